This design comes from an exercise in tuning for a short achievable clock period and few clock cycles on the open sky130 flow, not from production work.
RTL that was checked went through simulation tests only; none was proved equivalent to the original.
Order is by start time. A run may have started before the one above it ended, and the first run may already hold edits.
The series may have gaps, and a smaller design here may also do less where the tests do not look.
For run 2, only the layout was checked, not whether the RTL still works.

==> run.sh <==
#!/bin/bash
# synth_recipe.tcl (not shown) runs the flow's synth.tcl, then flattens the netlist and writes it again
# the make line also repeats each setting of config.mk as NAME=value (left out here)
make -C /OpenROAD-flow-scripts/flow DESIGN_CONFIG=/design/flow/config.mk WORK_HOME=/design/flow/orfs CLKGATE_MAP_FILE= SYNTH_SCRIPT=/design/flow/synth_recipe.tcl finish
==> config.mk <==
export PLATFORM = sky130hd
export DESIGN_NAME = memmap_nbank
export DESIGN_NICKNAME = memmap_nbank
export VERILOG_FILES = /design/flow/design.v
export SDC_FILE = /design/flow/constraint.sdc
export NUM_CORES = 4
export LEC_CHECK = 0
export CAP_MARGIN = 20
export CORE_MARGIN = 2
export CORE_UTILIZATION = 40
export SLEW_MARGIN = 20
==> constraint.sdc <==
create_clock -name core_clock -period 5.5 [get_ports {Clk}]
set_input_delay 1.1000 -clock core_clock [delete_from_list [all_inputs] [get_ports {Clk}]]
set_output_delay 1.1000 -clock core_clock [all_outputs]
set_load 0.01 [all_outputs]
==> design.v <==
package memmap_pkg;
  localparam int C_SLOT_W = 3;
  typedef logic [C_SLOT_W-1:0] slot_t;
  typedef enum logic [1:0] {
    RD_IDLE  = 2'd0,
    RD_PEND  = 2'd1,
    RD_ISSUE = 2'd2,
    RD_RET   = 2'd3
  } rd_state_t;
  function automatic logic slot_mapped(input slot_t slot, input integer nbanks);
    slot_mapped = ({{(32-C_SLOT_W){1'b0}}, slot} < nbanks);
  endfunction
endpackage
module cheby_dpssram #(
  parameter int g_data_width = 16,
  parameter int g_addr_width = 6
) (
  input  logic                    clk_i,
  input  logic [g_addr_width-1:0] addr_a_i,
  input  logic [g_data_width-1:0] data_a_i,
  input  logic                    rd_a_i,
  input  logic                    wr_a_i,
  output logic [g_data_width-1:0] data_a_o,
  input  logic [g_addr_width-1:0] addr_b_i,
  input  logic                    rd_b_i,
  output logic [g_data_width-1:0] data_b_o
);
  logic [g_data_width-1:0] mem_q [2**g_addr_width];
  logic [g_data_width-1:0] data_a_q, data_a_d;
  logic [g_data_width-1:0] data_b_q, data_b_d;
  always_comb begin
    data_a_d = rd_a_i ? mem_q[addr_a_i] : data_a_q;
    data_b_d = rd_b_i ? mem_q[addr_b_i] : data_b_q;
  end
  always_ff @(posedge clk_i) begin
    if (wr_a_i) mem_q[addr_a_i] <= data_a_i;
    data_a_q <= data_a_d;
    data_b_q <= data_b_d;
  end
  assign data_a_o = data_a_q;
  assign data_b_o = data_b_q;
endmodule
module memmap_bank #(
  parameter int G_DATA_WIDTH = 16,
  parameter int G_BANK_AW    = 6
) (
  input  logic                    Clk,
  input  logic                    rst_n,
  input  logic [G_BANK_AW-1:0]    addr_a_i,
  input  logic [G_DATA_WIDTH-1:0] dat_a_i,
  input  logic                    rd_a_i,
  input  logic                    wr_a_i,
  output logic [G_DATA_WIDTH-1:0] dat_a_o,
  output logic                    rack_o,
  input  logic [G_BANK_AW-1:0]    addr_b_i,
  input  logic                    rd_b_i,
  output logic [G_DATA_WIDTH-1:0] dat_b_o
);
  logic rack_q, rack_d;
  cheby_dpssram #(
    .g_data_width(G_DATA_WIDTH),
    .g_addr_width(G_BANK_AW)
  ) u_ram (
    .clk_i   (Clk),
    .addr_a_i(addr_a_i),
    .data_a_i(dat_a_i),
    .rd_a_i  (rd_a_i),
    .wr_a_i  (wr_a_i),
    .data_a_o(dat_a_o),
    .addr_b_i(addr_b_i),
    .rd_b_i  (rd_b_i),
    .data_b_o(dat_b_o)
  );
  always_comb rack_d = rd_a_i;
  always_ff @(posedge Clk or negedge rst_n) begin
    if (!rst_n) rack_q <= 1'b0;
    else        rack_q <= rack_d;
  end
  assign rack_o = rack_q;
endmodule
module memmap_nbank #(
  parameter int G_NBANKS     = 2,
  parameter int G_DATA_WIDTH = 16,
  parameter int G_BANK_AW    = 6
) (
  input  logic                             Clk,
  input  logic                             rst_n,
  input  logic [G_BANK_AW+4:2]             VMEAddr,
  input  logic [31:0]                      VMEWrData,
  input  logic                             VMERdMem,
  input  logic                             VMEWrMem,
  output logic [31:0]                      VMERdData,
  output logic                             VMERdDone,
  output logic                             VMEWrDone,
  output logic                             VMEErr,
  input  logic [G_NBANKS*G_BANK_AW-1:0]    bank_adr_i,
  input  logic [G_NBANKS-1:0]              bank_rd_i,
  output logic [G_NBANKS*G_DATA_WIDTH-1:0] bank_dat_o
);
  logic                    wr_req_d0_q, wr_req_d0_d;
  logic [G_BANK_AW+4:2]    wr_adr_q, wr_adr_d;
  logic [G_DATA_WIDTH-1:0] wr_dat_q, wr_dat_d;
  memmap_pkg::rd_state_t               rd_state_q, rd_state_d;
  logic [G_BANK_AW+4:2]    rd_adr_q, rd_adr_d;
  logic [31:0]             rd_data_q, rd_data_d;
  logic                    rd_done_q, rd_done_d;
  memmap_pkg::slot_t                   wr_slot, rd_slot, pa_slot;
  logic [G_BANK_AW+4:2]    issue_adr, pa_adr;
  logic [G_BANK_AW-1:0]    pa_word;
  logic                    rd_issue;
  logic                    idle;
  logic [G_DATA_WIDTH-1:0] rd_mux;
  logic [G_DATA_WIDTH-1:0] bank_dat_a [G_NBANKS];
  logic [G_NBANKS-1:0]     bank_rack;
  logic                    unused_wr_hi;
  assign unused_wr_hi = ^VMEWrData;
  always_comb begin
    idle      = (rd_state_q == memmap_pkg::RD_IDLE);
    wr_slot   = wr_adr_q[G_BANK_AW+4:G_BANK_AW+2];
    rd_slot   = rd_adr_q[G_BANK_AW+4:G_BANK_AW+2];
    issue_adr = (rd_state_q == memmap_pkg::RD_PEND) ? rd_adr_q : VMEAddr;
    rd_issue  = ((idle && VMERdMem) || (rd_state_q == memmap_pkg::RD_PEND)) && !wr_req_d0_q;
    pa_adr    = wr_req_d0_q ? wr_adr_q : issue_adr;
    pa_slot   = pa_adr[G_BANK_AW+4:G_BANK_AW+2];
    pa_word   = pa_adr[G_BANK_AW+1:2];
  end
  always_comb begin
    wr_req_d0_d = VMEWrMem && idle;
    wr_adr_d    = wr_req_d0_d ? VMEAddr : wr_adr_q;
    wr_dat_d    = wr_req_d0_d ? VMEWrData[G_DATA_WIDTH-1:0] : wr_dat_q;
  end
  always_comb begin
    rd_state_d = rd_state_q;
    rd_adr_d   = rd_adr_q;
    case (rd_state_q)
      memmap_pkg::RD_IDLE: if (VMERdMem) begin
        rd_adr_d   = VMEAddr;
        rd_state_d = wr_req_d0_q ? memmap_pkg::RD_PEND : memmap_pkg::RD_ISSUE;
      end
      memmap_pkg::RD_PEND:  if (!wr_req_d0_q) rd_state_d = memmap_pkg::RD_ISSUE;
      memmap_pkg::RD_ISSUE: rd_state_d = memmap_pkg::RD_RET;
      default:  rd_state_d = memmap_pkg::RD_IDLE;
    endcase
  end
  always_comb begin
    rd_mux = '0;
    for (int k = 0; k < G_NBANKS; k++)
      if (bank_rack[k]) rd_mux = rd_mux | bank_dat_a[k];
    rd_done_d = (rd_state_q == memmap_pkg::RD_ISSUE);
    rd_data_d = rd_done_d ? {{(32-G_DATA_WIDTH){1'b0}}, rd_mux} : 32'd0;
  end
  always_ff @(posedge Clk or negedge rst_n) begin
    if (!rst_n) begin
      wr_req_d0_q <= 1'b0;
      wr_adr_q    <= '0;
      wr_dat_q    <= '0;
      rd_state_q  <= memmap_pkg::RD_IDLE;
      rd_adr_q    <= '0;
      rd_data_q   <= '0;
      rd_done_q   <= 1'b0;
    end else begin
      wr_req_d0_q <= wr_req_d0_d;
      wr_adr_q    <= wr_adr_d;
      wr_dat_q    <= wr_dat_d;
      rd_state_q  <= rd_state_d;
      rd_adr_q    <= rd_adr_d;
      rd_data_q   <= rd_data_d;
      rd_done_q   <= rd_done_d;
    end
  end
  for (genvar k = 0; k < G_NBANKS; k++) begin : g_bank
    memmap_bank #(
      .G_DATA_WIDTH(G_DATA_WIDTH),
      .G_BANK_AW   (G_BANK_AW)
    ) u_bank (
      .Clk     (Clk),
      .rst_n   (rst_n),
      .addr_a_i(pa_word),
      .dat_a_i (wr_dat_q),
      .rd_a_i  (rd_issue && ({{(32-memmap_pkg::C_SLOT_W){1'b0}}, pa_slot} == k)),
      .wr_a_i  (wr_req_d0_q && ({{(32-memmap_pkg::C_SLOT_W){1'b0}}, wr_slot} == k)),
      .dat_a_o (bank_dat_a[k]),
      .rack_o  (bank_rack[k]),
      .addr_b_i(bank_adr_i[k*G_BANK_AW +: G_BANK_AW]),
      .rd_b_i  (bank_rd_i[k]),
      .dat_b_o (bank_dat_o[k*G_DATA_WIDTH +: G_DATA_WIDTH])
    );
  end
  assign VMERdData = rd_data_q;
  assign VMERdDone = rd_done_q;
  assign VMEWrDone = wr_req_d0_q;
  logic rd_err_q, rd_err_d;
  always_comb rd_err_d = (rd_state_q == memmap_pkg::RD_ISSUE) && !memmap_pkg::slot_mapped(rd_slot, G_NBANKS);
  always_ff @(posedge Clk or negedge rst_n) begin
    if (!rst_n) rd_err_q <= 1'b0;
    else        rd_err_q <= rd_err_d;
  end
  assign VMEErr = rd_err_q | (wr_req_d0_q && !memmap_pkg::slot_mapped(wr_slot, G_NBANKS));
endmodule
==> results of run 1 <==
## final cells by class
class | instances | share of cell area
flip-flops and latches | 2169 | 0.567
multi-input cells | 2934 | 0.283
clock buffers | 268 | 0.0510
repair buffers | 568 | 0.0473
well taps | 3220 | 0.0352
clock inverters | 142 | 0.0156
inverters | 15 | 0.000492
diodes | 20 | 0.000437
## registers in the layout, indices dropped and copies added (netlist names), 9 cells and up
name	cells
wr_dat_q	16
rd_adr_q	9
g_bank.u_bank.u_ram.mem_q	2048
rd_data_q	16
wr_adr_q	9
g_bank.u_bank.u_ram.data_a_q	32
g_bank.u_bank.u_ram.data_b_q	32
## cell usage in the layout (no fill, tap or decap), types with 119 or more instances in the layout
master                      instances
sky130_fd_sc_hd__edfxtp_1        2112
sky130_fd_sc_hd__mux4_2           712
sky130_fd_sc_hd__buf_4            405
sky130_fd_sc_hd__a22oi_1          371
sky130_fd_sc_hd__nand2_1          291
sky130_fd_sc_hd__mux2i_1          233
sky130_fd_sc_hd__clkbuf_16        222
sky130_fd_sc_hd__mux2_2           176
sky130_fd_sc_hd__nor2_2           131
sky130_fd_sc_hd__a21oi_1          119
## worst reg2reg max path: stages, from the launching register on
cell and delay, ps:
sky130_fd_sc_hd__dfrtp_1 400, sky130_fd_sc_hd__inv_1 130, sky130_fd_sc_hd__ha_1 850, sky130_fd_sc_hd__mux2_2 480, sky130_fd_sc_hd__o21ai_4 660, sky130_fd_sc_hd__nor3_2 200
sky130_fd_sc_hd__buf_12 320, sky130_fd_sc_hd__buf_4 290, sky130_fd_sc_hd__a22o_1 210, sky130_fd_sc_hd__nor3_1 800, sky130_fd_sc_hd__buf_4 250, sky130_fd_sc_hd__o2111ai_1 100
sky130_fd_sc_hd__or4_1 430
## routing by layer
| metal | part of all wire | track usage |
|---|---|---|
| met3 | 0.14 | 0.0859 |
| met5 | 0.00046 | 0 |
| met2 | 0.44 | 0.422 |
| met4 | 0.059 | 0.151 |
| met1 | 0.36 | 0.388 |
## kinds of logic after synthesis
| family | after synthesis |
|---|---|
| buffers and inverters | 482 |
| muxes | 1126 |
| AOI/OAI and AO/OA | 1096 |
| other | 1 |
| and+or+nand+nor | 692 |
| adders and majority gates | 4 |
| DFF | 2169 |
## per-stage QoR
step	worst slack [ps]	area [µm²]	util
3_3_place_gp	204	107000	0.434
6_report	123	114000	0.465
4_1_cts	248	114000	0.465
5_1_grt	176	114000	0.465
3_5_place_dp	169	107000	0.434
2_1_floorplan	1510	99000	-
## path summary, 6_finish.rpt
check	end	slack (ps)	cells past startpoint
max in group asynchronous	wr_dat_q[15]$_DFFE_PN0P_	4370	1
min	rd_data_q[4]$_DFF_PN0_	230	1
min in group core_clock	rd_adr_q[5]$_DFFE_PN0P_	510	1
min reg2reg	rd_adr_q[5]$_DFFE_PN0P_	510	1
max	g_bank[1].u_bank.u_ram.data_a_q[13]$_DFFE_PP_	120	12
max reg2reg	g_bank[1].u_bank.u_ram.data_a_q[13]$_DFFE_PP_	120	12
==> impl_metrics.yaml, run 1 <==
setup_path:
  timing.critical_path.to_type: "register"
  slowest_delay_ps: 850
  buffers_plus_inverters_on_the_worst_setup_path: 4
  crit_chain: "inv_1 -> ha_1 -> mux2_2 -> o21ai_4 -> nor3_2 -> buf_12 -> buf_4 -> a22o_1 -> nor3_1 -> buf_4 -> o2111ai_1 -> or4_1"
  classification_of_the_worst_setup_path: "register to register"
  critPathLaunch: "rd_state_q[1]$_DFFE_PN0P_"
  timing.rr.start: "rd_state_q[1]$_DFFE_PN0P_"
  critPathMostFrequentCell: "sky130_fd_sc_hd__buf_4"
  cp_top_family: "simple AND/OR/NAND/NOR gates"
  cp.required_ps: 6150
  setup.worst_path.start_class: "register"
  critical_path_peak_fanout: 48
  timing.critical_path.arrival_ps: 6030
  cell_type_of_the_slowest_stage_on_the_worst_timing_path: "sky130_fd_sc_hd__ha_1"
run:
  drv.max_cap_violation_count: 0
yosys:
  top_flip_flop_cell_by_instance_count_after_synthesis: "sky130_fd_sc_hd__edfxtp_1"
  synthMostInstantiatedCell: "sky130_fd_sc_hd__edfxtp_1"
  post_synth_inst_count: 5570
  synth.distinct_cells: 77
  synth_area_um2: 98900
  synth_commonest_cells: "sky130_fd_sc_hd__edfxtp_1, sky130_fd_sc_hd__mux4_2, sky130_fd_sc_hd__a22oi_1, sky130_fd_sc_hd__nand2_1, sky130_fd_sc_hd__mux2i_1"
  largest_family_of_logic_cells_by_synthesized_area: "multiplexers"
  yosysSeqAreaShare: 0.655
  synth-seq-cells: 2169
  synth_top_area_frac: 0.641
  synth_area_leader_cell: "sky130_fd_sc_hd__edfxtp_1"
  ys_top_cells_by_area: "sky130_fd_sc_hd__edfxtp_1, sky130_fd_sc_hd__mux4_2, sky130_fd_sc_hd__a22oi_1"
  synth-compound-area-share: 0.0819
  synth-xor-area-share: 0
  post_synth_fa_ha_maj_area_fraction: 0.000506
  synthArstFlopShare: 0.0263
  synth_mux_area_frac: 0.206
  synth_area_per_cell_um2: 17.8
  ys_warn_count: 4
  post_synth_and_or_nand_nor_area_fraction: 0.0317
  synth_edf_count: 2112
cells_and_area:
  net_count_of_the_finished_layout: 5970
  drive_gt1_frac: 0.314
  area_taken_by_multi_input_logic_gates_um2: 32300
  layout.area.seq_um2: 64900
  area_delta_synth_final_pct: 15.6
  post_layout_nonfiller_instances: 9336
  final.fill_count: 20560
cts:
  cts.sinks: 2169
  clkLatencyLatePin_ps: 920
  cts_resized: 0
  clock_path_buffers: 3
  numCtsBuffers: 219
  cts_max_level: 4
  cts_tree: "done"
  post-cts-setup-buffer-count: 0
  path_clk_slew_ps: 60
  root_buffer: "sky130_fd_sc_hd__clkbuf_16"
  cts_hold_buf: 0
floorplanning:
  placement_rows: 182
  starting_density_of_the_core: 0.402
  die_h_um: 501
  die_x_um: 501
  die_area_um2: 251000
  number_of_placed_i_o_pins: 126
  core-area_um2: 246000
timing:
  fmax_achieved_ghz: 0.186
  hold_viol_final: 0
  period_share: 0.978
  worst-slew-pin-transition_ps: 1180
  final.setup_skew_ps: 50.2
  layout_min_cycle_time_ps: 5380
  slew_viol_final: 0
  timing.setup.tns_ps: 0
  timing.final.setup_violations: 0
  final.hold.worst_slack_ps: 229
  grt_setup_unrepaired: "false"
  slew-limit-headroom: 0.211
routing:
  antenna_violating_nets_post_route: 0
  route.final.wire_length_um: 367000
  first_pass_iters: 8
  drt_drc_violations_left: 0
  route.detailed.vias_per_inst: 6.84
  detail_route.wl_per_cell_um: 39.3
  dr_total_vias: 63872
  initialDrtViolationCount: 10320
global_route:
  grt_antenna_before_repair: 41
  globalRouteOverflowTotal: 0
  global_route.usage.total: 0.288
  grt_first_pass_wirelength_um: 502000
  grt_pass1_vias: 61167
  grt_start_max_net_pins: 106
status:
  status: "timing/DRC/antenna clean"
place:
  finalWeightedCongestion: 0.973
  detailed_place_hpwl_um: 236000
  portBuffers: 93
  dpl.cell_count: 8905
min_path:
  min-delay-path-class: "input port to asynchronous set/reset pin"
Testbench counts, summed over its fixed seeds: cycles 40,112.
Power of run 1 is not shown: the default activity estimate is doubtful for this run.
==> run 2: changes to the inputs <==
==> design.v (replaced) <==
package memmap_pkg;
  localparam int C_SLOT_W = 3;
  typedef logic [C_SLOT_W-1:0] slot_t;
  function automatic logic slot_mapped(input slot_t slot, input integer nbanks);
    slot_mapped = ({{(32-C_SLOT_W){1'b0}}, slot} < nbanks);
  endfunction
endpackage
module cheby_dpssram #(
  parameter int g_data_width = 16,
  parameter int g_addr_width = 6
) (
  input  logic                       clk_i,
  input  logic [2**g_addr_width-1:0] wr_i,
  input  logic [g_data_width-1:0]    wr_data_i,
  input  logic [g_addr_width-1:0]    addr_a_i,
  output logic [g_data_width-1:0]    rd_a_o,
  input  logic [g_addr_width-1:0]    addr_b_i,
  input  logic                       rd_b_i,
  output logic [g_data_width-1:0]    data_b_o
);
  localparam int NW = 2**g_addr_width;
  logic [g_data_width-1:0] mem_q [NW];
  logic [g_data_width-1:0] data_b_q;
  for (genvar i = 0; i < NW; i++) begin : g_word
    always_ff @(posedge clk_i)
      if (wr_i[i]) mem_q[i] <= wr_data_i;
  end
  assign rd_a_o = mem_q[addr_a_i];
  always_ff @(posedge clk_i)
    if (rd_b_i) data_b_q <= mem_q[addr_b_i];
  assign data_b_o = data_b_q;
endmodule
module memmap_bank #(
  parameter int G_DATA_WIDTH = 16,
  parameter int G_BANK_AW    = 6
) (
  input  logic                    Clk,
  input  logic [2**G_BANK_AW-1:0] wr_i,
  input  logic [G_DATA_WIDTH-1:0] wr_data_i,
  input  logic [G_BANK_AW-1:0]    addr_a_i,
  output logic [G_DATA_WIDTH-1:0] rd_a_o,
  input  logic [G_BANK_AW-1:0]    addr_b_i,
  input  logic                    rd_b_i,
  output logic [G_DATA_WIDTH-1:0] dat_b_o
);
  cheby_dpssram #(
    .g_data_width(G_DATA_WIDTH),
    .g_addr_width(G_BANK_AW)
  ) u_ram (
    .clk_i    (Clk),
    .wr_i     (wr_i),
    .wr_data_i(wr_data_i),
    .addr_a_i (addr_a_i),
    .rd_a_o   (rd_a_o),
    .addr_b_i (addr_b_i),
    .rd_b_i   (rd_b_i),
    .data_b_o (dat_b_o)
  );
endmodule
module memmap_nbank #(
  parameter int G_NBANKS     = 2,
  parameter int G_DATA_WIDTH = 16,
  parameter int G_BANK_AW    = 6
) (
  input  logic                             Clk,
  input  logic                             rst_n,
  input  logic [G_BANK_AW+4:2]             VMEAddr,
  input  logic [31:0]                      VMEWrData,
  input  logic                             VMERdMem,
  input  logic                             VMEWrMem,
  output logic [31:0]                      VMERdData,
  output logic                             VMERdDone,
  output logic                             VMEWrDone,
  output logic                             VMEErr,
  input  logic [G_NBANKS*G_BANK_AW-1:0]    bank_adr_i,
  input  logic [G_NBANKS-1:0]              bank_rd_i,
  output logic [G_NBANKS*G_DATA_WIDTH-1:0] bank_dat_o
);
  localparam int NW = 2**G_BANK_AW;
  logic                    wr_done_q, rd_done_q, err_q;
  logic [NW-1:0]           wr_en_q [G_NBANKS];
  logic [G_DATA_WIDTH-1:0] wr_dat_q;
  logic [G_DATA_WIDTH-1:0] rd_dat_q;
  logic [G_DATA_WIDTH-1:0] rd_a [G_NBANKS];
  logic [G_DATA_WIDTH-1:0] rd_mux;
  memmap_pkg::slot_t       slot;
  logic [G_BANK_AW-1:0]    word;
  logic                    unused_wr_hi;
  assign unused_wr_hi = ^VMEWrData;
  assign slot = VMEAddr[G_BANK_AW+4:G_BANK_AW+2];
  assign word = VMEAddr[G_BANK_AW+1:2];
  always_ff @(posedge Clk or negedge rst_n) begin
    if (!rst_n) begin
      wr_done_q <= 1'b0;
      rd_done_q <= 1'b0;
      err_q     <= 1'b0;
      for (int k = 0; k < G_NBANKS; k++) wr_en_q[k] <= '0;
    end else begin
      wr_done_q <= VMEWrMem;
      rd_done_q <= VMERdMem;
      err_q     <= (VMEWrMem || VMERdMem) && !memmap_pkg::slot_mapped(slot, G_NBANKS);
      for (int k = 0; k < G_NBANKS; k++)
        for (int i = 0; i < NW; i++)
          wr_en_q[k][i] <= VMEWrMem && ({{(32-memmap_pkg::C_SLOT_W){1'b0}}, slot} == k) &&
                           ({{(32-G_BANK_AW){1'b0}}, word} == i);
    end
  end
  always_comb begin
    rd_mux = '0;
    for (int k = 0; k < G_NBANKS; k++)
      if ({{(32-memmap_pkg::C_SLOT_W){1'b0}}, slot} == k) rd_mux = rd_a[k];
  end
  always_ff @(posedge Clk) begin
    wr_dat_q <= VMEWrData[G_DATA_WIDTH-1:0];
    rd_dat_q <= rd_mux;
  end
  for (genvar k = 0; k < G_NBANKS; k++) begin : g_bank
    memmap_bank #(
      .G_DATA_WIDTH(G_DATA_WIDTH),
      .G_BANK_AW   (G_BANK_AW)
    ) u_bank (
      .Clk      (Clk),
      .wr_i     (wr_en_q[k]),
      .wr_data_i(wr_dat_q),
      .addr_a_i (word),
      .rd_a_o   (rd_a[k]),
      .addr_b_i (bank_adr_i[k*G_BANK_AW +: G_BANK_AW]),
      .rd_b_i   (bank_rd_i[k]),
      .dat_b_o  (bank_dat_o[k*G_DATA_WIDTH +: G_DATA_WIDTH])
    );
  end
  assign VMERdData = {{(32-G_DATA_WIDTH){1'b0}}, rd_dat_q};
  assign VMERdDone = rd_done_q;
  assign VMEWrDone = wr_done_q;
  assign VMEErr    = err_q;
endmodule
--- a/config.mk
+++ b/config.mk
@@ -6,6 +6,8 @@
 export NUM_CORES = 4
 export LEC_CHECK = 0
+export ABC_CLOCK_PERIOD_IN_PS = 2000
 export CAP_MARGIN = 20
 export CORE_MARGIN = 2
-export CORE_UTILIZATION = 40
+export CORE_UTILIZATION = 65
+export SETUP_SLACK_MARGIN = 3.2
 export SLEW_MARGIN = 20
==> run 2 against run 1 <==
Net effect: the run now fails in global routing (5_1_grt); synthesized cell count increased by 36%; synthesized area is 0.96% lower.
==> impl_metrics.yaml, run 2 <==
status:
  status: "aborted with a tool error"
  stop_stage: "global routing (5_1_grt)"
  error: "[ERROR GRT-0232] Routing congestion too high. Check the congestion heatmap in the GUI."
global_route:
  grt_antenna_before_repair: 98
  grt_start_max_net_pins: 145
  globalRouteOverflowTotal: 8
  global_route.usage.total: 0.841
place:
  finalWeightedCongestion: 1.16
  portBuffers: 93
  detailed_place_hpwl_um: 329000
yosys:
  synth_top_area_frac: 0.637
  synth_edf_count: 2080
  synthMostInstantiatedCell: "sky130_fd_sc_hd__edfxtp_1"
  post_synth_inst_count: 7572
  synthArstFlopShare: 0.0584
  synth_area_per_cell_um2: 12.9
  top_flip_flop_cell_by_instance_count_after_synthesis: "sky130_fd_sc_hd__edfxtp_1"
  ys_top_cells_by_area: "sky130_fd_sc_hd__edfxtp_1, sky130_fd_sc_hd__nand3_1, sky130_fd_sc_hd__a22oi_1"
  synth_commonest_cells: "sky130_fd_sc_hd__edfxtp_1, sky130_fd_sc_hd__nand3_1, sky130_fd_sc_hd__a22oi_1, sky130_fd_sc_hd__nand4_1, sky130_fd_sc_hd__clkbuf_1"
  yosysSeqAreaShare: 0.677
  synth-seq-cells: 2243
  synth_area_leader_cell: "sky130_fd_sc_hd__edfxtp_1"
  synth_area_um2: 98000
  ys_warn_count: 6
  synth.distinct_cells: 65
floorplanning:
  die_h_um: 392
  number_of_placed_i_o_pins: 126
  starting_density_of_the_core: 0.654
  die_x_um: 392
  placement_rows: 142
cts:
  numCtsBuffers: 220
  cts.sinks: 2243
  root_buffer: "sky130_fd_sc_hd__clkbuf_16"
  clock_path_buffers: 3
  cts_max_level: 4
timing:
  worst_endpoint_kind: "primary output"
  postGrtWorstEndpoint: "bank_dat_o[29]"
==> run 2: what timing repair did <==
action / CTS
cloned: 75
pin swaps: 272
hold buffers: 0
setup endpoints to repair: 198
setup buffers: 342
resized for setup: 1156
==> run 2: how the worst max path moves through the flow <==
stage	endpoint	startpoint
floorplan	rd_dat_q[14]$_DFF_P_	VMEAddr[5]
global placement	g_bank[1].u_bank.u_ram.data_b_q[8]$_DFFE_PP_	bank_adr_i[6]
detailed placement	g_bank[1].u_bank.u_ram.data_b_q[8]$_DFFE_PP_	bank_adr_i[9]
CTS	bank_dat_o[29]	g_bank[1].u_bank.u_ram.data_b_q[13]$_DFFE_PP_
==> run 2: layer usage <==
layer	track usage	GRT overflow
met5	0.695	0
met4	0.736	3
met1	0.875	0
met2	0.896	2
met3	0.804	3
==> run 2: kinds of logic after synthesis <==
kind of cell           Yosys count  share of synthesized area
muxes                           90                     0.0100
DFF                           2243                      0.677
AOI/OAI and AO/OA             1242                     0.0935
buffers and inverters          766                     0.0352
and+or+nand+nor               3230                      0.184
other                            1                  0.0000383
==> run 2: per-stage QoR <==
step / setup WS, ps / cells / instance area, µm² / hold slack (ps) / utilization
3_5_place_dp: 539 / 9487 / 104000 / 592 / 0.697
2_1_floorplan: 2750 / 7587 / 101000 / 521 / -
4_1_cts: 2580 / 10314 / 120000 / 306 / 0.800
3_3_place_gp: 413 / 9486 / 104000 / 557 / 0.696
==> run 3: changes to the inputs <==
--- a/design.v
+++ b/design.v
@@ -6,28 +6,96 @@
   endfunction
 endpackage
+module cheby_aoi22 (
+  input  logic a_i, b_i, c_i, d_i,
+  output logic y_o
+);
+  assign y_o = !((a_i && b_i) || (c_i && d_i));
+endmodule
+module cheby_nand4 (
+  input  logic a_i, b_i, c_i, d_i,
+  output logic y_o
+);
+  assign y_o = !(a_i && b_i && c_i && d_i);
+endmodule
+module cheby_aor #(
+  parameter int N = 8
+) (
+  input  logic [N-1:0] d_i,
+  input  logic [N-1:0] s_i,
+  output logic         y_o
+);
+  localparam int NP = N / 2;
+  localparam int NQ = NP / 4;
+  logic [NP-1:0] p;
+  logic [NQ-1:0] q;
+  for (genvar i = 0; i < NP; i++) begin : g_p
+    cheby_aoi22 u_p (.a_i(d_i[2*i]), .b_i(s_i[2*i]), .c_i(d_i[2*i+1]), .d_i(s_i[2*i+1]), .y_o(p[i]));
+  end
+  for (genvar i = 0; i < NQ; i++) begin : g_q
+    cheby_nand4 u_q (.a_i(p[4*i]), .b_i(p[4*i+1]), .c_i(p[4*i+2]), .d_i(p[4*i+3]), .y_o(q[i]));
+  end
+  assign y_o = |q;
+endmodule
+module cheby_dec3 (
+  input  logic [2:0] a_i,
+  output logic [7:0] y_o
+);
+  always_comb
+    for (int j = 0; j < 8; j++) y_o[j] = (a_i == j);
+endmodule
+module cheby_dpssram_grp #(
+  parameter int g_data_width = 16
+) (
+  input  logic                    clk_i,
+  input  logic [7:0]              wr_i,
+  input  logic [g_data_width-1:0] wr_data_i,
+  input  logic [2:0]              addr_a_i,
+  output logic [g_data_width-1:0] grp_a_o,
+  input  logic [2:0]              addr_b_i,
+  output logic [g_data_width-1:0] grp_b_o
+);
+  logic [g_data_width-1:0] mem_q [8];
+  logic [7:0]              sel_a, sel_b;
+  for (genvar i = 0; i < 8; i++) begin : g_word
+    always_ff @(posedge clk_i)
+      if (wr_i[i]) mem_q[i] <= wr_data_i;
+  end
+  cheby_dec3 u_dec_a (.a_i(addr_a_i), .y_o(sel_a));
+  cheby_dec3 u_dec_b (.a_i(addr_b_i), .y_o(sel_b));
+  for (genvar b = 0; b < g_data_width; b++) begin : g_bit
+    logic [7:0] col;
+    for (genvar j = 0; j < 8; j++) begin : g_col
+      assign col[j] = mem_q[j][b];
+    end
+    cheby_aor #(.N(8)) u_a (.d_i(col), .s_i(sel_a), .y_o(grp_a_o[b]));
+    cheby_aor #(.N(8)) u_b (.d_i(col), .s_i(sel_b), .y_o(grp_b_o[b]));
+  end
+endmodule
 module cheby_dpssram #(
   parameter int g_data_width = 16,
   parameter int g_addr_width = 6
 ) (
-  input  logic                       clk_i,
-  input  logic [2**g_addr_width-1:0] wr_i,
-  input  logic [g_data_width-1:0]    wr_data_i,
-  input  logic [g_addr_width-1:0]    addr_a_i,
-  output logic [g_data_width-1:0]    rd_a_o,
-  input  logic [g_addr_width-1:0]    addr_b_i,
-  input  logic                       rd_b_i,
-  output logic [g_data_width-1:0]    data_b_o
-);
-  localparam int NW = 2**g_addr_width;
-  logic [g_data_width-1:0] mem_q [NW];
-  logic [g_data_width-1:0] data_b_q;
-  for (genvar i = 0; i < NW; i++) begin : g_word
-    always_ff @(posedge clk_i)
-      if (wr_i[i]) mem_q[i] <= wr_data_i;
-  end
-  assign rd_a_o = mem_q[addr_a_i];
-  always_ff @(posedge clk_i)
-    if (rd_b_i) data_b_q <= mem_q[addr_b_i];
-  assign data_b_o = data_b_q;
+  input  logic                                          clk_i,
+  input  logic [2**g_addr_width-1:0]                    wr_i,
+  input  logic [g_data_width-1:0]                       wr_data_i,
+  input  logic [2:0]                                    addr_a_i,
+  output logic [2**(g_addr_width-3)*g_data_width-1:0]   grp_a_o,
+  input  logic [2:0]                                    addr_b_i,
+  output logic [2**(g_addr_width-3)*g_data_width-1:0]   grp_b_o
+);
+  localparam int NG = 2**(g_addr_width-3);
+  for (genvar g = 0; g < NG; g++) begin : g_grp
+    cheby_dpssram_grp #(
+      .g_data_width(g_data_width)
+    ) u_grp (
+      .clk_i    (clk_i),
+      .wr_i     (wr_i[g*8 +: 8]),
+      .wr_data_i(wr_data_i),
+      .addr_a_i (addr_a_i),
+      .grp_a_o  (grp_a_o[g*g_data_width +: g_data_width]),
+      .addr_b_i (addr_b_i),
+      .grp_b_o  (grp_b_o[g*g_data_width +: g_data_width])
+    );
+  end
 endmodule
 module memmap_bank #(
@@ -38,10 +106,17 @@
   input  logic [2**G_BANK_AW-1:0] wr_i,
   input  logic [G_DATA_WIDTH-1:0] wr_data_i,
-  input  logic [G_BANK_AW-1:0]    addr_a_i,
-  output logic [G_DATA_WIDTH-1:0] rd_a_o,
+  input  logic [2:0]              addr_a_i,
+  output logic [2**(G_BANK_AW-3)*G_DATA_WIDTH-1:0] grp_a_o,
   input  logic [G_BANK_AW-1:0]    addr_b_i,
   input  logic                    rd_b_i,
   output logic [G_DATA_WIDTH-1:0] dat_b_o
 );
+  localparam int NG = 2**(G_BANK_AW-3);
+  logic [NG-1:0]              grp_sel_b;
+  logic [NG*G_DATA_WIDTH-1:0] grp_b;
+  logic [G_DATA_WIDTH-1:0]    dat_b_q, dat_b_d;
+  always_comb
+    for (int g = 0; g < NG; g++)
+      grp_sel_b[g] = rd_b_i && ({{(32-G_BANK_AW+3){1'b0}}, addr_b_i[G_BANK_AW-1:3]} == g);
   cheby_dpssram #(
     .g_data_width(G_DATA_WIDTH),
@@ -52,9 +127,20 @@
     .wr_data_i(wr_data_i),
     .addr_a_i (addr_a_i),
-    .rd_a_o   (rd_a_o),
-    .addr_b_i (addr_b_i),
-    .rd_b_i   (rd_b_i),
-    .data_b_o (dat_b_o)
+    .grp_a_o  (grp_a_o),
+    .addr_b_i (addr_b_i[2:0]),
+    .grp_b_o  (grp_b)
   );
+  for (genvar b = 0; b < G_DATA_WIDTH; b++) begin : g_bit
+    logic [NG-1:0] db;
+    logic          y;
+    for (genvar g = 0; g < NG; g++) begin : g_grp
+      assign db[g] = grp_b[g*G_DATA_WIDTH+b];
+    end
+    cheby_aor #(.N(NG)) u_sel_b (.d_i(db), .s_i(grp_sel_b), .y_o(y));
+    assign dat_b_d[b] = y || (dat_b_q[b] && !rd_b_i);
+  end
+  always_ff @(posedge Clk)
+    dat_b_q <= dat_b_d;
+  assign dat_b_o = dat_b_q;
 endmodule
 module memmap_nbank #(
@@ -78,10 +164,11 @@
 );
   localparam int NW = 2**G_BANK_AW;
+  localparam int NG = NW / 8;
   logic                    wr_done_q, rd_done_q, err_q;
   logic [NW-1:0]           wr_en_q [G_NBANKS];
   logic [G_DATA_WIDTH-1:0] wr_dat_q;
-  logic [G_DATA_WIDTH-1:0] rd_dat_q;
-  logic [G_DATA_WIDTH-1:0] rd_a [G_NBANKS];
-  logic [G_DATA_WIDTH-1:0] rd_mux;
+  logic [G_DATA_WIDTH-1:0] rd_dat_q, rd_dat_d;
+  logic [NG-1:0]           grp_sel_a [G_NBANKS];
+  logic [NG*G_DATA_WIDTH-1:0] grp_a [G_NBANKS];
   memmap_pkg::slot_t       slot;
   logic [G_BANK_AW-1:0]    word;
@@ -90,4 +177,9 @@
   assign slot = VMEAddr[G_BANK_AW+4:G_BANK_AW+2];
   assign word = VMEAddr[G_BANK_AW+1:2];
+  always_comb
+    for (int k = 0; k < G_NBANKS; k++)
+      for (int g = 0; g < NG; g++)
+        grp_sel_a[k][g] = ({{(32-memmap_pkg::C_SLOT_W){1'b0}}, slot} == k) &&
+                          ({{(32-G_BANK_AW+3){1'b0}}, word[G_BANK_AW-1:3]} == g);
   always_ff @(posedge Clk or negedge rst_n) begin
     if (!rst_n) begin
@@ -106,12 +198,7 @@
     end
   end
-  always_comb begin
-    rd_mux = '0;
-    for (int k = 0; k < G_NBANKS; k++)
-      if ({{(32-memmap_pkg::C_SLOT_W){1'b0}}, slot} == k) rd_mux = rd_a[k];
-  end
   always_ff @(posedge Clk) begin
     wr_dat_q <= VMEWrData[G_DATA_WIDTH-1:0];
-    rd_dat_q <= rd_mux;
+    rd_dat_q <= rd_dat_d;
   end
   for (genvar k = 0; k < G_NBANKS; k++) begin : g_bank
@@ -123,6 +210,6 @@
       .wr_i     (wr_en_q[k]),
       .wr_data_i(wr_dat_q),
-      .addr_a_i (word),
-      .rd_a_o   (rd_a[k]),
+      .addr_a_i (word[2:0]),
+      .grp_a_o  (grp_a[k]),
       .addr_b_i (bank_adr_i[k*G_BANK_AW +: G_BANK_AW]),
       .rd_b_i   (bank_rd_i[k]),
@@ -130,4 +217,14 @@
     );
   end
+  for (genvar b = 0; b < G_DATA_WIDTH; b++) begin : g_rd_bit
+    logic [G_NBANKS*NG-1:0] d, s;
+    for (genvar k = 0; k < G_NBANKS; k++) begin : g_k
+      for (genvar g = 0; g < NG; g++) begin : g_g
+        assign d[k*NG+g] = grp_a[k][g*G_DATA_WIDTH+b];
+        assign s[k*NG+g] = grp_sel_a[k][g];
+      end
+    end
+    cheby_aor #(.N(G_NBANKS*NG)) u_sel (.d_i(d), .s_i(s), .y_o(rd_dat_d[b]));
+  end
   assign VMERdData = {{(32-G_DATA_WIDTH){1'b0}}, rd_dat_q};
   assign VMERdDone = rd_done_q;
--- a/config.mk
+++ b/config.mk
@@ -9,5 +9,7 @@
 export CAP_MARGIN = 20
 export CORE_MARGIN = 2
-export CORE_UTILIZATION = 65
+export CORE_UTILIZATION = 45
 export SETUP_SLACK_MARGIN = 3.2
 export SLEW_MARGIN = 20
+export SYNTH_HIERARCHICAL = 1
+export SYNTH_MINIMUM_KEEP_SIZE = 0
==> run 3 against run 2 <==
Net effect: synthesized cell count is 25% lower; now clean on timing, DRC and antenna; synthesized area is 4.8% higher.
==> impl_metrics.yaml, run 3 <==
cts:
  clkLatencyLatePin_ps: 900
  root_buffer: "sky130_fd_sc_hd__clkbuf_16"
  cts.sinks: 2243
  clock_path_buffers: 3
  path_clk_slew_ps: 60
  cts_hold_buf: 0
  cts_max_level: 4
  numCtsBuffers: 237
  cts_tree: "done"
cells_and_area:
  largest_reg_flops: 2048
  most_common_cell_after_layout_fill_and_taps_aside: "sky130_fd_sc_hd__a22oi_2"
  reg.largest.list: "g_bank.u_bank.u_ram.g_grp.u_grp.mem_q: 2048 flops, wr_en_q: 128 flops, g_bank.u_bank.dat_b_q: 32 flops"
  mostFrequentLayoutCells: "sky130_fd_sc_hd__a22oi_2, sky130_fd_sc_hd__edfxtp_1, sky130_fd_sc_hd__nand4_1"
  net_count_of_the_finished_layout: 6904
  area_delta_synth_final_pct: 23.7
  largest_register: "g_bank.u_bank.u_ram.g_grp.u_grp.mem_q"
  final.fill_count: 17530
  drive_gt1_frac: 0.573
place:
  detailed_place_hpwl_um: 225000
  portBuffers: 93
  pre_cts_ws_ps: 815
  finalWeightedCongestion: 0.900
routing:
  drt_drc_violations_left: 0
  initialDrtViolationCount: 8570
  route.final.wire_length_um: 401000
  route.detailed.vias_per_inst: 6.90
  antenna_violating_nets_post_route: 0
  first_pass_iters: 6
  dr_total_vias: 69565
  detail_route.wl_per_cell_um: 39.8
yosys:
  post_synth_inst_count: 5690
  synth-xor-area-share: 0
  synth_area_per_cell_um2: 18.0
  largest_family_of_logic_cells_by_synthesized_area: "compound AO/OA/AOI/OAI gates"
  synth-seq-cells: 2243
  synth_edf_count: 2048
  synth.distinct_cells: 29
  synthArstFlopShare: 0.0584
  synth_top_area_frac: 0.599
  synth_commonest_cells: "sky130_fd_sc_hd__a22oi_2, sky130_fd_sc_hd__edfxtp_1, sky130_fd_sc_hd__nand4_1, sky130_fd_sc_hd__dfrtp_1, sky130_fd_sc_hd__nor3_1"
  post_synth_fa_ha_maj_area_fraction: 0
  ys_warn_count: 16
  synth_area_leader_cell: "sky130_fd_sc_hd__edfxtp_1"
  synth-compound-area-share: 0.283
  post_synth_and_or_nand_nor_area_fraction: 0.0698
  synthMostInstantiatedCell: "sky130_fd_sc_hd__a22oi_2"
  top_flip_flop_cell_by_instance_count_after_synthesis: "sky130_fd_sc_hd__edfxtp_1"
  ys_top_cells_by_area: "sky130_fd_sc_hd__edfxtp_1, sky130_fd_sc_hd__a22oi_2, sky130_fd_sc_hd__nand4_1"
  synth_area_um2: 103000
  yosysSeqAreaShare: 0.643
  synth_mux_area_frac: 0
floorplanning:
  number_of_placed_i_o_pins: 126
  placement_rows: 175
  die_x_um: 482
  starting_density_of_the_core: 0.452
  die_area_um2: 232000
  core-area_um2: 227000
  die_h_um: 482
timing:
  slew-limit-headroom: 0.228
  timing.final.setup_violations: 0
  layout_min_cycle_time_ps: 3120
  fmax_achieved_ghz: 0.321
  final.hold.worst_slack_ps: 157
  finalWorstSetupSlack_ps: 2380
  timing.setup.tns_ps: 0
  final.setup_skew_ps: 38.0
  worst-slew-pin-transition_ps: 1160
  slew_viol_final: 0
  period_share: 0.567
  grt_setup_unrepaired: "true"
  hold_viol_final: 0
status:
  status: "timing/DRC/antenna clean"
global_route:
  globalRoute.busiestLayer: "met2"
  globalRouteOverflowTotal: 0
  grt.met2_usage: 0.520
  global_route.usage.total: 0.338
  grt_util_met3: 0.0739
  grt_pass1_vias: 68033
  grt_antenna_before_repair: 27
  met1_usage: 0.429
  grt_start_max_net_pins: 89
  grt_first_pass_wirelength_um: 545000
setup_path:
  buffers_plus_inverters_on_the_worst_setup_path: 2
  reg2reg_to: "rd_dat_q[3]$_DFF_P_"
  r2r_slack_ps: 2920
  cell_type_of_the_slowest_stage_on_the_worst_timing_path: "sky130_fd_sc_hd__a22oi_2"
  timing.rr.start: "g_bank[1].u_bank.u_ram.g_grp[7].u_grp.mem_q[4][3]$_DFFE_PP_"
  rr_worst_depth: 5
  setup.worst_path.start_class: "input port"
  classification_of_the_worst_setup_path: "input port to register"
  cp_top_family: "simple AND/OR/NAND/NOR gates"
  cp.required_ps: 6260
  critical_path_peak_fanout: 7
  timing.critical_path.to_type: "register"
  crit_chain: "buf_16 -> bufbuf_16 -> and3_4 -> a22oi_2 -> nand4_1 -> a22oi_2 -> nand4_1 -> or2_1"
  slowest_delay_ps: 740
  path_depth: 8
  timing.critical_path.arrival_ps: 3880
run:
  drv.max_cap_violation_count: 0
min_path:
  min-delay-path-class: "input port to asynchronous set/reset pin"
## run 3: changes by cell type after synthesis, sizes merged, moves of 140 or more
cell    delta
a22oi   +1386
nor4     -187
nor3     +157
nor2     -156
clkbuf   -359
and2     -140
buf      -342
nand3   -1681
## run 3: Yosys stat by module (local to each module, per instance), excerpt
module        cells inside  flip-flops and latches  copies in the design  cell area [µm²]
cheby_nand4              1                       0                   576             6.26
cheby_aoi22              1                       0                  2304             12.5
memmap_nbank           396                     163                     1             5550
cheby_dec3               8                       0                    32             65.1
## run 3: kinds of logic (layout without fill, tap and decap cells)
kind of cell	Yosys count	in the layout
AOI/OAI and AO/OA	2337	2337
other	1	33
DFF	2243	2243
and+or+nand+nor	1044	1075
buffers and inverters	65	1388
## run 3: cell type report
class                      count  area (µm²)  area share
tap                         3009        3760      0.0297
multi-input combinational   3428       38700       0.305
clock buffer                 345        6850      0.0540
timing repair buffer         933       10400      0.0821
antenna                       17        42.5    0.000335
sequential                  2243       66200       0.521
clock inverter               108         955     0.00752
inverter                       2        7.51   0.0000591
## run 3: worst max path at each step
stage / slack [ps] / endpoint / from
4_1_cts: 2790 / rd_dat_q[5]$_DFF_P_ / VMEAddr[4]
5_1_grt: 2560 / rd_dat_q[3]$_DFF_P_ / VMEAddr[2]
3_3_place_gp: 850 / rd_dat_q[13]$_DFF_P_ / VMEAddr[5]
2_1_floorplan: 2950 / rd_dat_q[0]$_DFF_P_ / VMEAddr[5]
3_5_place_dp: 820 / rd_dat_q[13]$_DFF_P_ / VMEAddr[5]
6_report: 2380 / rd_dat_q[3]$_DFF_P_ / VMEAddr[2]
## run 3: per-layer routing
layer  vias up  part of all wire  wire, µm
met5         -           0.00034       136
met4        20             0.082     32900
met3      1050             0.094     37800
met2      4112              0.45    181000
met1     36309              0.37    149000
li1      28074                 -         -
## run 3: what timing repair did
item | 4_1_cts | 5_1_grt
pin swaps | 240 | 177
setup endpoints to repair | 265 | 101
gates resized for setup | 668 | 76
gates cloned | 73 | 11
setup buffers | 410 | 155
## run 3: metrics by stage
step / utilization / cell area [µm²] / cells
after floorplan: - / 104000 / 5705
after global placement: 0.486 / 110000 / 8957
after detailed placement: 0.487 / 111000 / 8963
after CTS: 0.551 / 125000 / 9899
after global routing: 0.559 / 127000 / 10075
final: 0.559 / 127000 / 10085
Testbench counts for the RTL of run 3, summed over its fixed seeds: cycles 32,000.
Power of run 3 is not shown: the default activity estimate is doubtful for this run.
==> run 4: changes to the inputs <==
==> design.v (replaced) <==
package memmap_pkg;
  localparam int C_SLOT_W = 3;
  typedef logic [C_SLOT_W-1:0] slot_t;
  function automatic logic slot_mapped(input slot_t slot, input integer nbanks);
    slot_mapped = ({{(32-C_SLOT_W){1'b0}}, slot} < nbanks);
  endfunction
endpackage
module cheby_aoi22 (
  input  logic a_i, b_i, c_i, d_i,
  output logic y_o
);
  assign y_o = !((a_i && b_i) || (c_i && d_i));
endmodule
module cheby_nand4 (
  input  logic a_i, b_i, c_i, d_i,
  output logic y_o
);
  assign y_o = !(a_i && b_i && c_i && d_i);
endmodule
module cheby_aor #(
  parameter int N = 8
) (
  input  logic [N-1:0] d_i,
  input  logic [N-1:0] s_i,
  output logic         y_o
);
  localparam int NP = N / 2;
  localparam int NQ = NP / 4;
  logic [NP-1:0] p;
  logic [NQ-1:0] q;
  for (genvar i = 0; i < NP; i++) begin : g_p
    cheby_aoi22 u_p (.a_i(d_i[2*i]), .b_i(s_i[2*i]), .c_i(d_i[2*i+1]), .d_i(s_i[2*i+1]), .y_o(p[i]));
  end
  for (genvar i = 0; i < NQ; i++) begin : g_q
    cheby_nand4 u_q (.a_i(p[4*i]), .b_i(p[4*i+1]), .c_i(p[4*i+2]), .d_i(p[4*i+3]), .y_o(q[i]));
  end
  assign y_o = |q;
endmodule
module cheby_dec3 (
  input  logic [2:0] a_i,
  input  logic       en_i,
  output logic [7:0] y_o
);
  always_comb
    for (int j = 0; j < 8; j++) y_o[j] = en_i && ({29'd0, a_i} == j);
endmodule
module cheby_dpssram #(
  parameter int g_nbanks     = 2,
  parameter int g_addr_width = 6
) (
  input  logic                                 clk_i,
  input  logic [g_nbanks*2**g_addr_width-1:0]  wr_i,
  input  logic                                 wr_data_i,
  input  logic [2:0]                           slot_a_i,
  input  logic [g_addr_width-1:0]              addr_a_i,
  output logic                                 data_a_o,
  input  logic [g_nbanks*g_addr_width-1:0]     addr_b_i,
  input  logic [g_nbanks-1:0]                  rd_b_i,
  output logic [g_nbanks-1:0]                  data_b_o
);
  localparam int NW = 2**g_addr_width;
  localparam int NG = NW / 8;
  logic [7:0]             sel_a;
  logic [g_nbanks*NG-1:0] grp_sel_a;
  logic [g_nbanks*NG-1:0] grp_a;
  logic                   data_a_q, data_a_d;
  cheby_dec3 u_dec_a (.a_i(addr_a_i[2:0]), .en_i(1'b1), .y_o(sel_a));
  for (genvar k = 0; k < g_nbanks; k++) begin : g_bank
    cheby_dec3 u_dec_g (
      .a_i (addr_a_i[5:3]),
      .en_i({29'd0, slot_a_i} == k),
      .y_o (grp_sel_a[k*NG +: NG])
    );
    memmap_bank #(
      .G_BANK_AW(g_addr_width)
    ) u_bank (
      .Clk      (clk_i),
      .wr_i     (wr_i[k*NW +: NW]),
      .wr_data_i(wr_data_i),
      .sel_a_i  (sel_a),
      .grp_a_o  (grp_a[k*NG +: NG]),
      .addr_b_i (addr_b_i[k*g_addr_width +: g_addr_width]),
      .rd_b_i   (rd_b_i[k]),
      .dat_b_o  (data_b_o[k])
    );
  end
  cheby_aor #(.N(g_nbanks*NG)) u_sel_a (.d_i(grp_a), .s_i(grp_sel_a), .y_o(data_a_d));
  always_ff @(posedge clk_i)
    data_a_q <= data_a_d;
  assign data_a_o = data_a_q;
endmodule
module memmap_bank #(
  parameter int G_BANK_AW = 6
) (
  input  logic                         Clk,
  input  logic [2**G_BANK_AW-1:0]      wr_i,
  input  logic                         wr_data_i,
  input  logic [7:0]                   sel_a_i,
  output logic [2**(G_BANK_AW-3)-1:0]  grp_a_o,
  input  logic [G_BANK_AW-1:0]         addr_b_i,
  input  logic                         rd_b_i,
  output logic                         dat_b_o
);
  localparam int NW = 2**G_BANK_AW;
  localparam int NG = NW / 8;
  logic [NW-1:0] mem_q;
  logic [7:0]    sel_b;
  logic [NG-1:0] grp_sel_b;
  logic [NG-1:0] grp_b;
  logic          y_b;
  logic          dat_b_q, dat_b_d;
  for (genvar i = 0; i < NW; i++) begin : g_word
    always_ff @(posedge Clk)
      if (wr_i[i]) mem_q[i] <= wr_data_i;
  end
  cheby_dec3 u_dec_b (.a_i(addr_b_i[2:0]), .en_i(1'b1), .y_o(sel_b));
  cheby_dec3 u_dec_g (.a_i(addr_b_i[5:3]), .en_i(rd_b_i), .y_o(grp_sel_b));
  for (genvar g = 0; g < NG; g++) begin : g_grp
    cheby_aor #(.N(8)) u_a (.d_i(mem_q[g*8 +: 8]), .s_i(sel_a_i), .y_o(grp_a_o[g]));
    cheby_aor #(.N(8)) u_b (.d_i(mem_q[g*8 +: 8]), .s_i(sel_b),   .y_o(grp_b[g]));
  end
  cheby_aor #(.N(NG)) u_sel_b (.d_i(grp_b), .s_i(grp_sel_b), .y_o(y_b));
  assign dat_b_d = y_b || (dat_b_q && !rd_b_i);
  always_ff @(posedge Clk)
    dat_b_q <= dat_b_d;
  assign dat_b_o = dat_b_q;
endmodule
module memmap_nbank #(
  parameter int G_NBANKS     = 2,
  parameter int G_DATA_WIDTH = 16,
  parameter int G_BANK_AW    = 6
) (
  input  logic                             Clk,
  input  logic                             rst_n,
  input  logic [G_BANK_AW+4:2]             VMEAddr,
  input  logic [31:0]                      VMEWrData,
  input  logic                             VMERdMem,
  input  logic                             VMEWrMem,
  output logic [31:0]                      VMERdData,
  output logic                             VMERdDone,
  output logic                             VMEWrDone,
  output logic                             VMEErr,
  input  logic [G_NBANKS*G_BANK_AW-1:0]    bank_adr_i,
  input  logic [G_NBANKS-1:0]              bank_rd_i,
  output logic [G_NBANKS*G_DATA_WIDTH-1:0] bank_dat_o
);
  localparam int NW = 2**G_BANK_AW;
  logic                       wr_done_q, rd_done_q, err_q;
  logic [G_NBANKS*NW-1:0]     wr_en_q;
  logic [G_DATA_WIDTH-1:0]    wr_dat_q;
  logic [G_DATA_WIDTH-1:0]    rd_dat;
  logic [G_NBANKS-1:0]        dat_b [G_DATA_WIDTH];
  memmap_pkg::slot_t          slot;
  logic [G_BANK_AW-1:0]       word;
  logic                       unused_wr_hi;
  assign unused_wr_hi = ^VMEWrData;
  assign slot = VMEAddr[G_BANK_AW+4:G_BANK_AW+2];
  assign word = VMEAddr[G_BANK_AW+1:2];
  always_ff @(posedge Clk or negedge rst_n) begin
    if (!rst_n) begin
      wr_done_q <= 1'b0;
      rd_done_q <= 1'b0;
      err_q     <= 1'b0;
      wr_en_q   <= '0;
    end else begin
      wr_done_q <= VMEWrMem;
      rd_done_q <= VMERdMem;
      err_q     <= (VMEWrMem || VMERdMem) && !memmap_pkg::slot_mapped(slot, G_NBANKS);
      for (int k = 0; k < G_NBANKS; k++)
        for (int i = 0; i < NW; i++)
          wr_en_q[k*NW+i] <= VMEWrMem && ({{(32-memmap_pkg::C_SLOT_W){1'b0}}, slot} == k) &&
                             ({{(32-G_BANK_AW){1'b0}}, word} == i);
    end
  end
  always_ff @(posedge Clk)
    wr_dat_q <= VMEWrData[G_DATA_WIDTH-1:0];
  for (genvar b = 0; b < G_DATA_WIDTH; b++) begin : g_bit
    cheby_dpssram #(
      .g_nbanks    (G_NBANKS),
      .g_addr_width(G_BANK_AW)
    ) u_slice (
      .clk_i    (Clk),
      .wr_i     (wr_en_q),
      .wr_data_i(wr_dat_q[b]),
      .slot_a_i (slot),
      .addr_a_i (word),
      .data_a_o (rd_dat[b]),
      .addr_b_i (bank_adr_i),
      .rd_b_i   (bank_rd_i),
      .data_b_o (dat_b[b])
    );
    for (genvar k = 0; k < G_NBANKS; k++) begin : g_k
      assign bank_dat_o[k*G_DATA_WIDTH+b] = dat_b[b][k];
    end
  end
  assign VMERdData = {{(32-G_DATA_WIDTH){1'b0}}, rd_dat};
  assign VMERdDone = rd_done_q;
  assign VMEWrDone = wr_done_q;
  assign VMEErr    = err_q;
endmodule
==> run 4 against run 3 <==
Net effect: global-route usage rose by 3.9 points; design area rose by 4.7%; utilization fell by 1.9 points; clock-buffer cell count fell by 49; worst hold slack improved by 110 ps; synthesized area rose by 8.7%; first-iteration DRC count rose by 36%; non-clock buffer count fell by 475; synthesized cell count rose by 12%; highest routed layer unchanged.
==> impl_metrics.yaml, run 4 <==
yosys:
  synth_area_um2: 112000
  synth_area_leader_cell: "sky130_fd_sc_hd__edfxtp_1"
  synth.distinct_cells: 28
  synth_commonest_cells: "sky130_fd_sc_hd__a22oi_2, sky130_fd_sc_hd__edfxtp_1, sky130_fd_sc_hd__nand4_1, sky130_fd_sc_hd__and4b_2, sky130_fd_sc_hd__and4bb_2"
  ys_top_cells_by_area: "sky130_fd_sc_hd__edfxtp_1, sky130_fd_sc_hd__a22oi_2, sky130_fd_sc_hd__and4bb_2"
  synthArstFlopShare: 0.0584
  synthMostInstantiatedCell: "sky130_fd_sc_hd__a22oi_2"
  synth_area_per_cell_um2: 17.5
  top_flip_flop_cell_by_instance_count_after_synthesis: "sky130_fd_sc_hd__edfxtp_1"
  ys_warn_count: 11
  post_synth_inst_count: 6391
  synth_edf_count: 2048
  yosysSeqAreaShare: 0.592
  synth-seq-cells: 2243
  synth_top_area_frac: 0.551
cells_and_area:
  mostFrequentLayoutCells: "sky130_fd_sc_hd__a22oi_2, sky130_fd_sc_hd__edfxtp_1, sky130_fd_sc_hd__nand4_1"
  net_count_of_the_finished_layout: 7478
  drive_gt1_frac: 0.565
  largest_register: "g_bit.u_slice.g_bank.u_bank.mem_q"
  area_delta_synth_final_pct: 19.1
  finish.utilization: 0.540
  final_cell_area_um2: 133000
  most_common_cell_after_layout_fill_and_taps_aside: "sky130_fd_sc_hd__a22oi_2"
  reg.largest.list: "g_bit.u_slice.g_bank.u_bank.mem_q: 2048 flops, wr_en_q: 128 flops, g_bit.u_slice.g_bank.u_bank.dat_b_q: 32 flops"
  largest_reg_flops: 2048
  final.fill_count: 19525
  post_layout_nonfiller_instances: 10963
global_route:
  grt_pass1_vias: 76567
  grt_start_max_net_pins: 129
  global_route.usage.total: 0.377
  grt_first_pass_wirelength_um: 644000
  globalRouteOverflowTotal: 0
  grt_antenna_before_repair: 28
floorplanning:
  die_h_um: 502
  core-area_um2: 246000
  die_area_um2: 252000
  number_of_placed_i_o_pins: 126
  die_x_um: 502
  placement_rows: 182
  starting_density_of_the_core: 0.453
place:
  finalWeightedCongestion: 0.862
  dpl.cell_count: 10237
  dpl_cell_area_um2: 120000
  detailed_place_hpwl_um: 249000
  portBuffers: 93
setup_path:
  crit_chain: "buf_16 -> and4bb_4 -> a22oi_2 -> nand4_1 -> a22oi_2 -> nand4_1 -> or2_1"
  timing.critical_path.arrival_ps: 3270
  timing.rr.start: "g_bit[9].u_slice.g_bank[1].u_bank.mem_q[10]$_DFFE_PP_"
  cp.required_ps: 6250
  critical_path_peak_fanout: 20
  reg2reg_to: "g_bit[9].u_slice.data_a_q$_DFF_P_"
  classification_of_the_worst_setup_path: "input port to register"
  r2r_slack_ps: 3300
  buffers_plus_inverters_on_the_worst_setup_path: 1
  cp_top_family: "simple AND/OR/NAND/NOR gates"
  cell_type_of_the_slowest_stage_on_the_worst_timing_path: "sky130_fd_sc_hd__nand4_1"
  slowest_delay_ps: 580
  setup.worst_path.start_class: "input port"
  rr_worst_depth: 5
  timing.critical_path.to_type: "register"
timing:
  timing.setup.tns_ps: 0
  slew-limit-headroom: 0.0968
  final.setup_skew_ps: 38.8
  grt_setup_unrepaired: "true"
  hold_viol_final: 0
  worst-slew-pin-transition_ps: 1350
  slew_viol_final: 0
  timing.final.setup_violations: 0
  fmax_achieved_ghz: 0.396
  layout_min_cycle_time_ps: 2530
  period_share: 0.459
routing:
  drt_drc_violations_left: 0
  first_pass_iters: 6
  route.final.wire_length_um: 500000
  detail_route.wl_per_cell_um: 45.6
  route.detailed.vias_per_inst: 7.36
  antenna_violating_nets_post_route: 0
  dr_total_vias: 80708
  initialDrtViolationCount: 11651
status:
  status: "timing/DRC/antenna clean"
min_path:
  min-delay-path-class: "input port to asynchronous set/reset pin"
run:
  drv.max_cap_violation_count: 0
cts:
  cts.sinks: 2243
  cts_max_level: 4
  numCtsBuffers: 235
  cts_hold_buf: 0
  clkLatencyLatePin_ps: 910
  cts_tree: "done"
  path_clk_slew_ps: 60
  clock_path_buffers: 3
  root_buffer: "sky130_fd_sc_hd__clkbuf_16"
-- run 4: repair_timing --
item / CTS / global route
resized for setup: 587 / 74
endpoints found under the setup margin: 192 / 89
pin swaps: 132 / 109
setup buffers: 98 / 50
gates cloned: 66 / 40
-- run 4: metal layers --
metal / vias to the layer above / track usage / share of wire
li1: 31205 / - / -
met5: - / 0 / 0.000026
met2: 6045 / 0.561 / 0.43
met4: 2 / 0.272 / 0.087
met1: 41648 / 0.470 / 0.36
met3: 1808 / 0.109 / 0.12
-- run 4: area by class of cell --
| class | instances | area, µm² | share of cell area |
|---|---|---|---|
| Antenna cell | 25 | 62.6 | 0.000471 |
| Clock buffer | 296 | 6390 | 0.0481 |
| Clock inverter | 148 | 1920 | 0.0144 |
| Inverter | 32 | 120 | 0.000904 |
| Multi-Input combinational cell | 4449 | 47900 | 0.361 |
| Sequential cell | 2243 | 66400 | 0.499 |
| Tap cell | 3312 | 4140 | 0.0312 |
| Timing Repair Buffer | 458 | 6000 | 0.0451 |
-- run 4: cells by family after synthesis --
logic type | share of synthesized area
AOI/OAI and AO/OA | 0.261
DFF | 0.592
and+or+nand+nor | 0.142
buffers and inverters | 0.00409
other | 0.00165
-- run 4: through the flow --
stage	hold slack [ps]	worst slack, ps
finish	267	2970
floorplan	497	2980
global route	304	2980
CTS	274	2960
global placement	440	1220
detailed placement	439	1160
-- run 4: how the worst max path moves through the flow --
stage                                                    end  slack [ps]       startpoint  cells after the start
after global placement     g_bit[0].u_slice.data_a_q$_DFF_P_        1220       VMEAddr[2]                      8
after global routing                                  VMEErr        2980  err_q$_DFF_PN0_                      1
after floorplan            g_bit[0].u_slice.data_a_q$_DFF_P_        2980       VMEAddr[4]                      6
after CTS                                             VMEErr        2960  err_q$_DFF_PN0_                      1
final                      g_bit[9].u_slice.data_a_q$_DFF_P_        2970       VMEAddr[2]                      7
after detailed placement  g_bit[11].u_slice.data_a_q$_DFF_P_        1160       VMEAddr[3]                      8
-- run 4: Yosys stat by module (local to each module, per instance), excerpt --
module        flip-flops and latches  times used
memmap_nbank                     147           1
cheby_dec3                         0         112
cheby_aoi22                        0        2304
cheby_nand4                        0         576
Testbench counts for the RTL of run 4, summed over its fixed seeds: cycles 32,000.
Power of run 4 is not shown: the default activity estimate is doubtful for this run.
==> run 5: changes to the inputs <==
--- a/config.mk
+++ b/config.mk
@@ -10,4 +10,6 @@
 export CORE_MARGIN = 2
 export CORE_UTILIZATION = 45
+export CTS_CLUSTER_DIAMETER = 80
+export CTS_CLUSTER_SIZE = 20
 export SETUP_SLACK_MARGIN = 3.2
 export SLEW_MARGIN = 20
==> run 5 against run 4 <==
Net effect: still clean; critical path type unchanged; die area unchanged; critical path depth down 1; critical endpoint is now g_bit[8].u_slice.data_a_q$_DFF_P_; first-iteration DRC count down 1.4%.
==> impl_metrics.yaml, run 5 <==
status:
  status: "timing/DRC/antenna clean"
timing:
  slew-limit-headroom: 0.0933
  grt_setup_unrepaired: "true"
  fmax_achieved_ghz: 0.362
  period_share: 0.503
  final.hold.worst_slack_ps: 294
  worst-slew-pin-transition_ps: 1360
  slew_viol_final: 0
  timing.setup.tns_ps: 0
  layout_min_cycle_time_ps: 2760
  final.setup_skew_ps: 34.6
  timing.final.setup_violations: 0
  hold_viol_final: 0
setup_path:
  setup.worst_path.start_class: "input port"
  cp.required_ps: 6210
  cp_top_family: "simple AND/OR/NAND/NOR gates"
  cell_type_of_the_slowest_stage_on_the_worst_timing_path: "sky130_fd_sc_hd__nand4_1"
  timing.critical_path.to_type: "register"
  critical_path_peak_fanout: 22
  classification_of_the_worst_setup_path: "input port to register"
  buffers_plus_inverters_on_the_worst_setup_path: 1
  timing.critical_path.arrival_ps: 3470
  slowest_delay_ps: 720
  crit_chain: "buf_12 -> nor3_2 -> and4b_2 -> a22oi_2 -> nand4_1 -> or2_4"
routing:
  initialDrtViolationCount: 11486
  dr_total_vias: 80836
  antenna_violating_nets_post_route: 0
  drt_drc_violations_left: 0
  first_pass_iters: 10
  detail_route.wl_per_cell_um: 46.6
  route.final.wire_length_um: 506000
  route.detailed.vias_per_inst: 7.45
cells_and_area:
  most_common_cell_after_layout_fill_and_taps_aside: "sky130_fd_sc_hd__a22oi_2"
  area_delta_synth_final_pct: 16.7
  largest_register: "g_bit.u_slice.g_bank.u_bank.mem_q"
  largest_reg_flops: 2048
  reg.largest.list: "g_bit.u_slice.g_bank.u_bank.mem_q: 2048 flops, wr_en_q: 128 flops, g_bit.u_slice.g_bank.u_bank.dat_b_q: 32 flops"
  net_count_of_the_finished_layout: 7462
  final.fill_count: 19714
  finish.utilization: 0.529
  drive_gt1_frac: 0.560
  mostFrequentLayoutCells: "sky130_fd_sc_hd__a22oi_2, sky130_fd_sc_hd__edfxtp_1, sky130_fd_sc_hd__nand4_1"
yosys:
  synth.distinct_cells: 28
  synth_commonest_cells: "sky130_fd_sc_hd__a22oi_2, sky130_fd_sc_hd__edfxtp_1, sky130_fd_sc_hd__nand4_1, sky130_fd_sc_hd__and4b_2, sky130_fd_sc_hd__and4bb_2"
  synth_edf_count: 2048
  ys_warn_count: 11
  post_synth_inst_count: 6391
  synth_area_um2: 112000
  ys_top_cells_by_area: "sky130_fd_sc_hd__edfxtp_1, sky130_fd_sc_hd__a22oi_2, sky130_fd_sc_hd__and4bb_2"
  synth-seq-cells: 2243
  yosysSeqAreaShare: 0.592
  synth_area_per_cell_um2: 17.5
  synth_top_area_frac: 0.551
  top_flip_flop_cell_by_instance_count_after_synthesis: "sky130_fd_sc_hd__edfxtp_1"
  synth_area_leader_cell: "sky130_fd_sc_hd__edfxtp_1"
  synthArstFlopShare: 0.0584
  synthMostInstantiatedCell: "sky130_fd_sc_hd__a22oi_2"
cts:
  cts_hold_buf: 0
  numCtsBuffers: 142
  root_buffer: "sky130_fd_sc_hd__clkbuf_16"
  cts.sinks: 2243
  path_clk_slew_ps: 80
  clock_path_buffers: 3
  cts_tree: "done"
  clkLatencyLatePin_ps: 850
  cts_max_level: 4
place:
  portBuffers: 93
  finalWeightedCongestion: 0.862
  detailed_place_hpwl_um: 249000
global_route:
  grt_start_max_net_pins: 129
  globalRouteOverflowTotal: 0
  grt_first_pass_wirelength_um: 653000
  grt_pass1_vias: 76283
  met1_usage: 0.479
  grt_util_met3: 0.109
  globalRoute.busiestLayer: "met2"
  grt_antenna_before_repair: 30
  global_route.usage.total: 0.384
  grt.met2_usage: 0.575
floorplanning:
  placement_rows: 182
  core-area_um2: 246000
  die_h_um: 502
  starting_density_of_the_core: 0.453
  die_area_um2: 252000
  die_x_um: 502
  number_of_placed_i_o_pins: 126
min_path:
  min-delay-path-class: "input port to asynchronous set/reset pin"
run:
  drv.max_cap_violation_count: 0
==> run 5: changes by cell type in the layout (fill, tap and decap cells not counted), moves of 15 or more <==
cell and delta:
sky130_fd_sc_hd__clkbuf_1 +16, sky130_fd_sc_hd__bufinv_16 -34, sky130_fd_sc_hd__clkbuf_16 -92, sky130_fd_sc_hd__buf_4 +33, sky130_fd_sc_hd__buf_12 +16, sky130_fd_sc_hd__clkbuf_8 -15, sky130_fd_sc_hd__clkinv_1 -26, sky130_fd_sc_hd__clkinv_2 -32
==> run 5: cell families after synthesis <==
family | after synthesis | synth area share
other | 49 | 0.00165
AND/OR/NAND/NOR | 1670 | 0.142
flip-flops | 2243 | 0.592
buffers and inverters | 92 | 0.00409
AO/OA/AOI/OAI | 2337 | 0.261
==> run 5: Yosys stat by module, one instance, submodules excluded, a selection <==
module / flip-flops and latches / copies in the design
cheby_dec3: 0 / 112
cheby_aoi22: 0 / 2304
memmap_nbank: 147 / 1
cheby_nand4: 0 / 576
==> run 5: layer usage <==
metal / share of wire / routed length, µm
met5: 0.00033 / 168
met3: 0.12 / 62600
met1: 0.36 / 180000
met2: 0.43 / 220000
met4: 0.087 / 43800
==> run 5: final cells by class <==
cell class,instances,area [µm²],share of cell area
diodes,28,70.1,0.000538
clock buffers,212,4100,0.0315
clock inverters,45,443,0.00340
inverters,32,120,0.000922
multi-input cells,4462,48100,0.370
flip-flops and latches,2243,66400,0.509
well taps,3312,4140,0.0318
repair buffers,522,6880,0.0528
==> run 5: final timing paths <==
check	start	to	slack [ps]	cells after the start
min in group core_clock	g_bit[13].u_slice.g_bank[0].u_bank.dat_b_q$_DFF_P_	g_bit[13].u_slice.g_bank[0].u_bank.dat_b_q$_DFF_P_	460	1
min reg2reg	g_bit[13].u_slice.g_bank[0].u_bank.dat_b_q$_DFF_P_	g_bit[13].u_slice.g_bank[0].u_bank.dat_b_q$_DFF_P_	460	1
max in group asynchronous	rst_n	wr_en_q[114]$_DFF_PN0_	4010	2
min	rst_n	wr_done_q$_DFF_PN0_	290	1
max reg2reg	g_bit[8].u_slice.g_bank[0].u_bank.mem_q[44]$_DFFE_PP_	g_bit[8].u_slice.data_a_q$_DFF_P_	3090	5
max	VMEAddr[9]	g_bit[8].u_slice.data_a_q$_DFF_P_	2740	6
==> run 5: per-stage QoR <==
step	std cells	worst slack, ps	instance area [µm²]
2_1_floorplan	6742	2980	113000
3_3_place_gp	10235	1220	120000
3_5_place_dp	10237	1160	120000
4_1_cts	10731	3010	129000
5_1_grt	10842	2840	130000
6_report	10856	2740	130000
==> run 5: what timing repair did <==
item / 4_1_cts / 5_1_grt
setup buffers: 141 / 65
endpoints found under the setup margin: 196 / 95
resized for setup: 650 / 71
gates cloned: 96 / 30
pin swaps: 190 / 115
Power of run 5 is not shown: the default activity estimate is doubtful for this run.
==> run 6: changes to the inputs <==
--- a/design.v
+++ b/design.v
@@ -37,11 +37,40 @@
   assign y_o = |q;
 endmodule
-module cheby_dec3 (
+module cheby_nand3 (
+  input  logic a_i, b_i, c_i,
+  output logic y_o
+);
+  assign y_o = !(a_i && b_i && c_i);
+endmodule
+module cheby_inv (
+  input  logic a_i,
+  output logic y_o
+);
+  assign y_o = !a_i;
+endmodule
+module cheby_dec3 #(
+  parameter bit G_EN = 1'b0
+) (
   input  logic [2:0] a_i,
   input  logic       en_i,
   output logic [7:0] y_o
 );
-  always_comb
-    for (int j = 0; j < 8; j++) y_o[j] = en_i && ({29'd0, a_i} == j);
+  logic [2:0] na;
+  logic [7:0] t;
+  for (genvar i = 0; i < 3; i++) begin : g_na
+    cheby_inv u_na (.a_i(a_i[i]), .y_o(na[i]));
+  end
+  for (genvar j = 0; j < 8; j++) begin : g_y
+    logic b2, b1, b0;
+    assign b2 = j[2] ? a_i[2] : na[2];
+    assign b1 = j[1] ? a_i[1] : na[1];
+    assign b0 = j[0] ? a_i[0] : na[0];
+    if (G_EN) begin : g_en
+      cheby_nand4 u_t (.a_i(en_i), .b_i(b2), .c_i(b1), .d_i(b0), .y_o(t[j]));
+    end else begin : g_no_en
+      cheby_nand3 u_t (.a_i(b2), .b_i(b1), .c_i(b0), .y_o(t[j]));
+    end
+    cheby_inv u_y (.a_i(t[j]), .y_o(y_o[j]));
+  end
 endmodule
 module cheby_dpssram #(
@@ -50,10 +79,12 @@
 ) (
   input  logic                                 clk_i,
-  input  logic [g_nbanks*2**g_addr_width-1:0]  wr_i,
+  input  logic                                 wr_i,
+  input  logic [g_addr_width:0]                wr_addr_i,
   input  logic                                 wr_data_i,
-  input  logic [2:0]                           slot_a_i,
-  input  logic [g_addr_width-1:0]              addr_a_i,
+  input  logic [2:0]                           addr_a_i,
+  input  logic [g_nbanks*2**(g_addr_width-3)-1:0] grp_sel_a_i,
   output logic                                 data_a_o,
-  input  logic [g_nbanks*g_addr_width-1:0]     addr_b_i,
+  input  logic [g_nbanks*3-1:0]                addr_b_i,
+  input  logic [g_nbanks*2**(g_addr_width-3)-1:0] grp_sel_b_i,
   input  logic [g_nbanks-1:0]                  rd_b_i,
   output logic [g_nbanks-1:0]                  data_b_o
@@ -62,28 +93,27 @@
   localparam int NG = NW / 8;
   logic [7:0]             sel_a;
-  logic [g_nbanks*NG-1:0] grp_sel_a;
+  logic [g_nbanks*NW-1:0] wr_en;
+  always_comb
+    for (int i = 0; i < g_nbanks*NW; i++)
+      wr_en[i] = wr_i && ({{(31-g_addr_width){1'b0}}, wr_addr_i} == i);
   logic [g_nbanks*NG-1:0] grp_a;
   logic                   data_a_q, data_a_d;
-  cheby_dec3 u_dec_a (.a_i(addr_a_i[2:0]), .en_i(1'b1), .y_o(sel_a));
+  cheby_dec3 u_dec_a (.a_i(addr_a_i), .en_i(1'b1), .y_o(sel_a));
   for (genvar k = 0; k < g_nbanks; k++) begin : g_bank
-    cheby_dec3 u_dec_g (
-      .a_i (addr_a_i[5:3]),
-      .en_i({29'd0, slot_a_i} == k),
-      .y_o (grp_sel_a[k*NG +: NG])
-    );
     memmap_bank #(
       .G_BANK_AW(g_addr_width)
     ) u_bank (
       .Clk      (clk_i),
-      .wr_i     (wr_i[k*NW +: NW]),
+      .wr_i     (wr_en[k*NW +: NW]),
       .wr_data_i(wr_data_i),
       .sel_a_i  (sel_a),
       .grp_a_o  (grp_a[k*NG +: NG]),
-      .addr_b_i (addr_b_i[k*g_addr_width +: g_addr_width]),
+      .addr_b_i (addr_b_i[k*3 +: 3]),
+      .grp_sel_b_i(grp_sel_b_i[k*NG +: NG]),
       .rd_b_i   (rd_b_i[k]),
       .dat_b_o  (data_b_o[k])
     );
   end
-  cheby_aor #(.N(g_nbanks*NG)) u_sel_a (.d_i(grp_a), .s_i(grp_sel_a), .y_o(data_a_d));
+  cheby_aor #(.N(g_nbanks*NG)) u_sel_a (.d_i(grp_a), .s_i(grp_sel_a_i), .y_o(data_a_d));
   always_ff @(posedge clk_i)
     data_a_q <= data_a_d;
@@ -98,5 +128,6 @@
   input  logic [7:0]                   sel_a_i,
   output logic [2**(G_BANK_AW-3)-1:0]  grp_a_o,
-  input  logic [G_BANK_AW-1:0]         addr_b_i,
+  input  logic [2:0]                   addr_b_i,
+  input  logic [2**(G_BANK_AW-3)-1:0]  grp_sel_b_i,
   input  logic                         rd_b_i,
   output logic                         dat_b_o
@@ -106,5 +137,4 @@
   logic [NW-1:0] mem_q;
   logic [7:0]    sel_b;
-  logic [NG-1:0] grp_sel_b;
   logic [NG-1:0] grp_b;
   logic          y_b;
@@ -114,11 +144,10 @@
       if (wr_i[i]) mem_q[i] <= wr_data_i;
   end
-  cheby_dec3 u_dec_b (.a_i(addr_b_i[2:0]), .en_i(1'b1), .y_o(sel_b));
-  cheby_dec3 u_dec_g (.a_i(addr_b_i[5:3]), .en_i(rd_b_i), .y_o(grp_sel_b));
+  cheby_dec3 u_dec_b (.a_i(addr_b_i), .en_i(1'b1), .y_o(sel_b));
   for (genvar g = 0; g < NG; g++) begin : g_grp
     cheby_aor #(.N(8)) u_a (.d_i(mem_q[g*8 +: 8]), .s_i(sel_a_i), .y_o(grp_a_o[g]));
     cheby_aor #(.N(8)) u_b (.d_i(mem_q[g*8 +: 8]), .s_i(sel_b),   .y_o(grp_b[g]));
   end
-  cheby_aor #(.N(NG)) u_sel_b (.d_i(grp_b), .s_i(grp_sel_b), .y_o(y_b));
+  cheby_aor #(.N(NG)) u_sel_b (.d_i(grp_b), .s_i(grp_sel_b_i), .y_o(y_b));
   assign dat_b_d = y_b || (dat_b_q && !rd_b_i);
   always_ff @(posedge Clk)
@@ -146,6 +175,10 @@
 );
   localparam int NW = 2**G_BANK_AW;
+  localparam int NG = NW / 8;
+  localparam int NC = 4;                   
+  localparam int SPC = G_DATA_WIDTH / NC;  
   logic                       wr_done_q, rd_done_q, err_q;
-  logic [G_NBANKS*NW-1:0]     wr_en_q;
+  logic                       wr_q;
+  logic [G_BANK_AW+2:2]       wr_adr_q;
   logic [G_DATA_WIDTH-1:0]    wr_dat_q;
   logic [G_DATA_WIDTH-1:0]    rd_dat;
@@ -154,4 +187,7 @@
   logic [G_BANK_AW-1:0]       word;
   logic                       unused_wr_hi;
+  logic [G_NBANKS*NG-1:0]     grp_sel_a [NC];
+  logic [G_NBANKS*NG-1:0]     grp_sel_b [NC];
+  logic [G_NBANKS*3-1:0]      adr_b_lo;
   assign unused_wr_hi = ^VMEWrData;
   assign slot = VMEAddr[G_BANK_AW+4:G_BANK_AW+2];
@@ -162,17 +198,33 @@
       rd_done_q <= 1'b0;
       err_q     <= 1'b0;
-      wr_en_q   <= '0;
+      wr_q      <= 1'b0;
     end else begin
       wr_done_q <= VMEWrMem;
       rd_done_q <= VMERdMem;
       err_q     <= (VMEWrMem || VMERdMem) && !memmap_pkg::slot_mapped(slot, G_NBANKS);
-      for (int k = 0; k < G_NBANKS; k++)
-        for (int i = 0; i < NW; i++)
-          wr_en_q[k*NW+i] <= VMEWrMem && ({{(32-memmap_pkg::C_SLOT_W){1'b0}}, slot} == k) &&
-                             ({{(32-G_BANK_AW){1'b0}}, word} == i);
-    end
-  end
-  always_ff @(posedge Clk)
+      wr_q      <= VMEWrMem && memmap_pkg::slot_mapped(slot, G_NBANKS);
+    end
+  end
+  always_ff @(posedge Clk) begin
+    wr_adr_q <= VMEAddr[G_BANK_AW+2:2];
     wr_dat_q <= VMEWrData[G_DATA_WIDTH-1:0];
+  end
+  for (genvar c = 0; c < NC; c++) begin : g_gdec
+    for (genvar k = 0; k < G_NBANKS; k++) begin : g_k
+      cheby_dec3 #(.G_EN(1'b1)) u_dec_ga (
+        .a_i (word[5:3]),
+        .en_i({{(32-memmap_pkg::C_SLOT_W){1'b0}}, slot} == k),
+        .y_o (grp_sel_a[c][k*NG +: NG])
+      );
+      cheby_dec3 #(.G_EN(1'b1)) u_dec_gb (
+        .a_i (bank_adr_i[k*G_BANK_AW+3 +: 3]),
+        .en_i(bank_rd_i[k]),
+        .y_o (grp_sel_b[c][k*NG +: NG])
+      );
+    end
+  end
+  for (genvar k = 0; k < G_NBANKS; k++) begin : g_adr_b
+    assign adr_b_lo[k*3 +: 3] = bank_adr_i[k*G_BANK_AW +: 3];
+  end
   for (genvar b = 0; b < G_DATA_WIDTH; b++) begin : g_bit
     cheby_dpssram #(
@@ -181,10 +233,12 @@
     ) u_slice (
       .clk_i    (Clk),
-      .wr_i     (wr_en_q),
+      .wr_i     (wr_q),
+      .wr_addr_i(wr_adr_q),
       .wr_data_i(wr_dat_q[b]),
-      .slot_a_i (slot),
-      .addr_a_i (word),
+      .addr_a_i (word[2:0]),
+      .grp_sel_a_i(grp_sel_a[b/SPC]),
       .data_a_o (rd_dat[b]),
-      .addr_b_i (bank_adr_i),
+      .addr_b_i (adr_b_lo),
+      .grp_sel_b_i(grp_sel_b[b/SPC]),
       .rd_b_i   (bank_rd_i),
       .data_b_o (dat_b[b])
--- a/config.mk
+++ b/config.mk
@@ -9,5 +9,5 @@
 export CAP_MARGIN = 20
 export CORE_MARGIN = 2
-export CORE_UTILIZATION = 45
+export CORE_UTILIZATION = 55
 export CTS_CLUSTER_DIAMETER = 80
 export CTS_CLUSTER_SIZE = 20
==> run 6 against run 5 <==
Net effect: still clean; synthesized cell count increased by 47%; critical path depth increased by 6; setup slack improved by 240 ps; utilization increased by 11 points; via count increased by 11%; critical endpoint is now g_bit[6].u_slice.data_a_q$_DFF_P_.
==> impl_metrics.yaml, run 6 <==
status:
  status: "timing/DRC/antenna clean"
cts:
  root_buffer: "sky130_fd_sc_hd__clkbuf_16"
  clock_path_buffers: 3
  cts_hold_buf: 0
  numCtsBuffers: 141
  path_clk_slew_ps: 80
  cts_max_level: 4
  clkLatencyLatePin_ps: 840
  cts_tree: "done"
  cts.sinks: 2123
setup_path:
  slowest_delay_ps: 290
  timing.critical_path.to_type: "register"
  setup.worst_path.start_class: "input port"
  cell_type_of_the_slowest_stage_on_the_worst_timing_path: "sky130_fd_sc_hd__or2_1"
  classification_of_the_worst_setup_path: "input port to register"
  crit_chain: "buf_16 -> buf_12 -> buf_8 -> clkinvlp_4 -> nand3_2 -> clkinvlp_4 -> buf_12 -> a22oi_2 -> nand4_1 -> a22oi_2 -> nand4_1 -> or2_1"
  buffers_plus_inverters_on_the_worst_setup_path: 6
  cp.required_ps: 6190
  timing.critical_path.arrival_ps: 3220
  critPathLaunch: "VMEAddr[3]"
  critical_path_peak_fanout: 16
  timing.rr.start: "wr_adr_q[2]$_DFF_P_"
  cp_top_family: "buffers and inverters"
cells_and_area:
  reg.largest.list: "g_bit.u_slice.g_bank.u_bank.mem_q: 2048 flops, g_bit.u_slice.g_bank.u_bank.dat_b_q: 32 flops"
  mostFrequentLayoutCells: "sky130_fd_sc_hd__a22oi_2, sky130_fd_sc_hd__edfxtp_1, sky130_fd_sc_hd__nor2_1"
  area_delta_synth_final_pct: 15.3
  net_count_of_the_finished_layout: 9915
  final.fill_count: 16298
  largest_reg_flops: 2048
  area_taken_by_multi_input_logic_gates_um2: 49700
  drive_gt1_frac: 0.371
  largest_register: "g_bit.u_slice.g_bank.u_bank.mem_q"
  most_common_cell_after_layout_fill_and_taps_aside: "sky130_fd_sc_hd__a22oi_2"
  layout.area.seq_um2: 63200
timing:
  period_share: 0.459
  grt_setup_unrepaired: "true"
  fmax_achieved_ghz: 0.396
  worst-slew-pin-transition_ps: 1010
  layout_min_cycle_time_ps: 2520
  slew_viol_final: 0
  timing.setup.tns_ps: 0
  finalWorstSetupSlack_ps: 2980
  slew-limit-headroom: 0.329
  hold_viol_final: 0
  timing.final.setup_violations: 0
  final.setup_skew_ps: 30.2
global_route:
  grt_start_max_net_pins: 129
  met1_usage: 0.475
  grt_first_pass_wirelength_um: 586000
  globalRoute.busiestLayer: "met2"
  grt.met2_usage: 0.573
  global_route.usage.total: 0.367
  globalRouteOverflowTotal: 0
  grt_antenna_before_repair: 14
  grt_pass1_vias: 87718
  grt_util_met3: 0.0791
floorplanning:
  die_x_um: 466
  core-area_um2: 212000
  number_of_placed_i_o_pins: 126
  placement_rows: 169
  die_h_um: 466
  starting_density_of_the_core: 0.553
  die_area_um2: 217000
place:
  detailed_place_hpwl_um: 235000
  portBuffers: 93
  pre_cts_ws_ps: 1280
  finalWeightedCongestion: 0.893
routing:
  detail_route.wl_per_cell_um: 32.9
  antenna_violating_nets_post_route: 0
  first_pass_iters: 9
  route.detailed.vias_per_inst: 7.04
  initialDrtViolationCount: 11545
  drt_drc_violations_left: 0
  route.final.wire_length_um: 421000
  dr_total_vias: 90067
yosys:
  ys_warn_count: 12
  synth_area_um2: 117000
  synth_area_per_cell_um2: 12.5
  post_synth_inst_count: 9408
run:
  drv.max_cap_violation_count: 0
min_path:
  min-delay-path-class: "input port to asynchronous set/reset pin"
run 6: cell types whose count changed in the layout (fill, tap and decap cells not counted), moves of 261 or more:
cell                       change
sky130_fd_sc_hd__nand3_1     +312
sky130_fd_sc_hd__and4b_2     -274
sky130_fd_sc_hd__inv_1       +494
sky130_fd_sc_hd__nor2_1     +1984
sky130_fd_sc_hd__and4bb_2    -261
sky130_fd_sc_hd__conb_1      -384
run 6: repair_timing:
item | CTS | global route
cloned | 21 | 22
resized for setup | 648 | 195
pin swaps | 65 | 167
endpoints found under the setup margin | 1978 | 415
setup buffers | 428 | 121
run 6: area by class of cell:
class / count / share of cell area
Clock inverter: 63 / 0.00527
Antenna cell: 8 / 0.000148
Sequential cell: 2123 / 0.468
Clock buffer: 184 / 0.0281
Tap cell: 2821 / 0.0261
Multi-Input combinational cell: 6068 / 0.368
Timing Repair Buffer: 786 / 0.0789
Inverter: 736 / 0.0257
run 6: per-stage QoR:
| step | hold slack [ps] | area (µm²) | utilization | cells |
|---|---|---|---|---|
| after floorplan | 497 | 117000 | - | 9423 |
| after global placement | 432 | 120000 | 0.566 | 11938 |
| after detailed placement | 443 | 120000 | 0.566 | 11939 |
| after CTS | 433 | 132000 | 0.623 | 12635 |
| after global routing | 458 | 135000 | 0.637 | 12782 |
| final | 458 | 135000 | 0.638 | 12789 |
run 6: worst register-to-register path, cell delays in order (launching register included):
cell and delay (ps):
sky130_fd_sc_hd__dfxtp_4 670, sky130_fd_sc_hd__buf_12 370, sky130_fd_sc_hd__nand4bb_1 600, sky130_fd_sc_hd__nor4_1 370
run 6: worst paths after layout:
check	cells after the start	slack [ps]	to
max	12	2980	g_bit[6].u_slice.data_a_q$_DFF_P_
min	1	460	wr_done_q$_DFF_PN0_
max reg2reg	3	3180	g_bit[15].u_slice.g_bank[1].u_bank.mem_q[3]$_DFFE_PP_
min reg2reg	1	460	g_bit[7].u_slice.g_bank[0].u_bank.dat_b_q$_DFF_P_
max in group asynchronous	1	4860	wr_q$_DFF_PN0_
min in group core_clock	1	460	g_bit[7].u_slice.g_bank[0].u_bank.dat_b_q$_DFF_P_
run 6: routing by layer:
layer	up-vias	routed length, µm
met2	5431	192000
li1	37933	-
met5	-	79
met4	14	26900
met1	45491	158000
met3	1198	43800
Testbench counts for the RTL of run 6, summed over its fixed seeds: cycles 32,000.
Power of run 6 is not shown: the default activity estimate is doubtful for this run.
==> run 7: changes to the inputs <==
--- a/design.v
+++ b/design.v
@@ -18,4 +18,16 @@
   assign y_o = !(a_i && b_i && c_i && d_i);
 endmodule
+module cheby_nand2 (
+  input  logic a_i, b_i,
+  output logic y_o
+);
+  assign y_o = !(a_i && b_i);
+endmodule
+module cheby_nor2 (
+  input  logic a_i, b_i,
+  output logic y_o
+);
+  assign y_o = !(a_i || b_i);
+endmodule
 module cheby_aor #(
   parameter int N = 8
@@ -26,14 +38,21 @@
 );
   localparam int NP = N / 2;
-  localparam int NQ = NP / 4;
   logic [NP-1:0] p;
-  logic [NQ-1:0] q;
   for (genvar i = 0; i < NP; i++) begin : g_p
     cheby_aoi22 u_p (.a_i(d_i[2*i]), .b_i(s_i[2*i]), .c_i(d_i[2*i+1]), .d_i(s_i[2*i+1]), .y_o(p[i]));
   end
-  for (genvar i = 0; i < NQ; i++) begin : g_q
-    cheby_nand4 u_q (.a_i(p[4*i]), .b_i(p[4*i+1]), .c_i(p[4*i+2]), .d_i(p[4*i+3]), .y_o(q[i]));
-  end
-  assign y_o = |q;
+  if (N == 16) begin : g_16
+    logic [3:0] q;
+    logic [1:0] r;
+    for (genvar i = 0; i < 4; i++) begin : g_q
+      cheby_nand2 u_q (.a_i(p[2*i]), .b_i(p[2*i+1]), .y_o(q[i]));
+    end
+    for (genvar i = 0; i < 2; i++) begin : g_r
+      cheby_nor2 u_r (.a_i(q[2*i]), .b_i(q[2*i+1]), .y_o(r[i]));
+    end
+    cheby_nand2 u_y (.a_i(r[0]), .b_i(r[1]), .y_o(y_o));
+  end else begin : g_8
+    cheby_nand4 u_y (.a_i(p[0]), .b_i(p[1]), .c_i(p[2]), .d_i(p[3]), .y_o(y_o));
+  end
 endmodule
 module cheby_nand3 (
==> run 7 against run 6 <==
Net effect: wire length up 2.4%; cell count increased by 0.95%; global-route usage increased by 0.57 points; utilization about the same; critical path depth shrank 11; synthesized cell count grew 0.68%; largest cell class unchanged.
==> impl_metrics.yaml, run 7 <==
setup_path:
  rr_worst_depth: 4
  cp.required_ps: 4400
  r2r_slack_ps: 3100
  classification_of_the_worst_setup_path: "register to output pin"
  crit_chain: "buf_6"
  reg2reg_to: "g_bit[15].u_slice.g_bank[1].u_bank.mem_q[2]$_DFFE_PP_"
  buffers_plus_inverters_on_the_worst_setup_path: 1
  critical_path_peak_fanout: 2
  timing.critical_path.to_type: "output pin"
  timing.critical_path.arrival_ps: 1360
  critPathLaunch: "g_bit[9].u_slice.g_bank[0].u_bank.dat_b_q$_DFF_P_"
  cp_top_family: "flip-flops"
  cell_type_of_the_slowest_stage_on_the_worst_timing_path: "sky130_fd_sc_hd__dfxtp_4"
  timing.rr.start: "wr_adr_q[5]$_DFF_P_"
  path_depth: 1
  slowest_delay_ps: 400
  setup.worst_path.start_class: "register"
min_path:
  min-delay-path-class: "input port to asynchronous set/reset pin"
cts:
  cts_tree: "done"
  path_clk_slew_ps: 80
  root_buffer: "sky130_fd_sc_hd__clkbuf_16"
  cts_hold_buf: 0
  numCtsBuffers: 140
  cts_max_level: 4
  clkLatencyLatePin_ps: 850
  cts.sinks: 2123
  clock_path_buffers: 3
cells_and_area:
  largest_register: "g_bit.u_slice.g_bank.u_bank.mem_q"
  most_common_cell_after_layout_fill_and_taps_aside: "sky130_fd_sc_hd__a22oi_2"
  mostFrequentLayoutCells: "sky130_fd_sc_hd__a22oi_2, sky130_fd_sc_hd__edfxtp_1, sky130_fd_sc_hd__nor2_1"
  drive_gt1_frac: 0.368
  area_delta_synth_final_pct: 15.3
  net_count_of_the_finished_layout: 10018
  reg.largest.list: "g_bit.u_slice.g_bank.u_bank.mem_q: 2048 flops, g_bit.u_slice.g_bank.u_bank.dat_b_q: 32 flops"
  largest_reg_flops: 2048
routing:
  route.final.wire_length_um: 431000
  drt_drc_violations_left: 0
  antenna_violating_nets_post_route: 0
  route.detailed.vias_per_inst: 7.05
  first_pass_iters: 22
  detail_route.wl_per_cell_um: 33.4
  initialDrtViolationCount: 12164
  dr_total_vias: 91041
timing:
  fmax_achieved_ghz: 0.407
  hold_viol_final: 0
  grt_setup_unrepaired: "true"
  worst-slew-pin-transition_ps: 1040
  final.setup_skew_ps: 28.8
  slew_viol_final: 0
  layout_min_cycle_time_ps: 2460
  timing.setup.tns_ps: 0
  timing.final.setup_violations: 0
  period_share: 0.446
  slew-limit-headroom: 0.305
floorplanning:
  starting_density_of_the_core: 0.553
  number_of_placed_i_o_pins: 126
  placement_rows: 169
  die_area_um2: 217000
  core-area_um2: 212000
  die_x_um: 466
  die_h_um: 466
yosys:
  ys_warn_count: 12
  post_synth_inst_count: 9472
  synth_area_per_cell_um2: 12.4
  synth_area_um2: 117000
global_route:
  grt_pass1_vias: 88441
  grt_antenna_before_repair: 23
  globalRouteOverflowTotal: 0
  grt_first_pass_wirelength_um: 594000
  grt_start_max_net_pins: 129
  global_route.usage.total: 0.373
run:
  drv.max_cap_violation_count: 0
place:
  detailed_place_hpwl_um: 232000
  finalWeightedCongestion: 0.880
  portBuffers: 93
status:
  status: "timing/DRC/antenna clean"
-- run 7: cell types whose count changed in the layout (fill, tap and decap cells not counted), moves of 14 or more --
cell	before	now
sky130_fd_sc_hd__nand2_1	16	96
sky130_fd_sc_hd__buf_4	354	422
sky130_fd_sc_hd__nand3_1	312	357
sky130_fd_sc_hd__nand3_2	67	27
sky130_fd_sc_hd__nand4_1	752	720
sky130_fd_sc_hd__nor2_1	1984	2009
sky130_fd_sc_hd__or2_1	14	0
-- run 7: what timing repair did --
action	CTS	global route
setup buffers	460	143
pin swaps	57	61
gates resized for setup	595	147
cloned	20	21
endpoints found under the setup margin	2061	421
-- run 7: layer usage --
| layer | part of all wire | up-vias | global-route usage |
|---|---|---|---|
| met3 | 0.11 | 1199 | 0.0730 |
| met5 | 0.00020 | - | 0 |
| met2 | 0.45 | 5614 | 0.574 |
| li1 | - | 38179 | - |
| met4 | 0.062 | 14 | 0.209 |
| met1 | 0.38 | 46035 | 0.497 |
-- run 7: worst max-delay path by stage --
stage	endpoint	slack (ps)
floorplan	g_bit[0].u_slice.data_a_q$_DFF_P_	3100
global placement	g_bit[4].u_slice.data_a_q$_DFF_P_	1480
detailed placement	g_bit[15].u_slice.data_a_q$_DFF_P_	1440
CTS	VMERdDone	3010
global route	VMEErr	3010
finish	bank_dat_o[9]	3040
-- run 7: metrics by stage --
stage | std cells | hold WS, ps | area, µm² | setup slack [ps] | util
floorplan | 9487 | 497 | 117000 | 3100 | -
global placement | 11989 | 433 | 120000 | 1480 | 0.566
detailed placement | 11989 | 440 | 120000 | 1440 | 0.566
CTS | 12724 | 412 | 133000 | 3010 | 0.625
global route | 12904 | 443 | 135000 | 3010 | 0.638
finish | 12910 | 447 | 135000 | 3040 | 0.638
-- run 7: area by class of cell --
| type | instances | area [µm²] |
|---|---|---|
| Antenna cell | 17 | 42.5 |
| Clock inverter | 70 | 908 |
| Fill cell | 16245 | 76800 |
| Multi-Input combinational cell | 6132 | 49500 |
| Sequential cell | 2123 | 63200 |
| Inverter | 736 | 3550 |
| Clock buffer | 185 | 3910 |
| Timing Repair Buffer | 826 | 10700 |
| Tap cell | 2821 | 3530 |
Testbench counts for the RTL of run 7, summed over its fixed seeds: cycles 32,000.
Power of run 7 is not shown: the default activity estimate is doubtful for this run.
==> run 8: changes to the inputs <==
--- a/config.mk
+++ b/config.mk
@@ -9,5 +9,5 @@
 export CAP_MARGIN = 20
 export CORE_MARGIN = 2
-export CORE_UTILIZATION = 55
+export CORE_UTILIZATION = 50
 export CTS_CLUSTER_DIAMETER = 80
 export CTS_CLUSTER_SIZE = 20
==> run 8 against run 7 <==
Net effect: register-to-register slack better by 90 ps; clock-buffer cell count is 15 higher; sequential cell count stayed put; first-iteration DRC count decreased by 1.5%; highest routed layer unchanged.
==> impl_metrics.yaml, run 8 <==
cells_and_area:
  area_delta_synth_final_pct: 16.9
  net_count_of_the_finished_layout: 10115
  largest_reg_flops: 2048
  reg.largest.list: "g_bit.u_slice.g_bank.u_bank.mem_q: 2048 flops, g_bit.u_slice.g_bank.u_bank.dat_b_q: 32 flops"
  final_cell_area_um2: 137000
  largest_register: "g_bit.u_slice.g_bank.u_bank.mem_q"
  mostFrequentLayoutCells: "sky130_fd_sc_hd__a22oi_2, sky130_fd_sc_hd__edfxtp_1, sky130_fd_sc_hd__nor2_1"
  post_layout_nonfiller_instances: 13325
  most_common_cell_after_layout_fill_and_taps_aside: "sky130_fd_sc_hd__a22oi_2"
  drive_gt1_frac: 0.382
status:
  status: "timing/DRC/antenna clean"
routing:
  first_pass_iters: 8
  route.final.wire_length_um: 429000
  initialDrtViolationCount: 11977
  met3WireLength_um: 40200
  routedLengthMet1_um: 167000
  dr_total_vias: 90957
  wl_met2_um: 194000
  drt_drc_violations_left: 0
  detail_route.wl_per_cell_um: 32.2
  antenna_violating_nets_post_route: 0
  route.detailed.vias_per_inst: 6.83
  highest_layer: "met5"
yosys:
  ys_warn_count: 12
  post_synth_inst_count: 9472
  synth_area_um2: 117000
  synth_area_per_cell_um2: 12.4
place:
  dpl.cell_count: 12298
  detailed_place_hpwl_um: 237000
  portBuffers: 93
  finalWeightedCongestion: 0.875
  dpl_cell_area_um2: 120000
floorplanning:
  core-area_um2: 233000
  die_area_um2: 238000
  die_h_um: 488
  die_x_um: 488
  number_of_placed_i_o_pins: 126
  placement_rows: 177
  starting_density_of_the_core: 0.503
setup_path:
  critical_path_peak_fanout: 8
  cp.required_ps: 6250
  setup.worst_path.start_class: "input port"
  classification_of_the_worst_setup_path: "input port to register"
  timing.critical_path.arrival_ps: 3290
  timing.critical_path.to_type: "register"
timing:
  period_share: 0.461
  layout_min_cycle_time_ps: 2540
  timing.setup.tns_ps: 0
  timing.final.setup_violations: 0
  slew_viol_final: 0
  slew-limit-headroom: 0.317
  hold_viol_final: 0
  final.setup_skew_ps: 26.0
  fmax_achieved_ghz: 0.394
  worst-slew-pin-transition_ps: 1020
  grt_setup_unrepaired: "true"
min_path:
  min-delay-path-class: "register to register"
cts:
  path_clk_slew_ps: 80
  clkLatencyLatePin_ps: 860
  clock_path_buffers: 3
  numCtsBuffers: 142
  root_buffer: "sky130_fd_sc_hd__clkbuf_16"
  cts_tree: "done"
  cts_max_level: 4
  cts.sinks: 2123
global_route:
  grt_pass1_vias: 88021
  grt_first_pass_wirelength_um: 595000
  global_route.usage.total: 0.340
  grt_antenna_before_repair: 14
  grt_start_max_net_pins: 129
  globalRouteOverflowTotal: 0
run:
  drv.max_cap_violation_count: 0
[run 8: final cells by class]
class                   instances  area [µm²]
diodes                         16        40.0
clock buffers                 200        4090
clock inverters                65         674
fillers                     18640       95900
inverters                     736        3700
multi-input cells            6132       49700
flip-flops and latches       2123       63200
well taps                    3132        3920
repair buffers                921       11800
[run 8: final timing paths]
| kind | cells after the start | endpoint | slack [ps] | start |
|---|---|---|---|---|
| max | 11 | g_bit[9].u_slice.g_bank[0].u_bank.dat_b_q$_DFF_P_ | 2960 | bank_adr_i[1] |
| min | 1 | g_bit[0].u_slice.g_bank[1].u_bank.dat_b_q$_DFF_P_ | 460 | g_bit[0].u_slice.g_bank[1].u_bank.dat_b_q$_DFF_P_ |
| max reg2reg | 3 | g_bit[14].u_slice.g_bank[1].u_bank.mem_q[2]$_DFFE_PP_ | 3190 | wr_adr_q[8]$_DFF_P_ |
| min reg2reg | 1 | g_bit[0].u_slice.g_bank[1].u_bank.dat_b_q$_DFF_P_ | 460 | g_bit[0].u_slice.g_bank[1].u_bank.dat_b_q$_DFF_P_ |
| max in group asynchronous | 1 | wr_q$_DFF_PN0_ | 4570 | rst_n |
| min in group asynchronous | 1 | err_q$_DFF_PN0_ | 570 | rst_n |
[run 8: worst max-delay path, cell delays in order]
cell and delay [ps]:
sky130_fd_sc_hd__buf_16 150, sky130_fd_sc_hd__buf_4 180, sky130_fd_sc_hd__clkbuf_16 170, sky130_fd_sc_hd__buf_6 170, sky130_fd_sc_hd__nand3_4 80, sky130_fd_sc_hd__clkinvlp_4 270, sky130_fd_sc_hd__a22oi_2 300, sky130_fd_sc_hd__nand4_1 180
sky130_fd_sc_hd__a22oi_2 170, sky130_fd_sc_hd__nand4_1 250, sky130_fd_sc_hd__a21o_1 230
[run 8: routing by layer]
metal | GRT usage | vias up
li1 | - | 38375
met1 | 0.450 | 46233
met2 | 0.527 | 5166
met3 | 0.0647 | 1179
met4 | 0.191 | 4
met5 | 0 | -
[run 8: what timing repair did]
| action | CTS | global route |
|---|---|---|
| setup endpoints to repair | 1990 | 220 |
| gates resized for setup | 643 | 232 |
| hold buffers | 0 | 0 |
| gates cloned | 18 | 19 |
| endpoints found under the hold margin | 0 | 0 |
| setup buffers | 479 | 222 |
| pin swaps | 65 | 120 |
[run 8: through the flow]
stage / hold slack [ps] / setup slack (ps) / utilization
6_report: 457 / 2960 / 0.588
5_1_grt: 477 / 2990 / 0.588
4_1_cts: 461 / 2980 / 0.571
3_5_place_dp: 438 / 1350 / 0.517
3_3_place_gp: 432 / 1460 / 0.517
2_1_floorplan: 497 / 3100 / -
Power of run 8 is not shown: the default activity estimate is doubtful for this run.

[port drivers added, routing unchanged]
How much do the figures lean on ideal ports? The routed layouts below were timed once more, with nothing changed but the port constraints.
Step 1, drivers: a clkbuf_16 drives Clk and a buf_2 each remaining input, both assumed.
Step 2 times the ports against the registers' clock, not the clock port: input delays grow and output delays shrink by t, the midpoint of the rising clock arrivals with the driver on.
a / b / c = no drivers / after step 1 / after step 2; a / b = the first two.
run	t, ns	setup slack, ns	worst setup path after step 2	slew at the worst register clock pin (ns)
run 1	0.982	0.123 / 0.123 / -0.165	input to register	0.07 / 0.07
run 3	0.978	2.383 / 1.958 / 0.981	input to register	0.07 / 0.07
run 4	0.995	2.975 / 2.382 / 1.387	input to register	0.07 / 0.07
run 5	0.935	2.735 / 2.194 / 1.259	input to register	0.10 / 0.10
run 6	0.915	2.977 / 2.641 / 1.726	input to register	0.09 / 0.09
run 7	0.924	3.045 / 2.871 / 1.947	input to register	0.09 / 0.09
run 8	0.935	2.963 / 2.776 / 1.840	input to register	0.09 / 0.09
Met with ideal ports but missed after step 2: setup timing in run 1. The setup slack of run 4, which loses most, moves by -0.593 ns with the drivers and by -1.588 ns with both steps.
